Source: an optimization exercise on an open RTL-to-GDS flow (aim: a short achievable clock period and few clock cycles). Production flows keep margins and buffers that such runs may drop. RTL that was checked went through simulation tests only; none was proved equivalent to the original. Order is by start time. A run may have started before the one above it ended, and the first run may already hold edits. Some runs may be left out. An edit can pass the tests and still lose a function that they never use. For run 2, only the layout was checked, not whether the RTL still works. Power is estimated from default activity; no workload was simulated.

==> flow/design.v <==
package core_pkg;
  typedef logic [31:0] word_t;
  typedef logic [4:0]  reg_idx_t;
  typedef enum logic [4:0] {
    OP_ADD, OP_SUB, OP_SLL, OP_SLT, OP_SLTU, OP_XOR, OP_SRL, OP_SRA, OP_OR, OP_AND,
    OP_ADDI, OP_SLTI, OP_SLTIU, OP_XORI, OP_ORI, OP_ANDI, OP_SLLI, OP_SRLI, OP_SRAI,
    OP_LUI, OP_AUIPC,
    OP_BEQ, OP_BNE, OP_BLT, OP_BGE, OP_BLTU, OP_BGEU,
    OP_JAL, OP_JALR,
    OP_LW, OP_SW
  } op_e;
  typedef enum logic [2:0] {
    ST_IDLE, ST_FETCH, ST_DECODE, ST_EXECUTE, ST_MEMORY, ST_WRITEBACK
  } stage_e;
  typedef struct packed {
    word_t result;
    word_t store_data;
    word_t next_pc;
    logic  write_rd;
  } exec_res_t;
  localparam logic [6:0] OPC_LUI    = 7'b0110111;
  localparam logic [6:0] OPC_AUIPC  = 7'b0010111;
  localparam logic [6:0] OPC_JAL    = 7'b1101111;
  localparam logic [6:0] OPC_JALR   = 7'b1100111;
  localparam logic [6:0] OPC_BRANCH = 7'b1100011;
  localparam logic [6:0] OPC_LOAD   = 7'b0000011;
  localparam logic [6:0] OPC_STORE  = 7'b0100011;
  localparam logic [6:0] OPC_OP_IMM = 7'b0010011;
  localparam logic [6:0] OPC_OP     = 7'b0110011;
  localparam logic [2:0] F3_ADD_SUB = 3'b000;
  localparam logic [2:0] F3_SLL     = 3'b001;
  localparam logic [2:0] F3_SLT     = 3'b010;
  localparam logic [2:0] F3_SLTU    = 3'b011;
  localparam logic [2:0] F3_XOR     = 3'b100;
  localparam logic [2:0] F3_SR      = 3'b101;
  localparam logic [2:0] F3_OR      = 3'b110;
  localparam logic [2:0] F3_AND     = 3'b111;
  localparam logic [2:0] F3_BEQ  = 3'b000;
  localparam logic [2:0] F3_BNE  = 3'b001;
  localparam logic [2:0] F3_BLT  = 3'b100;
  localparam logic [2:0] F3_BGE  = 3'b101;
  localparam logic [2:0] F3_BLTU = 3'b110;
  localparam logic [2:0] F3_BGEU = 3'b111;
  localparam logic [2:0] F3_W    = 3'b010;
  localparam logic [6:0] F7_BASE = 7'b0000000;
  localparam logic [6:0] F7_ALT  = 7'b0100000;
endpackage
`timescale 1ns/1ns
import core_pkg::*;
module core_fetch #(
  parameter logic [31:0] RESET_PC = '0
) (
  input  logic      CLK,
  input  logic      RST_N,
  input  core_pkg::word_t     i_imem_data,
  input  core_pkg::exec_res_t i_res,
  output core_pkg::word_t     o_imem_addr,
  output core_pkg::word_t     o_pc,
  output core_pkg::word_t     o_instr,
  output core_pkg::stage_e    o_stage
);
  core_pkg::word_t  pc_q;
  core_pkg::word_t  instr_q;
  core_pkg::stage_e stage_q;
  always_ff @(posedge CLK) begin
    if (!RST_N) begin
      stage_q <= ST_IDLE;
    end else begin
      case (stage_q)
        ST_IDLE:      stage_q <= ST_FETCH;
        ST_FETCH:     stage_q <= ST_DECODE;
        ST_DECODE:    stage_q <= ST_EXECUTE;
        ST_EXECUTE:   stage_q <= ST_MEMORY;
        ST_MEMORY:    stage_q <= ST_WRITEBACK;
        default:      stage_q <= ST_FETCH;
      endcase
    end
  end
  always_ff @(posedge CLK) begin
    if (!RST_N) begin
      pc_q <= RESET_PC;
    end else if (stage_q == ST_WRITEBACK) begin
      pc_q <= i_res.next_pc;
    end
  end
  always_ff @(posedge CLK) begin
    if (stage_q == ST_FETCH) begin
      instr_q <= i_imem_data;
    end
  end
  assign o_imem_addr = {2'b00, pc_q[31:2]};
  assign o_pc        = pc_q;
  assign o_instr     = instr_q;
  assign o_stage     = stage_q;
endmodule
`timescale 1ns/1ns
import core_pkg::*;
module core_decode (
  input  logic     CLK,
  input  logic     RST_N,
  input  core_pkg::stage_e   i_stage,
  input  core_pkg::word_t    i_instr,
  input  core_pkg::word_t    i_pc,
  output core_pkg::reg_idx_t o_rs1_idx,
  output core_pkg::reg_idx_t o_rs2_idx,
  input  core_pkg::word_t    i_rs1_val,
  input  core_pkg::word_t    i_rs2_val,
  output core_pkg::op_e      o_op,
  output core_pkg::reg_idx_t o_rd,
  output core_pkg::word_t    o_rs1_val,
  output core_pkg::word_t    o_rs2_val,
  output core_pkg::word_t    o_imm,
  output core_pkg::word_t    o_pc
);
  logic [6:0] opcode;
  logic [2:0] funct3;
  logic [6:0] funct7;
  core_pkg::reg_idx_t   rd_f;
  core_pkg::word_t      imm_i, imm_s, imm_b, imm_u, imm_j;
  core_pkg::op_e        op_next;
  core_pkg::reg_idx_t   rd_next;
  core_pkg::word_t      imm_next;
  assign opcode = i_instr[6:0];
  assign funct3 = i_instr[14:12];
  assign funct7 = i_instr[31:25];
  assign rd_f   = i_instr[11:7];
  assign imm_i = {{20{i_instr[31]}}, i_instr[31:20]};
  assign imm_s = {{20{i_instr[31]}}, i_instr[31:25], i_instr[11:7]};
  assign imm_b = {{19{i_instr[31]}}, i_instr[31], i_instr[7], i_instr[30:25],
                  i_instr[11:8], 1'b0};
  assign imm_u = {i_instr[31:12], 12'b0};
  assign imm_j = {{11{i_instr[31]}}, i_instr[31], i_instr[19:12], i_instr[20],
                  i_instr[30:21], 1'b0};
  assign o_rs1_idx = i_instr[19:15];
  assign o_rs2_idx = i_instr[24:20];
  always_comb begin
    op_next  = OP_ADDI;
    rd_next  = '0;
    imm_next = imm_i;
    case (opcode)
      OPC_LUI: begin
        op_next  = OP_LUI;
        rd_next  = rd_f;
        imm_next = imm_u;
      end
      OPC_AUIPC: begin
        op_next  = OP_AUIPC;
        rd_next  = rd_f;
        imm_next = imm_u;
      end
      OPC_JAL: begin
        op_next  = OP_JAL;
        rd_next  = rd_f;
        imm_next = imm_j;
      end
      OPC_JALR: begin
        op_next = OP_JALR;
        rd_next = rd_f;
      end
      OPC_BRANCH: begin
        imm_next = imm_b;
        case (funct3)
          F3_BEQ:  op_next = OP_BEQ;
          F3_BNE:  op_next = OP_BNE;
          F3_BLT:  op_next = OP_BLT;
          F3_BGE:  op_next = OP_BGE;
          F3_BLTU: op_next = OP_BLTU;
          F3_BGEU: op_next = OP_BGEU;
          default: op_next = OP_ADDI;
        endcase
      end
      OPC_LOAD: begin
        if (funct3 == F3_W) begin
          op_next = OP_LW;
          rd_next = rd_f;
        end
      end
      OPC_STORE: begin
        if (funct3 == F3_W) begin
          op_next  = OP_SW;
          imm_next = imm_s;
        end
      end
      OPC_OP_IMM: begin
        rd_next = rd_f;
        case (funct3)
          F3_ADD_SUB: op_next = OP_ADDI;
          F3_SLL:     op_next = OP_SLLI;
          F3_SLT:     op_next = OP_SLTI;
          F3_SLTU:    op_next = OP_SLTIU;
          F3_XOR:     op_next = OP_XORI;
          F3_SR:      op_next = (funct7 == F7_ALT) ? OP_SRAI : OP_SRLI;
          F3_OR:      op_next = OP_ORI;
          default:    op_next = OP_ANDI;
        endcase
      end
      OPC_OP: begin
        if (funct7 == F7_BASE || funct7 == F7_ALT) begin
          rd_next = rd_f;
          case (funct3)
            F3_ADD_SUB: op_next = (funct7 == F7_ALT) ? OP_SUB : OP_ADD;
            F3_SLL:     op_next = OP_SLL;
            F3_SLT:     op_next = OP_SLT;
            F3_SLTU:    op_next = OP_SLTU;
            F3_XOR:     op_next = OP_XOR;
            F3_SR:      op_next = (funct7 == F7_ALT) ? OP_SRA : OP_SRL;
            F3_OR:      op_next = OP_OR;
            default:    op_next = OP_AND;
          endcase
        end
      end
      default: begin
        op_next = OP_ADDI;
      end
    endcase
  end
  always_ff @(posedge CLK) begin
    if (!RST_N) begin
      o_op <= OP_ADDI;
      o_rd <= '0;
    end else if (i_stage == ST_DECODE) begin
      o_op <= op_next;
      o_rd <= rd_next;
    end
  end
  always_ff @(posedge CLK) begin
    if (i_stage == ST_DECODE) begin
      o_rs1_val <= i_rs1_val;
      o_rs2_val <= i_rs2_val;
      o_imm     <= imm_next;
      o_pc      <= i_pc;
    end
  end
endmodule
`timescale 1ns/1ns
import core_pkg::*;
module core_regfile (
  input  logic     CLK,
  input  logic     RST_N,
  input  core_pkg::reg_idx_t i_rs1_idx,
  input  core_pkg::reg_idx_t i_rs2_idx,
  output core_pkg::word_t    o_rs1_val,
  output core_pkg::word_t    o_rs2_val,
  input  core_pkg::reg_idx_t i_rd_idx,
  input  core_pkg::word_t    i_rd_val,
  input  logic     i_we
);
  core_pkg::word_t regs [32];
  always_ff @(posedge CLK) begin
    if (!RST_N) begin
      for (int i = 0; i < 32; i++) begin
        regs[i] <= '0;
      end
    end else if (i_we && i_rd_idx != '0) begin
      regs[i_rd_idx] <= i_rd_val;
    end
  end
  assign o_rs1_val = (i_rs1_idx == '0) ? '0 : regs[i_rs1_idx];
  assign o_rs2_val = (i_rs2_idx == '0) ? '0 : regs[i_rs2_idx];
endmodule
`timescale 1ns/1ns
import core_pkg::*;
module core_execute (
  input  logic      CLK,
  input  logic      RST_N,
  input  core_pkg::stage_e    i_stage,
  input  core_pkg::op_e       i_op,
  input  core_pkg::word_t     i_rs1_val,
  input  core_pkg::word_t     i_rs2_val,
  input  core_pkg::word_t     i_imm,
  input  core_pkg::word_t     i_pc,
  output core_pkg::exec_res_t o_res
);
  core_pkg::word_t     op_b;
  core_pkg::word_t     alu;
  core_pkg::word_t     pc_plus4;
  core_pkg::word_t     jalr_target;
  logic      lt_s;
  logic      lt_u;
  logic      taken;
  core_pkg::exec_res_t res_next;
  always_comb begin
    case (i_op)
      OP_ADD, OP_SUB, OP_SLL, OP_SLT, OP_SLTU,
      OP_XOR, OP_SRL, OP_SRA, OP_OR, OP_AND: op_b = i_rs2_val;
      default:                               op_b = i_imm;
    endcase
  end
  assign pc_plus4    = i_pc + 32'd4;
  assign jalr_target = (i_rs1_val + i_imm) & ~32'd1;
  assign lt_s        = $signed(i_rs1_val) < $signed(op_b);
  assign lt_u        = i_rs1_val < op_b;
  always_comb begin
    case (i_op)
      OP_ADD, OP_ADDI, OP_LW, OP_SW: alu = i_rs1_val + op_b;
      OP_SUB:                        alu = i_rs1_val - op_b;
      OP_SLL, OP_SLLI:               alu = i_rs1_val << op_b[4:0];
      OP_SRL, OP_SRLI:               alu = i_rs1_val >> op_b[4:0];
      OP_SRA, OP_SRAI:               alu = $signed(i_rs1_val) >>> op_b[4:0];
      OP_SLT, OP_SLTI:               alu = {31'b0, lt_s};
      OP_SLTU, OP_SLTIU:             alu = {31'b0, lt_u};
      OP_XOR, OP_XORI:               alu = i_rs1_val ^ op_b;
      OP_OR, OP_ORI:                 alu = i_rs1_val | op_b;
      OP_AND, OP_ANDI:               alu = i_rs1_val & op_b;
      OP_LUI:                        alu = i_imm;
      OP_AUIPC:                      alu = i_pc + i_imm;
      OP_JAL, OP_JALR:               alu = pc_plus4;
      default:                       alu = '0;
    endcase
  end
  always_comb begin
    case (i_op)
      OP_BEQ:  taken = i_rs1_val == i_rs2_val;
      OP_BNE:  taken = i_rs1_val != i_rs2_val;
      OP_BLT:  taken = $signed(i_rs1_val) < $signed(i_rs2_val);
      OP_BGE:  taken = $signed(i_rs1_val) >= $signed(i_rs2_val);
      OP_BLTU: taken = i_rs1_val < i_rs2_val;
      OP_BGEU: taken = i_rs1_val >= i_rs2_val;
      OP_JAL:  taken = 1'b1;
      default: taken = 1'b0;
    endcase
  end
  always_comb begin
    res_next.result     = alu;
    res_next.store_data = i_rs2_val;
    if (i_op == OP_JALR) begin
      res_next.next_pc = jalr_target;
    end else if (taken) begin
      res_next.next_pc = i_pc + i_imm;
    end else begin
      res_next.next_pc = pc_plus4;
    end
    case (i_op)
      OP_BEQ, OP_BNE, OP_BLT, OP_BGE, OP_BLTU, OP_BGEU, OP_SW: res_next.write_rd = 1'b0;
      default:                                                  res_next.write_rd = 1'b1;
    endcase
  end
  always_ff @(posedge CLK) begin
    if (!RST_N) begin
      o_res <= '0;
    end else if (i_stage == ST_EXECUTE) begin
      o_res <= res_next;
    end
  end
endmodule
`timescale 1ns/1ns
import core_pkg::*;
module core_writeback (
  input  logic      CLK,
  input  logic      RST_N,
  input  core_pkg::stage_e    i_stage,
  input  core_pkg::op_e       i_op,
  input  core_pkg::reg_idx_t  i_rd,
  input  core_pkg::exec_res_t i_res,
  input  core_pkg::word_t     i_dmem_rdata,
  output core_pkg::word_t     o_dmem_addr,
  output core_pkg::word_t     o_dmem_wdata,
  output logic      o_dmem_we,
  output core_pkg::reg_idx_t  o_rd_idx,
  output core_pkg::word_t     o_rd_val,
  output logic      o_rd_we
);
  core_pkg::word_t load_q;
  assign o_dmem_addr  = i_res.result;
  assign o_dmem_wdata = i_res.store_data;
  assign o_dmem_we    = (i_stage == ST_MEMORY) && (i_op == OP_SW);
  always_ff @(posedge CLK) begin
    if (!RST_N) begin
      load_q <= '0;
    end else if (i_stage == ST_MEMORY) begin
      load_q <= i_dmem_rdata;
    end
  end
  assign o_rd_idx = i_rd;
  assign o_rd_val = (i_op == OP_LW) ? load_q : i_res.result;
  assign o_rd_we  = (i_stage == ST_WRITEBACK) && i_res.write_rd;
endmodule
`timescale 1ns/1ns
import core_pkg::*;
module core_top #(
  parameter logic [31:0] RESET_PC = '0
) (
  input  logic  CLK,
  input  logic  RST_N,
  input  core_pkg::word_t i_imem_data,
  output core_pkg::word_t o_imem_addr,
  input  core_pkg::word_t i_dmem_rdata,
  output core_pkg::word_t o_dmem_addr,
  output core_pkg::word_t o_dmem_wdata,
  output logic  o_dmem_we
);
  core_pkg::stage_e    stage;
  core_pkg::word_t     pc;
  core_pkg::word_t     instr;
  core_pkg::exec_res_t res;
  core_pkg::reg_idx_t  rs1_idx;
  core_pkg::reg_idx_t  rs2_idx;
  core_pkg::word_t     rs1_val;
  core_pkg::word_t     rs2_val;
  core_pkg::reg_idx_t  rd_idx;
  core_pkg::word_t     rd_val;
  logic      rd_we;
  core_pkg::op_e       dec_op;
  core_pkg::reg_idx_t  dec_rd;
  core_pkg::word_t     dec_rs1_val;
  core_pkg::word_t     dec_rs2_val;
  core_pkg::word_t     dec_imm;
  core_pkg::word_t     dec_pc;
  core_fetch #(
    .RESET_PC (RESET_PC)
  ) u_fetch (
    .CLK         (CLK),
    .RST_N       (RST_N),
    .i_imem_data (i_imem_data),
    .i_res       (res),
    .o_imem_addr (o_imem_addr),
    .o_pc        (pc),
    .o_instr     (instr),
    .o_stage     (stage)
  );
  core_decode u_decode (
    .CLK       (CLK),
    .RST_N     (RST_N),
    .i_stage   (stage),
    .i_instr   (instr),
    .i_pc      (pc),
    .o_rs1_idx (rs1_idx),
    .o_rs2_idx (rs2_idx),
    .i_rs1_val (rs1_val),
    .i_rs2_val (rs2_val),
    .o_op      (dec_op),
    .o_rd      (dec_rd),
    .o_rs1_val (dec_rs1_val),
    .o_rs2_val (dec_rs2_val),
    .o_imm     (dec_imm),
    .o_pc      (dec_pc)
  );
  core_regfile u_regfile (
    .CLK       (CLK),
    .RST_N     (RST_N),
    .i_rs1_idx (rs1_idx),
    .i_rs2_idx (rs2_idx),
    .o_rs1_val (rs1_val),
    .o_rs2_val (rs2_val),
    .i_rd_idx  (rd_idx),
    .i_rd_val  (rd_val),
    .i_we      (rd_we)
  );
  core_execute u_execute (
    .CLK     (CLK),
    .RST_N   (RST_N),
    .i_stage (stage),
    .i_op      (dec_op),
    .i_rs1_val (dec_rs1_val),
    .i_rs2_val (dec_rs2_val),
    .i_imm     (dec_imm),
    .i_pc      (dec_pc),
    .o_res   (res)
  );
  core_writeback u_writeback (
    .CLK          (CLK),
    .RST_N        (RST_N),
    .i_stage      (stage),
    .i_op         (dec_op),
    .i_rd         (dec_rd),
    .i_res        (res),
    .i_dmem_rdata (i_dmem_rdata),
    .o_dmem_addr  (o_dmem_addr),
    .o_dmem_wdata (o_dmem_wdata),
    .o_dmem_we    (o_dmem_we),
    .o_rd_idx     (rd_idx),
    .o_rd_val     (rd_val),
    .o_rd_we      (rd_we)
  );
endmodule
==> flow/run.sh <==
#!/bin/bash
# synth_recipe.tcl (not shown) runs the flow's synth.tcl, then flattens the netlist and writes it again
# the make line also repeats each setting of config.mk as NAME=value (left out here)
make -C /OpenROAD-flow-scripts/flow DESIGN_CONFIG=/design/flow/config.mk WORK_HOME=/design/flow/orfs CLKGATE_MAP_FILE= SYNTH_SCRIPT=/design/flow/synth_recipe.tcl finish
==> flow/config.mk <==
export PLATFORM = sky130hd
export DESIGN_NAME = core_top
export DESIGN_NICKNAME = core_top
export VERILOG_FILES = /design/flow/design.v
export SDC_FILE = /design/flow/constraint.sdc
export NUM_CORES = 4
export LEC_CHECK = 0
export CAP_MARGIN = 20
export CORE_MARGIN = 2
export CORE_UTILIZATION = 40
export SLEW_MARGIN = 20
==> flow/constraint.sdc <==
create_clock -name core_clock -period 8.0 [get_ports {CLK}]
set_input_delay 1.6000 -clock core_clock [delete_from_list [all_inputs] [get_ports {CLK}]]
set_output_delay 1.6000 -clock core_clock [all_outputs]
set_load 0.01 [all_outputs]
==> notes.md, run 1 <==
status no timing/DRC/antenna violations; Die Y 450 um; Setup violations, final 0; CP max stage delay 910 ps; Crit path buffers/inverters 2; DR WL/cell 34.7 um; Req. time, crit path 8690 ps; Hold Path End u_fetch.pc_q[3]; drt first pass iters 8; CTS tree done; total core area 198000 um2; top-count cell post-synth nor2_1; vias per cell 6.43; dpl hpwl 225000 um; ys async rst share 0%; Post-CTS Setup Repair Bufs 0; GR Overflow Total 0; Seq/Total Area, Yosys 49.0%; crit end category flip-flop; Cell Pwr Density 212 nW/um2; Nets 6798; Root Buffer clkbuf_16; top post-synthesis cells by area edfxtp_1 (45%), mux4_2 (18%), nor2_1 (6.0%); type of the worst setup path reg -> reg; Crit Reg-Reg Startpoint u_decode.o_op[2]; Reg2Reg Depth 16; FF-to-FF End u_execute.o_res[89]; yosys warns 5; setup TNS 0 ps; hold depth 2; via count of the routed design 59.8k; Initial Utilization 40.3%; P_leak 0.0304 uW; Rows 163; clock sinks 1358; number of flops mapped to enable cells by yosys 1184; maximum VDD drop 0.241 mV; initial antenna violation count 14; Seq cells post-synth 1358; die area 203000 um2; post-CTS resize count 0; Residual DRC 0; total CTS buffers 155; min Tclk post-route 5570 ps; Worst-path clk slew 80 ps; critical path fanouts, max 49; Total GRT Usage 31.4%; Final Max Tran Viols 0; synth unique cells 98; synth cell count leaders nor2_1 (1273), edfxtp_1 (1184), mux4_2 (640); Pwr Total 18800 uW; top-area cell type share of the netlist area 44.7%; Die Wd 450 um; Area growth syn-to-layout 11.6%; crit share post-route 69.6%; clock latency on the worst-skew pair 850 ps; vias in the first global route 58.0k; worst relative slew slack 24.1%; Critical Path, Cell by Cell o21a_1 > o21ai_4 > nand2_2 > buf_4 > inv_2 > fa_1 > nand2b_1 > a211oi_1 > a211oi_1 > o31ai_2 > o21ai_0 > a21oi_1 > a31oi_1 > xnor2_1 > a211oi_1 > a31oi_1; final WL 323000 um; Worst EP arrival 6260 ps; htree depth 4; Hold-fix buffers, CTS 0; max frequency 179 MHz; Clock Tree Buf Depth 3; Syn Area/Cell 11.9 um2; post-route ant nets 0; Clock Skew 37.8 ps; gpl congestion 1.04; Final Hold Vio Count 0; largest net degree at the start of global routing 131; IO Pins 163; first-pass GRT wire length 451000 um; unrepaired setup endpoints after global routing no; Mapped Cells 6669; I/O Buffers 160; min-delay worst type reg -> reg; CP top delay family compound AO/OA/AOI/OAI gates; reg-to-reg slack, setup 2430 ps; ys flop type edfxtp_1; share of layout cells above drive strength 1 18.4%; crit start category flip-flop; mapped cell area 79600 um2; MaxCap Viol Count 0; number of DRC markers in iteration 0 8944; Max stage delay cell, worst path dfxtp_1; slew at the pin closest to its max-slew limit 1140 ps; min-delay src u_execute.o_res[4]; area leader, netlist edfxtp_1; crit-path most repeated cell a211oi_1
==> report_power, final <==
group | leakage [uW] | total (uW) | switching (uW) | internal (uW)
sequential | 0.0135 | 8230 | 257 | 7970
clock | 0.00241 | 7120 | 3130 | 3990
combinational | 0.0146 | 3490 | 2220 | 1270
==> per-stage QoR <==
stage / std cells / setup slack [ps] / cell area, um2 / hold slack [ps] / utilization (%)
2_1_floorplan: 6702 / 3530 / 79700 / 408 / -
3_3_place_gp: 9016 / 2620 / 83700 / 421 / 42.4
3_5_place_dp: 9017 / 2500 / 83800 / 432 / 42.4
4_1_cts: 9300 / 2570 / 88800 / 440 / 44.9
5_1_grt: 9300 / 2110 / 88800 / 454 / 44.9
6_report: 9308 / 2430 / 88800 / 426 / 44.9
==> area by class of cell <==
| cell class | count | area, um2 |
|---|---|---|
| antenna | 8 | 20.0 |
| clock buffer | 205 | 4230 |
| clock inverter | 78 | 764 |
| fill | 17900 | 109000 |
| inverter | 155 | 594 |
| multi-input combinational | 4531 | 37800 |
| sequential | 1358 | 39000 |
| tap | 2640 | 3300 |
| timing repair buffer | 333 | 3010 |
==> sequential cells by signal, indices dropped and copies added, names as in the netlist, 32 cells and up <==
register,cells
u_decode.o_rs1_val,32
u_decode.o_imm,32
u_fetch.instr_q,32
u_decode.o_rs2_val,32
u_execute.o_res,97
u_decode.o_pc,32
u_regfile.regs,1024
u_writeback.load_q,32
u_fetch.pc_q,32
==> kinds of logic (layout without fill, tap and decap cells) <==
logic type,count (synthesis),in the layout,share of synthesized area (%)
compound gates,1099,1099,9.06
xor+xnor,114,114,1.25
fa+ha+maj,198,198,3.14
buf+inv,813,771,4.43
flops,1358,1358,49.0
mux,934,934,21.9
other cells,1,42,0.00471
simple gates,2152,2152,11.2
==> placed cells by master (no fill, tap or decap), types with 34 or more instances in the layout <==
cell,synthesis,final
a211oi_1,49,49
a21o_1,85,85
a21oi_1,349,348
a221oi_1,36,36
buf_4,100,165
clkbuf_1,445,39
clkbuf_16,0,160
clkdlybuf4s50_1,0,159
conb_1,1,34
dfxtp_1,174,174
edfxtp_1,1184,1184
ha_1,195,195
inv_1,150,149
mux2_2,38,38
mux2i_1,255,223
mux4_2,640,640
nand2_1,519,456
nand2_2,0,59
nand3_1,69,69
nand4_1,37,37
nor2_1,1273,1266
nor3_1,56,53
o211ai_1,42,42
o21ai_0,198,198
xnor2_1,77,77
xor2_1,37,37
==> worst max path at each step <==
stage                                start                     end  slack (ps)  cells after the start
final                     u_decode.o_op[2]     u_execute.o_res[89]        2430                     16
after detailed placement             RST_N  u_regfile.regs[20][16]        2500                      5
after global placement               RST_N  u_regfile.regs[20][16]        2620                      5
after CTS                 u_decode.o_op[2]     u_execute.o_res[89]        2570                     16
after global routing      u_decode.o_op[2]     u_execute.o_res[96]        2110                     17
after floorplan           u_decode.o_op[2]     u_execute.o_res[95]        3530                     19
==> layer usage <==
layer	GRT usage, %	vias to the layer above	part of all wire, %
met4	19.8	4	7.7
met2	48.5	3820	45
met1	40.2	30500	37
met5	0	-	0.0093
li1	-	24800	-
met3	6.96	721	10
==> tightest hold or removal path: cells and delay by family, from the launching register on <==
kind | cells | cell delay [ps]
flip-flops | 1 | 310
AND/OR/NAND/NOR | 1 | 50
AO/OA/AOI/OAI | 1 | 50
Testbench counts, summed over its fixed seeds: cycles 753,675.
==> run 2: changes to the inputs <==
==> flow/design.v (replaced) <==
`timescale 1ns/1ns
module core_top #(
  parameter logic [31:0] RESET_PC = '0
) (
  input  logic        CLK,
  input  logic        RST_N,
  input  logic [31:0] i_imem_data,
  output logic [31:0] o_imem_addr,
  input  logic [31:0] i_dmem_rdata,
  output logic [31:0] o_dmem_addr,
  output logic [31:0] o_dmem_wdata,
  output logic        o_dmem_we
);
  localparam logic [6:0] OPC_LUI    = 7'b0110111;
  localparam logic [6:0] OPC_AUIPC  = 7'b0010111;
  localparam logic [6:0] OPC_JAL    = 7'b1101111;
  localparam logic [6:0] OPC_JALR   = 7'b1100111;
  localparam logic [6:0] OPC_BRANCH = 7'b1100011;
  localparam logic [6:0] OPC_LOAD   = 7'b0000011;
  localparam logic [6:0] OPC_STORE  = 7'b0100011;
  localparam logic [6:0] OPC_OP_IMM = 7'b0010011;
  localparam logic [6:0] OPC_OP     = 7'b0110011;
  logic [31:0] pc_f;
  logic        v_d;
  logic [31:0] ir_d;
  logic [31:0] pc_d;
  logic        v_e;
  logic        wr_e;         
  logic [4:0]  rd_e;
  logic        ld_e;
  logic        sw_e;
  logic        br_e;         
  logic        jalr_e;
  logic        pred_e;       
  logic [5:0]  cond_e;       
  logic        sub_e;
  logic        sra_e;
  logic [8:0]  rsel_e;       
  logic [31:0] a_e, b_e, s_e;
  logic        fa_e, fb_e, fs_e;
  logic [31:0] tgt_e;
  logic [31:0] pc4_e;
  logic        wr_m;
  logic [4:0]  rd_m;
  logic        ld_m;
  logic        sw_m;
  logic [31:0] res_m;
  logic [31:0] st_m;
  logic [31:0] regs [1:31];
  logic [31:0] wb_val;
  assign wb_val = ld_m ? i_dmem_rdata : res_m;
  assign o_dmem_addr  = res_m;
  assign o_dmem_wdata = st_m;
  assign o_dmem_we    = sw_m;
  always_ff @(posedge CLK) begin
    if (!RST_N) begin
      for (int i = 1; i < 32; i++) regs[i] <= '0;
    end else if (wr_m) begin
      regs[rd_m] <= wb_val;
    end
  end
  logic [6:0] opc;
  logic [2:0] f3;
  logic [6:0] f7;
  logic [4:0] rs1, rs2, rd;
  assign opc = ir_d[6:0];
  assign f3  = ir_d[14:12];
  assign f7  = ir_d[31:25];
  assign rs1 = ir_d[19:15];
  assign rs2 = ir_d[24:20];
  assign rd  = ir_d[11:7];
  logic is_lui, is_auipc, is_jal, is_jalr, is_br, is_lw, is_sw, is_opi, is_op;
  assign is_lui   = opc == OPC_LUI;
  assign is_auipc = opc == OPC_AUIPC;
  assign is_jal   = opc == OPC_JAL;
  assign is_jalr  = opc == OPC_JALR;
  assign is_br    = opc == OPC_BRANCH && f3[2:1] != 2'b01;
  assign is_lw    = opc == OPC_LOAD && f3 == 3'b010;
  assign is_sw    = opc == OPC_STORE && f3 == 3'b010;
  assign is_opi   = opc == OPC_OP_IMM;
  assign is_op    = opc == OPC_OP && (f7 == 7'b0000000 || f7 == 7'b0100000);
  logic writes_d, use1_d, use2_d;
  assign writes_d = (is_lui | is_auipc | is_jal | is_jalr | is_lw | is_opi | is_op) && rd != 5'd0;
  assign use1_d   = is_jalr | is_br | is_lw | is_sw | is_opi | is_op;
  assign use2_d   = is_br | is_sw | is_op;
  logic [31:0] imm_i, imm_s, imm_b, imm_u, imm_j;
  assign imm_i = {{20{ir_d[31]}}, ir_d[31:20]};
  assign imm_s = {{20{ir_d[31]}}, ir_d[31:25], ir_d[11:7]};
  assign imm_b = {{19{ir_d[31]}}, ir_d[31], ir_d[7], ir_d[30:25], ir_d[11:8], 1'b0};
  assign imm_u = {ir_d[31:12], 12'b0};
  assign imm_j = {{11{ir_d[31]}}, ir_d[31], ir_d[19:12], ir_d[20], ir_d[30:21], 1'b0};
  logic [31:0] imm_d;
  always_comb begin
    if (is_sw)                imm_d = imm_s;
    else if (is_lui | is_auipc) imm_d = imm_u;
    else                      imm_d = imm_i;
  end
  logic       sub_d, sra_d;
  logic [8:0] rsel_d;
  always_comb begin
    sub_d  = 1'b0;
    sra_d  = 1'b0;
    rsel_d = 9'b000000001;    
    if (is_jal | is_jalr) begin
      rsel_d = 9'b100000000;
    end else if (is_opi | is_op) begin
      case (f3)
        3'b000: begin
          rsel_d = 9'b000000001;
          sub_d  = is_op && f7 == 7'b0100000;
        end
        3'b001: rsel_d = 9'b000000010;
        3'b010: rsel_d = 9'b000001000;
        3'b011: rsel_d = 9'b000010000;
        3'b100: rsel_d = 9'b000100000;
        3'b101: begin
          rsel_d = 9'b000000100;
          sra_d  = f7 == 7'b0100000;
        end
        3'b110: rsel_d = 9'b001000000;
        default: rsel_d = 9'b010000000;
      endcase
    end
  end
  logic [5:0] cond_d;
  always_comb begin
    case (f3)
      3'b000:  cond_d = 6'b000001;
      3'b001:  cond_d = 6'b000010;
      3'b100:  cond_d = 6'b000100;
      3'b101:  cond_d = 6'b001000;
      3'b110:  cond_d = 6'b010000;
      default: cond_d = 6'b100000;
    endcase
  end
  logic [31:0] rf1, rf2, rv1, rv2;
  assign rf1 = (rs1 == 5'd0) ? 32'd0 : regs[rs1];
  assign rf2 = (rs2 == 5'd0) ? 32'd0 : regs[rs2];
  assign rv1 = (wr_m && rd_m == rs1) ? wb_val : rf1;
  assign rv2 = (wr_m && rd_m == rs2) ? wb_val : rf2;
  logic fwd1, fwd2;
  assign fwd1 = v_e && wr_e && rd_e == rs1;
  assign fwd2 = v_e && wr_e && rd_e == rs2;
  logic stall;
  assign stall = v_d && v_e && ld_e && wr_e &&
                 ((use1_d && rd_e == rs1) || (use2_d && rd_e == rs2));
  logic [31:0] tgt_d, pc4_d;
  logic        pred_d, id_jump;
  assign tgt_d   = pc_d + (is_jal ? imm_j : imm_b);
  assign pc4_d   = pc_d + 32'd4;
  assign pred_d  = is_br && ir_d[31];
  assign id_jump = v_d && (is_jal || pred_d);
  logic [31:0] a, b, s;
  assign a = fa_e ? res_m : a_e;
  assign b = fb_e ? res_m : b_e;
  assign s = fs_e ? res_m : s_e;
  logic [31:0] sum;
  assign sum = a + (sub_e ? ~b : b) + {31'd0, sub_e};
  logic eq, lt_s, lt_u;
  assign eq   = a == b;
  assign lt_u = a < b;
  assign lt_s = $signed(a) < $signed(b);
  logic [31:0] sll_v, sr_v;
  assign sll_v = a << b[4:0];
  assign sr_v  = 32'($signed({sra_e & a[31], a}) >>> b[4:0]);
  logic [31:0] res_e;
  assign res_e = ({32{rsel_e[0]}} & sum)
               | ({32{rsel_e[1]}} & sll_v)
               | ({32{rsel_e[2]}} & sr_v)
               | ({32{rsel_e[3]}} & {31'd0, lt_s})
               | ({32{rsel_e[4]}} & {31'd0, lt_u})
               | ({32{rsel_e[5]}} & (a ^ b))
               | ({32{rsel_e[6]}} & (a | b))
               | ({32{rsel_e[7]}} & (a & b))
               | ({32{rsel_e[8]}} & pc4_e);
  logic taken;
  assign taken = (cond_e[0] & eq) | (cond_e[1] & ~eq) | (cond_e[2] & lt_s) |
                 (cond_e[3] & ~lt_s) | (cond_e[4] & lt_u) | (cond_e[5] & ~lt_u);
  logic        redirect;
  logic [31:0] redirect_pc;
  assign redirect    = v_e && (jalr_e || (br_e && (taken != pred_e)));
  assign redirect_pc = jalr_e ? {sum[31:1], 1'b0} : (pred_e ? pc4_e : tgt_e);
  assign o_imem_addr = {2'b00, pc_f[31:2]};
  always_ff @(posedge CLK) begin
    if (!RST_N) begin
      pc_f <= RESET_PC;
      v_d  <= 1'b0;
    end else if (redirect) begin
      pc_f <= redirect_pc;
      v_d  <= 1'b0;
    end else if (!stall) begin
      pc_f <= id_jump ? tgt_d : pc_f + 32'd4;
      v_d  <= !id_jump;
    end
  end
  always_ff @(posedge CLK) begin
    if (!stall) begin
      ir_d <= i_imem_data;
      pc_d <= pc_f;
    end
  end
  always_ff @(posedge CLK) begin
    if (!RST_N || redirect || stall || !v_d) begin
      v_e    <= 1'b0;
      wr_e   <= 1'b0;
      ld_e   <= 1'b0;
      sw_e   <= 1'b0;
      br_e   <= 1'b0;
      jalr_e <= 1'b0;
    end else begin
      v_e    <= 1'b1;
      wr_e   <= writes_d;
      ld_e   <= is_lw;
      sw_e   <= is_sw;
      br_e   <= is_br;
      jalr_e <= is_jalr;
    end
  end
  always_ff @(posedge CLK) begin
    rd_e   <= rd;
    pred_e <= pred_d;
    cond_e <= cond_d;
    sub_e  <= sub_d;
    sra_e  <= sra_d;
    rsel_e <= rsel_d;
    a_e    <= is_lui ? 32'd0 : (is_auipc ? pc_d : rv1);
    b_e    <= (is_op | is_br) ? rv2 : imm_d;
    s_e    <= rv2;
    fa_e   <= fwd1 && !is_lui && !is_auipc;
    fb_e   <= fwd2 && (is_op | is_br);
    fs_e   <= fwd2;
    tgt_e  <= tgt_d;
    pc4_e  <= pc4_d;
  end
  always_ff @(posedge CLK) begin
    if (!RST_N) begin
      wr_m  <= 1'b0;
      ld_m  <= 1'b0;
      sw_m  <= 1'b0;
      rd_m  <= '0;
      res_m <= '0;
      st_m  <= '0;
    end else begin
      wr_m  <= v_e && wr_e;
      ld_m  <= v_e && ld_e;
      sw_m  <= v_e && sw_e;
      rd_m  <= rd_e;
      res_m <= res_e;
      st_m  <= s;
    end
  end
endmodule
--- a/flow/config.mk
+++ b/flow/config.mk
@@ -6,6 +6,8 @@
 export NUM_CORES = 4
 export LEC_CHECK = 0
+export ABC_CLOCK_PERIOD_IN_PS = 3000
 export CAP_MARGIN = 20
 export CORE_MARGIN = 2
 export CORE_UTILIZATION = 40
+export SETUP_SLACK_MARGIN = 4.5
 export SLEW_MARGIN = 20
==> notes.md, run 2 <==
post-route ant nets 0 (unchanged); dpl hpwl 189000 um (-16%); top-area cell type share of the netlist area 43.5% (-1.2 points); Die Wd 437 um (-2.8%); setup TNS 0 ps (unchanged); Seq cells post-synth 1394 (+2.7%); Highest Signal Layer met5; Max stage delay cell, worst path or4b_4; clock sinks 1394 (+2.7%); via count of the routed design 56.1k (-6.2%); Seq/Total Area, Yosys 51.6% (+2.6 points); drt first pass iters 8 (unchanged); min Tclk post-route 4250 ps (-1320 ps); share of layout cells above drive strength 1 27.2% (+8.8 points); ys async rst share 0% (unchanged); Critical Path, Cell by Cell buf_4 > buf_16 > buf_4 > mux2i_4 > ha_4 > nor4_4 > nand2_2 > buf_4 > a21oi_1 > or4_4 > a211oi_4 > o211ai_4 > or4b_4 > nand3_4 > nor2_4 > a221o_1; Initial Utilization 40.2% (-0.12 points); Worst-path clk slew 60 ps (-20 ps); Cell Pwr Density 219 nW/um2 (+3.4%); number of DRC markers in iteration 0 8136 (-9.0%); Hold-fix buffers, CTS 0 (unchanged); area leader, netlist edfxtp_1; met2 routed WL 140000 um (-4.3%); NetSw 5980 uW (+6.6%); synth unique cells 88 (-10%); Final Max Tran Viols 0 (unchanged); yosys warns 1 (-4); first-pass GRT wire length 411000 um (-8.8%); Core Util, Final 48.0% (+3.1 points); type of the worst setup path reg -> reg; gpl congestion 1.02 (-1.2%); synth cell count leaders nor2_1 (1249), edfxtp_1 (1088), mux4_2 (640); Metal-1 WL 106000 um (-12%); critical path fanouts, max 8 (-84%); max frequency 235 MHz (+31%); total core area 187000 um2 (-5.3%); IO Pins 163 (unchanged); Setup violations, final 0 (unchanged); GR Overflow Total 0 (unchanged); ys flop type edfxtp_1; mapped cell area 75200 um2 (-5.6%); Pwr Total 19700 uW (+4.7%); Seq pwr share 43.3% (-0.4 points); min-delay worst type reg -> reg; Area growth syn-to-layout 19.6%; top-count cell post-synth nor2_1; Die Y 437 um (-2.8%); Crit path buffers/inverters 4 (+2); total CTS buffers 155 (unchanged); die area 191000 um2 (-5.5%); Total GRT Usage 30.3% (-1.2 points); Top reg by flops regs; leading cell type in the layout, fill and taps excluded nor2_1; status no timing/DRC/antenna violations; slew at the pin closest to its max-slew limit 1180 ps (+36.3 ps); top post-synthesis cells by area edfxtp_1 (43%), mux4_2 (19%), dfxtp_1 (8.1%); number of flops mapped to enable cells by yosys 1088 (-8.1%); final WL 298000 um (-7.9%); Rows 159 (-2.5%); DR WL/cell 34.0 um (-2.2%); Final Hold Vio Count 0 (unchanged); P_leak 0.0323 uW (+6.1%); htree depth 4 (unchanged); crit-path most repeated cell buf_4; Syn Area/Cell 12.5 um2 (+4.5%); Req. time, crit path 8680 ps (about the same); Clk network pwr share 36.5% (-1.3 points); sw frac 30.3% (+0.55 points); largest net degree at the start of global routing 114 (-13%); vias per cell 6.40 (-0.33%); Nets 6368 (-6.3%); MaxCap Viol Count 0 (unchanged); Internal 13700 uW (+3.9%); Root Buffer clkbuf_16; Clock Tree Buf Depth 3 (unchanged); unrepaired setup endpoints after global routing yes; max reg flops 1024 (unchanged); clock latency on the worst-skew pair 820 ps (-30 ps); power share of the combinational group 20.2% (+1.7 points); Residual DRC 0 (unchanged); Clock Skew 49.8 ps (+12.0 ps); crit share post-route 53.1% (-17 points); highest-count cells in the layout ignoring fill and taps nor2_1 (1234), edfxtp_1 (1088), mux4_2 (640); initial antenna violation count 4 (-10); CP top delay family simple AND/OR/NAND/NOR gates; Min Hold Slack 428 ps (+2.01 ps); Worst EP arrival 4920 ps (-1340 ps); CTS tree done; crit start category flip-flop; I/O Buffers 160 (unchanged); worst relative slew slack 21.3% (-2.7 points); vias in the first global route 53.8k (-7.2%); Mapped Cells 6028 (-9.6%); CP max stage delay 610 ps (-300 ps); crit end category flip-flop; met3 routed WL 31200 um (-4.5%); maximum VDD drop 0.181 mV (-25%)
## run 2: cell types whose count changed in the layout (fill, tap and decap cells not counted), moves of 38 or more
cell	previous run	this run
a21o_1	85	39
a21oi_1	348	222
buf_4	165	260
dfxtp_1	174	238
dfxtp_4	0	38
edfxtp_1	1184	1088
ha_1	195	133
mux2i_1	223	144
mux2i_4	29	83
nand2_1	456	264
o21ai_0	198	136
## run 2: through the flow
step                instances  cell area [um2]  setup WS (ps)
finish                   8762            89900           3750
CTS                      8658            87900           3810
global route             8759            89900           3720
detailed placement       8255            79700           2120
floorplan                6029            75500           3780
global placement         8247            79600           2190
## run 2: kinds of logic (layout without fill, tap and decap cells)
kind of cell	Yosys count	count (layout)	synth area share, %
mux	912	912	22.8
buf+inv	704	937	3.71
other cells	1	5	0.00499
simple gates	1868	1870	10.2
xor+xnor	139	139	1.62
compound gates	849	849	7.34
flops	1394	1394	51.6
fa+ha+maj	161	161	2.70
## run 2: path summary, 6_finish.rpt
kind,cells after the start,end,slack [ps],startpoint
min,0,pc4_e[0],430,pc_d[0]
max reg2reg,16,pc_f[20],3750,fb_e
max,16,pc_f[20],3750,fb_e
min reg2reg,0,pc4_e[0],430,pc_d[0]
## run 2: timing repair
item	4_1_cts	5_1_grt
pin swaps	58	62
endpoints found under the setup margin	446	201
gates cloned	15	5
setup buffers	108	83
gates resized for setup	422	175
## run 2: routing by layer
layer	GRT usage [%]	vias to the layer above
met5	0	-
li1	-	22900
met2	48.4	3708
met1	38.1	28700
met3	6.38	829
met4	17.3	2
## run 2: area by class of cell
cell class	count	area, um2
repair inverters	1	5.00
clock buffers	196	4240
well taps	2495	3120
clock inverters	84	806
diodes	3	7.51
flip-flops and latches	1394	39000
multi-input cells	3933	36600
inverters	143	557
fillers	16200	97300
repair buffers	513	5580
## run 2: power groups by stage
stage / Sequential (uW) / Combinational (uW) / Clock (uW)
5_1_grt: 8550 / 4100 / 7530
2_1_floorplan: 8410 / 1940 / 0
6_report: 8540 / 3980 / 7210
3_3_place_gp: 8640 / 3170 / 0
3_5_place_dp: 8650 / 3230 / 0
4_1_cts: 8520 / 3590 / 7260
==> run 3: changes to the inputs <==
==> flow/design.v (replaced) <==
`timescale 1ns/1ns
module core_top #(
  parameter logic [31:0] RESET_PC = '0
) (
  input  logic        CLK,
  input  logic        RST_N,
  input  logic [31:0] i_imem_data,
  output logic [31:0] o_imem_addr,
  input  logic [31:0] i_dmem_rdata,
  output logic [31:0] o_dmem_addr,
  output logic [31:0] o_dmem_wdata,
  output logic        o_dmem_we
);
  localparam logic [6:0] OPC_LUI    = 7'b0110111;
  localparam logic [6:0] OPC_AUIPC  = 7'b0010111;
  localparam logic [6:0] OPC_JAL    = 7'b1101111;
  localparam logic [6:0] OPC_JALR   = 7'b1100111;
  localparam logic [6:0] OPC_BRANCH = 7'b1100011;
  localparam logic [6:0] OPC_LOAD   = 7'b0000011;
  localparam logic [6:0] OPC_STORE  = 7'b0100011;
  localparam logic [6:0] OPC_OP_IMM = 7'b0010011;
  localparam logic [6:0] OPC_OP     = 7'b0110011;
  localparam int NB = 4;    
  logic [31:0] pc_f;
  logic        v_d;
  logic [31:0] ir_d;
  logic [31:0] pc_d;
  logic        hitok_d;      
  logic        pt_d;         
  logic        static_d;     
  logic        jal_d;
  logic [31:0] tgtb_d;       
  logic [31:0] tgtj_d;       
  logic [31:0] pc4_d;
  logic          bv   [NB];
  logic [31:2]   btag [NB];
  logic [31:0]   btgt [NB];
  logic [31:0]   bw   [NB];
  logic [1:0]    bc   [NB];
  logic [1:0]    bptr;      
  logic          u_v;
  logic          u_tk;
  logic [31:0]   u_pc;
  logic [31:0]   u_tgt;
  logic [31:0]   u_ir;
  logic        wr_e;         
  logic [4:0]  rd_e;
  logic        ld_e;
  logic        sw_e;
  logic        br_e;         
  logic        jalr_e;
  logic        jal_e;
  logic        pred_e;       
  logic [5:0]  cond_e;       
  logic [5:0]  mcond_e;      
  logic        sub_e;
  logic        sra_e;
  logic        add_e;        
  logic [7:0]  rsel_e;       
  logic [31:0] a_e, b_e, bx_e, s_e;
  logic        fa_e, fb_e, fs_e;
  logic [6:0]  vs_e;         
  logic [31:0] tgt_e;
  logic [31:0] pc4_e;
  logic [31:0] pc_e;
  logic [31:0] ir_e;
  logic        wr_m;
  logic [4:0]  rd_m;
  logic        ld_m;
  logic        sw_m;
  logic [31:0] res_m;
  logic [31:0] st_m;
  logic [31:0] regs [1:31];
  logic [31:0] wb_val;
  assign wb_val = ld_m ? i_dmem_rdata : res_m;
  assign o_dmem_addr  = res_m;
  assign o_dmem_wdata = st_m;
  assign o_dmem_we    = sw_m;
  always_ff @(posedge CLK) begin
    if (!RST_N) begin
      for (int i = 1; i < 32; i++) regs[i] <= '0;
    end else if (wr_m) begin
      regs[rd_m] <= wb_val;
    end
  end
  logic [6:0] opc;
  logic [2:0] f3;
  logic [6:0] f7;
  logic [4:0] rs1, rs2, rd;
  assign opc = ir_d[6:0];
  assign f3  = ir_d[14:12];
  assign f7  = ir_d[31:25];
  assign rs1 = ir_d[19:15];
  assign rs2 = ir_d[24:20];
  assign rd  = ir_d[11:7];
  logic is_lui, is_auipc, is_jal, is_jalr, is_br, is_lw, is_sw, is_opi, is_op;
  assign is_lui   = opc == OPC_LUI;
  assign is_auipc = opc == OPC_AUIPC;
  assign is_jal   = opc == OPC_JAL;
  assign is_jalr  = opc == OPC_JALR;
  assign is_br    = opc == OPC_BRANCH && f3[2:1] != 2'b01;
  assign is_lw    = opc == OPC_LOAD && f3 == 3'b010;
  assign is_sw    = opc == OPC_STORE && f3 == 3'b010;
  assign is_opi   = opc == OPC_OP_IMM;
  assign is_op    = opc == OPC_OP && (f7 == 7'b0000000 || f7 == 7'b0100000);
  logic writes_d, use1_d, use2_d;
  assign writes_d = (is_lui | is_auipc | is_jal | is_jalr | is_lw | is_opi | is_op) && rd != 5'd0;
  assign use1_d   = is_jalr | is_br | is_lw | is_sw | is_opi | is_op;
  assign use2_d   = is_br | is_sw | is_op;
  logic [31:0] imm_i, imm_s, imm_b, imm_u, imm_j;
  assign imm_i = {{20{ir_d[31]}}, ir_d[31:20]};
  assign imm_s = {{20{ir_d[31]}}, ir_d[31:25], ir_d[11:7]};
  assign imm_b = {{19{ir_d[31]}}, ir_d[31], ir_d[7], ir_d[30:25], ir_d[11:8], 1'b0};
  assign imm_u = {ir_d[31:12], 12'b0};
  assign imm_j = {{11{ir_d[31]}}, ir_d[31], ir_d[19:12], ir_d[20], ir_d[30:21], 1'b0};
  logic [31:0] imm_d;
  always_comb begin
    if (is_sw)                  imm_d = imm_s;
    else if (is_lui | is_auipc) imm_d = imm_u;
    else                        imm_d = imm_i;
  end
  logic       sub_d, sra_d, add_d;
  logic [7:0] rsel_d;
  always_comb begin
    sub_d  = 1'b0;
    sra_d  = 1'b0;
    add_d  = 1'b0;
    rsel_d = '0;
    if (is_jal | is_jalr) begin
      rsel_d = 8'b10000000;
    end else if (is_opi | is_op) begin
      case (f3)
        3'b000: begin
          add_d = 1'b1;
          sub_d = is_op && f7 == 7'b0100000;
        end
        3'b001: rsel_d = 8'b00000001;
        3'b010: rsel_d = 8'b00000100;
        3'b011: rsel_d = 8'b00001000;
        3'b100: rsel_d = 8'b00010000;
        3'b101: begin
          rsel_d = 8'b00000010;
          sra_d  = f7 == 7'b0100000;
        end
        3'b110: rsel_d = 8'b00100000;
        default: rsel_d = 8'b01000000;
      endcase
    end else begin
      add_d = 1'b1;
    end
  end
  logic [5:0] cond_d, ncond_d;
  always_comb begin
    case (f3)
      3'b000:  cond_d = 6'b000001;
      3'b001:  cond_d = 6'b000010;
      3'b100:  cond_d = 6'b000100;
      3'b101:  cond_d = 6'b001000;
      3'b110:  cond_d = 6'b010000;
      default: cond_d = 6'b100000;
    endcase
  end
  assign ncond_d = {cond_d[4], cond_d[5], cond_d[2], cond_d[3], cond_d[0], cond_d[1]};
  logic [31:0] rf1, rf2, rv1, rv2;
  assign rf1 = (rs1 == 5'd0) ? 32'd0 : regs[rs1];
  assign rf2 = (rs2 == 5'd0) ? 32'd0 : regs[rs2];
  assign rv1 = (wr_m && rd_m == rs1) ? wb_val : rf1;
  assign rv2 = (wr_m && rd_m == rs2) ? wb_val : rf2;
  logic fwd1, fwd2;
  assign fwd1 = wr_e && rd_e == rs1;
  assign fwd2 = wr_e && rd_e == rs2;
  logic [31:0] tgt_d, id_pc;
  logic        pred_d, id_jump;
  assign tgt_d    = jal_d ? tgtj_d : tgtb_d;
  assign pred_d   = hitok_d ? pt_d : static_d;
  assign id_jump  = v_d && !hitok_d && (static_d || pt_d);
  assign id_pc    = static_d ? tgt_d : pc4_d;
  logic fa_d, fb_d;
  assign fa_d = fwd1 && !is_lui && !is_auipc;
  assign fb_d = fwd2 && (is_op | is_br);
  logic [31:0] a, b, s;
  logic [31:0] ldv;
  assign ldv = i_dmem_rdata;
  assign a = fa_e ? wb_val : a_e;
  assign b = fb_e ? wb_val : b_e;
  assign s = fs_e ? wb_val : s_e;
  logic [31:0] s00, s10, s01a, s01s, s11, sl0, sl1a, sl1s, sll2, sum;
  assign s00  = a_e + bx_e + {31'd0, sub_e};
  assign s10  = res_m + bx_e + {31'd0, sub_e};
  assign s01a = a_e + res_m;
  assign s01s = a_e - res_m;
  assign s11  = sub_e ? 32'd0 : {res_m[30:0], 1'b0};
  assign sl0  = ldv + bx_e + {31'd0, sub_e};
  assign sl1a = a_e + ldv;
  assign sl1s = a_e - ldv;
  assign sll2 = sub_e ? 32'd0 : {ldv[30:0], 1'b0};
  assign sum  = ({32{vs_e[0]}} & s00) | ({32{vs_e[1]}} & s10) |
                ({32{vs_e[2]}} & (sub_e ? s01s : s01a)) | ({32{vs_e[3]}} & s11) |
                ({32{vs_e[4]}} & sl0) | ({32{vs_e[5]}} & (sub_e ? sl1s : sl1a)) |
                ({32{vs_e[6]}} & sll2);
  logic [2:0] c00, c10, c01, c11, cl0, cl1;
  assign c00 = {a_e == b_e, $signed(a_e) < $signed(b_e), a_e < b_e};
  assign c10 = {res_m == b_e, $signed(res_m) < $signed(b_e), res_m < b_e};
  assign c01 = {a_e == res_m, $signed(a_e) < $signed(res_m), a_e < res_m};
  assign c11 = 3'b100;
  assign cl0 = {ldv == b_e, $signed(ldv) < $signed(b_e), ldv < b_e};
  assign cl1 = {a_e == ldv, $signed(a_e) < $signed(ldv), a_e < ldv};
  function automatic logic cond_hit(input logic [5:0] c, input logic [2:0] f);
    cond_hit = (c[0] & f[2]) | (c[1] & ~f[2]) | (c[2] & f[1]) |
           (c[3] & ~f[1]) | (c[4] & f[0]) | (c[5] & ~f[0]);
  endfunction
  logic [2:0] cmp;
  assign cmp = ({3{vs_e[0]}} & c00) | ({3{vs_e[1]}} & c10) |
               ({3{vs_e[2]}} & c01) | ({3{vs_e[3] | vs_e[6]}} & c11) |
               ({3{vs_e[4]}} & cl0) | ({3{vs_e[5]}} & cl1);
  logic taken, mispredict;
  assign taken      = (vs_e[0] & cond_hit(cond_e, c00)) | (vs_e[1] & cond_hit(cond_e, c10)) |
                      (vs_e[2] & cond_hit(cond_e, c01)) |
                      ((vs_e[3] | vs_e[6]) & cond_hit(cond_e, c11)) |
                      (vs_e[4] & cond_hit(cond_e, cl0)) | (vs_e[5] & cond_hit(cond_e, cl1));
  assign mispredict = (vs_e[0] & cond_hit(mcond_e, c00)) | (vs_e[1] & cond_hit(mcond_e, c10)) |
                      (vs_e[2] & cond_hit(mcond_e, c01)) |
                      ((vs_e[3] | vs_e[6]) & cond_hit(mcond_e, c11)) |
                      (vs_e[4] & cond_hit(mcond_e, cl0)) | (vs_e[5] & cond_hit(mcond_e, cl1));
  logic [31:0] sll_v, sr_v;
  assign sll_v = a << b[4:0];
  assign sr_v  = 32'($signed({sra_e & a[31], a}) >>> b[4:0]);
  logic [31:0] other;
  assign other = ({32{rsel_e[0]}} & sll_v)
               | ({32{rsel_e[1]}} & sr_v)
               | ({32{rsel_e[2]}} & {31'd0, cmp[1]})
               | ({32{rsel_e[3]}} & {31'd0, cmp[0]})
               | ({32{rsel_e[4]}} & (a ^ b))
               | ({32{rsel_e[5]}} & (a | b))
               | ({32{rsel_e[6]}} & (a & b))
               | ({32{rsel_e[7]}} & pc4_e);
  logic [31:0] res_e;
  assign res_e = add_e ? sum : other;
  logic        redirect;
  logic [31:0] redirect_pc;
  assign redirect    = jalr_e || mispredict;
  assign redirect_pc = jalr_e ? {sum[31:1], 1'b0} : (pred_e ? pc4_e : tgt_e);
  assign o_imem_addr = {2'b00, pc_f[31:2]};
  logic [NB-1:0] hit_f;
  logic [31:0]   btgt_f, bw_f;
  logic [1:0]    bc_f;
  logic          pt_f;
  always_comb begin
    btgt_f = '0;
    bw_f   = '0;
    bc_f   = '0;
    for (int i = 0; i < NB; i++) begin
      hit_f[i] = bv[i] && btag[i] == pc_f[31:2];
      btgt_f   = btgt_f | ({32{hit_f[i]}} & btgt[i]);
      bw_f     = bw_f | ({32{hit_f[i]}} & bw[i]);
      bc_f     = bc_f | ({2{hit_f[i]}} & bc[i]);
    end
  end
  assign pt_f = |hit_f && bc_f[1];
  logic [31:0] ib, ij, pc4_f;
  logic        jal_f, sbr_f;
  assign ib    = {{19{i_imem_data[31]}}, i_imem_data[31], i_imem_data[7], i_imem_data[30:25],
                  i_imem_data[11:8], 1'b0};
  assign ij    = {{11{i_imem_data[31]}}, i_imem_data[31], i_imem_data[19:12], i_imem_data[20],
                  i_imem_data[30:21], 1'b0};
  assign pc4_f = pc_f + 32'd4;
  assign jal_f = i_imem_data[6:0] == OPC_JAL;
  assign sbr_f = i_imem_data[6:0] == OPC_BRANCH && i_imem_data[14:13] != 2'b01 && i_imem_data[31];
  always_ff @(posedge CLK) begin
    if (!RST_N) begin
      pc_f <= RESET_PC;
      v_d  <= 1'b0;
    end else if (redirect) begin
      pc_f <= redirect_pc;
      v_d  <= 1'b0;
    end else begin
      pc_f <= id_jump ? id_pc : (pt_f ? btgt_f : pc4_f);
      v_d  <= !id_jump;
    end
  end
  always_ff @(posedge CLK) begin
    ir_d     <= i_imem_data;
    pc_d     <= pc_f;
    pc4_d    <= pc4_f;
    tgtb_d   <= pc_f + ib;
    tgtj_d   <= pc_f + ij;
    jal_d    <= jal_f;
    static_d <= jal_f | sbr_f;
    hitok_d  <= |hit_f && bw_f == i_imem_data;
    pt_d     <= pt_f;
  end
  logic          tk_e;
  assign tk_e = jal_e | taken;
  always_ff @(posedge CLK) begin
    if (!RST_N) begin
      u_v <= 1'b0;
    end else begin
      u_v <= br_e | jal_e;
    end
  end
  always_ff @(posedge CLK) begin
    u_tk  <= tk_e;
    u_pc  <= pc_e;
    u_tgt <= tgt_e;
    u_ir  <= ir_e;
  end
  logic [NB-1:0] hit_u;
  always_comb begin
    for (int i = 0; i < NB; i++) hit_u[i] = bv[i] && btag[i] == u_pc[31:2];
  end
  logic alloc_u;
  assign alloc_u = u_v && !(|hit_u) && u_tk;
  always_ff @(posedge CLK) begin
    if (!RST_N) begin
      for (int i = 0; i < NB; i++) bv[i] <= 1'b0;
      bptr <= '0;
    end else if (alloc_u) begin
      bv[bptr] <= 1'b1;
      bptr     <= bptr + 1'b1;
    end
  end
  always_ff @(posedge CLK) begin
    if (u_v) begin
      if (|hit_u) begin
        for (int i = 0; i < NB; i++) begin
          if (hit_u[i]) begin
            if (u_tk) bc[i] <= (bc[i] == 2'b11) ? 2'b11 : bc[i] + 2'b01;
            else      bc[i] <= (bc[i] == 2'b00) ? 2'b00 : bc[i] - 2'b01;
          end
        end
      end else if (u_tk) begin
        btag[bptr] <= u_pc[31:2];
        btgt[bptr] <= u_tgt;
        bw[bptr]   <= u_ir;
        bc[bptr]   <= 2'b11;
      end
    end
  end
  always_ff @(posedge CLK) begin
    if (!RST_N || redirect || !v_d) begin
      wr_e    <= 1'b0;
      ld_e    <= 1'b0;
      sw_e    <= 1'b0;
      br_e    <= 1'b0;
      jalr_e  <= 1'b0;
      jal_e   <= 1'b0;
      mcond_e <= '0;
    end else begin
      wr_e    <= writes_d;
      ld_e    <= is_lw;
      sw_e    <= is_sw;
      br_e    <= is_br;
      jalr_e  <= is_jalr;
      jal_e   <= is_jal;
      mcond_e <= is_br ? (pred_d ? ncond_d : cond_d) : 6'b0;
    end
  end
  always_ff @(posedge CLK) begin
    rd_e   <= rd;
    pc_e   <= pc_d;
    ir_e   <= ir_d;
    pred_e <= pred_d;
    cond_e <= cond_d;
    sub_e  <= sub_d;
    sra_e  <= sra_d;
    add_e  <= add_d;
    rsel_e <= rsel_d;
    a_e    <= is_lui ? 32'd0 : (is_auipc ? pc_d : rv1);
    b_e    <= (is_op | is_br) ? rv2 : imm_d;
    bx_e   <= is_op ? (sub_d ? ~rv2 : rv2) : imm_d;
    s_e    <= rv2;
    fa_e   <= fa_d;
    fb_e   <= fb_d;
    fs_e   <= fwd2;
    vs_e   <= {fa_d & fb_d & ld_e, ~fa_d & fb_d & ld_e, fa_d & ~fb_d & ld_e,
               fa_d & fb_d & ~ld_e, ~fa_d & fb_d & ~ld_e, fa_d & ~fb_d & ~ld_e,
               ~fa_d & ~fb_d};
    tgt_e  <= tgt_d;
    pc4_e  <= pc4_d;
  end
  always_ff @(posedge CLK) begin
    if (!RST_N) begin
      wr_m  <= 1'b0;
      ld_m  <= 1'b0;
      sw_m  <= 1'b0;
      rd_m  <= '0;
      res_m <= '0;
      st_m  <= '0;
    end else begin
      wr_m  <= wr_e;
      ld_m  <= ld_e;
      sw_m  <= sw_e;
      rd_m  <= rd_e;
      res_m <= res_e;
      st_m  <= s;
    end
  end
endmodule
--- a/flow/config.mk
+++ b/flow/config.mk
@@ -6,8 +6,8 @@
 export NUM_CORES = 4
 export LEC_CHECK = 0
-export ABC_CLOCK_PERIOD_IN_PS = 3000
+export ABC_CLOCK_PERIOD_IN_PS = 2500
 export CAP_MARGIN = 20
 export CORE_MARGIN = 2
-export CORE_UTILIZATION = 40
-export SETUP_SLACK_MARGIN = 4.5
+export CORE_UTILIZATION = 30
+export SETUP_SLACK_MARGIN = 5
 export SLEW_MARGIN = 20
==> notes.md, run 3 <==
Residual DRC 0 (unchanged); top-area cell type share of the netlist area 37.5% (-6.0 points); status no timing/DRC/antenna violations; maximum VDD drop 0.182 mV (+0.70%); P_leak 0.0529 uW (+64%); dpl hpwl 312000 um (+65%); die area 379000 um2 (+98%); top post-synthesis cells by area edfxtp_1 (37%), mux4_2 (12%), dfxtp_1 (12%); min-delay worst type reg -> reg; Area growth syn-to-layout 28.8%; Req. time, crit path 8810 ps (+130 ps); Setup violations, final 0 (unchanged); I/O Buffers 160 (unchanged); Core Util, Final 38.8% (-9.2 points); Syn Area/Cell 11.5 um2 (-7.9%); CTS tree done; highest-count cells in the layout ignoring fill and taps nor2_1 (1482), edfxtp_1 (1401), mux4_2 (608); post-route ant nets 0 (unchanged); type of the worst setup path in -> reg; GR Overflow Total 0 (unchanged); biggest regs regs: 1024 flops, btgt: 128 flops, bw: 128 flops; crit start category input port; drt first pass iters 9 (+1); FF-to-FF End pc_f[13]; ys flop type edfxtp_1; yosys warns 1 (unchanged); Nets 10.9k (+71%); crit end category flip-flop; NetSw 9980 uW (+67%); critical path fanouts, max 5 (-3); ys async rst share 0% (unchanged); number of flops mapped to enable cells by yosys 1401 (+29%); Top reg by flops regs; Root Buffer clkbuf_16; worst relative slew slack 22.7% (+1.3 points); Min Hold Slack 304 ps (-124 ps); Crit Reg-Reg Startpoint a_e[31]; clock sinks 2069 (+48%); vias in the first global route 86.1k (+60%); first-pass GRT wire length 679000 um (+65%); htree depth 4 (unchanged); MaxCap Viol Count 0 (unchanged); Rows 224 (+41%); Hold Path End pc4_e[29]; Die Wd 616 um (+41%); power share of the combinational group 27.3% (+7.1 points); synth unique cells 96 (+9.1%); synth cell count leaders nor2_1 (1506), edfxtp_1 (1401), dfxtp_1 (668); min-delay src pc4_d[29]; max reg flops 1024 (unchanged); slew at the pin closest to its max-slew limit 1160 ps (-17.2 ps); Seq pwr share 39.4% (-3.9 points); Final Hold Vio Count 0 (unchanged); Internal 20900 uW (+52%); Clock Skew 96.1 ps (+46.3 ps); Clock Tree Buf Depth 4 (+1); share of layout cells above drive strength 1 30.6% (+3.4 points); Worst EP arrival 4960 ps (+40 ps); final WL 503000 um (+69%); area leader, netlist edfxtp_1; sw frac 32.3% (+2.0 points); Initial Utilization 30.1% (-10 points); min Tclk post-route 4150 ps (-102 ps); hold depth 0 (unchanged); Total GRT Usage 25.2% (-5.1 points); reg-to-reg slack, setup 3900 ps (+150 ps); number of DRC markers in iteration 0 14.0k (+72%); gpl congestion 1.05 (+2.5%); via count of the routed design 92.2k (+64%); leading cell type in the layout, fill and taps excluded nor2_1; DR WL/cell 32.3 um (-4.9%); IO Pins 163 (unchanged); max frequency 241 MHz (+2.5%); total core area 372000 um2 (+99%); Seq cells post-synth 2069 (+48%); Seq/Total Area, Yosys 49.4% (-2.2 points); total CTS buffers 213 (+37%); largest net degree at the start of global routing 119 (+4.4%); Hold-fix buffers, CTS 0 (unchanged); initial antenna violation count 31 (+27); Mapped Cells 9769 (+62%); Reg2Reg Depth 17 (+1); unrepaired setup endpoints after global routing yes; clock latency on the worst-skew pair 930 ps (+110 ps); Final Max Tran Viols 0 (unchanged); Worst-path clk slew 60 ps (about the same); mapped cell area 112000 um2 (+49%); setup TNS 0 ps (unchanged); Cell Pwr Density 214 nW/um2 (-2.6%); vias per cell 5.93 (-7.5%); crit share post-route 51.8% (-1.3 points); top-count cell post-synth nor2_1; Clk network pwr share 33.3% (-3.2 points); Die Y 616 um (+41%)
-- run 3: worst max-delay path by stage --
| stage | start | slack, ps | endpoint |
|---|---|---|---|
| 2_1_floorplan | i_dmem_rdata[10] | 3540 | pc_f[27] |
| 3_3_place_gp | i_dmem_rdata[30] | 1680 | pc_f[3] |
| 3_5_place_dp | i_dmem_rdata[30] | 1620 | pc_f[27] |
| 4_1_cts | i_dmem_rdata[0] | 3840 | pc_f[27] |
| 5_1_grt | i_dmem_rdata[0] | 3800 | pc_f[13] |
| 6_report | i_dmem_rdata[0] | 3850 | pc_f[13] |
-- run 3: critical path: stages --
cell      delay, ps
buf_12           90
buf_6            90
ha_4            120
inv_2            30
fa_2            340
a211oi_2        220
o21ai_2         150
o21ai_2         220
a31o_4          240
a31oi_4         110
or2_4           290
mux2i_2         200
a31oi_2         160
a211oi_4        270
buf_12          170
buf_12          160
buf_12          110
buf_16          100
nand2_2          70
a21oi_2         160
-- run 3: through the flow --
stage	cells	cell area, um2	setup WS, ps	power (uW)
final	15600	144000	3850	30900
after global routing	15500	144000	3800	31500
after global placement	14400	121000	1680	18600
after CTS	15300	140000	3840	30100
after detailed placement	14400	121000	1620	18600
after floorplan	9770	114000	3540	16000
-- run 3: cell families after synthesis --
family,synth area share [%]
AO/OA/AOI/OAI,11.5
XOR/XNOR,4.22
adder cells (fa/ha/maj),4.95
buffers and inverters,3.87
flip-flops,49.4
multiplexers,15.0
other,0.00334
AND/OR/NAND/NOR,10.9
-- run 3: what timing repair did --
item / CTS / global route
setup buffers: 482 / 173
gates cloned: 72 / 26
endpoints found under the setup margin: 1889 / 741
pin swaps: 333 / 259
gates resized for setup: 2076 / 508
endpoints found under the hold margin: 0 / 0
-- run 3: cell type report --
cell class	count	area, um2
Antenna cell	13	32.5
Fill cell	35200	228000
Tap cell	4972	6220
Sequential cell	2069	55800
Multi-Input combinational cell	6588	59700
Inverter	380	1510
Clock buffer	291	5960
Timing Repair inverter	2	15.0
Timing Repair Buffer	1153	14200
Clock inverter	90	1010
-- run 3: power groups by stage --
| stage | combinational, uW | clock [uW] | sequential [uW] |
|---|---|---|---|
| after floorplan | 3710 | 0 | 12200 |
| after global placement | 6120 | 0 | 12500 |
| after detailed placement | 6110 | 0 | 12500 |
| after CTS | 7650 | 10300 | 12200 |
| after global routing | 8660 | 10700 | 12200 |
| final | 8430 | 10300 | 12200 |
-- run 3: metal layers --
metal,vias to the layer above,routed length [um],global-route usage (%)
met2,6563,217000,37.8
met4,28,38100,15.5
li1,37900,-,-
met5,-,189,0
met3,1470,65500,7.26
met1,46300,182000,32.1
Testbench counts for the RTL of run 3, summed over its fixed seeds: cycles 168,137.
==> run 4: changes to the inputs <==
--- a/flow/design.v
+++ b/flow/design.v
@@ -53,4 +53,5 @@
   logic        pred_e;       
   logic [5:0]  cond_e;       
+  logic [1:0]  meq_e;        
   logic [5:0]  mcond_e;      
   logic        sub_e;
@@ -71,4 +72,6 @@
   logic [31:0] res_m;
   logic [31:0] st_m;
+  logic        rd_mr;        
+  logic [31:0] rpc_m;
   logic [31:0] regs [1:31];
   logic [31:0] wb_val;
@@ -214,5 +217,10 @@
                ({3{vs_e[2]}} & c01) | ({3{vs_e[3] | vs_e[6]}} & c11) |
                ({3{vs_e[4]}} & cl0) | ({3{vs_e[5]}} & cl1);
-  logic taken, mispredict;
+  logic [5:0] eqv;
+  assign eqv = {cl1[2], cl0[2], c11[2], c01[2], c10[2], c00[2]};
+  logic eq_sel;
+  assign eq_sel = |(eqv & {vs_e[5], vs_e[4], vs_e[3] | vs_e[6], vs_e[2], vs_e[1], vs_e[0]});
+  logic taken, mispredict, mis_eq;
+  assign mis_eq = (meq_e[0] & eq_sel) | (meq_e[1] & ~eq_sel);
   assign taken      = (vs_e[0] & cond_hit(cond_e, c00)) | (vs_e[1] & cond_hit(cond_e, c10)) |
                       (vs_e[2] & cond_hit(cond_e, c01)) |
@@ -237,8 +245,10 @@
   logic [31:0] res_e;
   assign res_e = add_e ? sum : other;
-  logic        redirect;
-  logic [31:0] redirect_pc;
-  assign redirect    = jalr_e || mispredict;
-  assign redirect_pc = jalr_e ? {sum[31:1], 1'b0} : (pred_e ? pc4_e : tgt_e);
+  logic        redirect, redirect_e;
+  logic [31:0] redirect_pc, rpc_e;
+  assign redirect_e  = mis_eq && !rd_mr;
+  assign rpc_e       = pred_e ? pc4_e : tgt_e;
+  assign redirect    = redirect_e || rd_mr;
+  assign redirect_pc = redirect_e ? rpc_e : rpc_m;
   assign o_imem_addr = {2'b00, pc_f[31:2]};
   logic [NB-1:0] hit_f;
@@ -296,5 +306,5 @@
       u_v <= 1'b0;
     end else begin
-      u_v <= br_e | jal_e;
+      u_v <= (br_e | jal_e) & !rd_mr;
     end
   end
@@ -345,4 +355,5 @@
       jalr_e  <= 1'b0;
       jal_e   <= 1'b0;
+      meq_e   <= '0;
       mcond_e <= '0;
     end else begin
@@ -353,5 +364,6 @@
       jalr_e  <= is_jalr;
       jal_e   <= is_jal;
-      mcond_e <= is_br ? (pred_d ? ncond_d : cond_d) : 6'b0;
+      meq_e   <= (is_br && !f3[2]) ? ((pred_d ^ f3[0]) ? 2'b10 : 2'b01) : 2'b00;
+      mcond_e <= (is_br && f3[2]) ? (pred_d ? ncond_d : cond_d) : 6'b0;
     end
   end
@@ -384,11 +396,13 @@
       ld_m  <= 1'b0;
       sw_m  <= 1'b0;
+      rd_mr <= 1'b0;
       rd_m  <= '0;
       res_m <= '0;
       st_m  <= '0;
     end else begin
-      wr_m  <= wr_e;
-      ld_m  <= ld_e;
-      sw_m  <= sw_e;
+      wr_m  <= wr_e & !rd_mr;
+      ld_m  <= ld_e & !rd_mr;
+      sw_m  <= sw_e & !rd_mr;
+      rd_mr <= (jalr_e | mispredict) & !rd_mr;
       rd_m  <= rd_e;
       res_m <= res_e;
@@ -396,3 +410,6 @@
     end
   end
+  always_ff @(posedge CLK) begin
+    rpc_m <= jalr_e ? {sum[31:1], 1'b0} : (pred_e ? pc4_e : tgt_e);
+  end
 endmodule
==> notes.md, run 4 <==
Seq/Total Area, Yosys 49.4% (about the same); Nets 10.9k (-0.19%); share of layout cells above drive strength 1 31.3% (+0.70 points); die area 384000 um2 (+1.3%); CTS tree done; Final Max Tran Viols 0 (unchanged); Total GRT Usage 24.7% (-0.49 points); area leader, netlist edfxtp_1; worst relative slew slack 23.8% (+1.2 points); unrepaired setup endpoints after global routing yes; synth cell count leaders nor2_1 (1432), edfxtp_1 (1401), dfxtp_1 (703); vias in the first global route 87.1k (+1.1%); leading cell type in the layout, fill and taps excluded nor2_1; final WL 498000 um (-1.1%); min Tclk post-route 3880 ps (-261 ps); total CTS buffers 228 (+7.0%); ys flop type edfxtp_1; status no timing/DRC/antenna violations; highest-count cells in the layout ignoring fill and taps nor2_1 (1410), edfxtp_1 (1401), mux4_2 (608); Die Wd 619 um (+0.63%); ys async rst share 0% (unchanged); top-area cell type share of the netlist area 37.0% (-0.47 points); Hold-fix buffers, CTS 0 (unchanged); max frequency 257 MHz (+6.7%); synth unique cells 102 (+6.3%); DR WL/cell 31.9 um (-1.3%); Req. time, crit path 8860 ps (+50 ps); crit-path most repeated cell fa_2; sw frac 32.4% (+0.078 points); Worst EP arrival 4750 ps (-210 ps); NetSw 10500 uW (+5.4%); I/O Buffers 160 (unchanged); Worst-path clk slew 60 ps (about the same); gpl congestion 1.01 (-3.8%); htree depth 4 (unchanged); P_leak 0.0534 uW (+0.92%); Rows 225 (+0.45%); Hold Path End u_ir[3]; MaxCap Viol Count 0 (unchanged); drt first pass iters 12 (+3); power share of the combinational group 27.7% (+0.4 points); Internal 22000 uW (+5.0%); Residual DRC 0 (unchanged); post-route ant nets 0 (unchanged); number of DRC markers in iteration 0 12.8k (-8.4%); FF-to-FF End u_tk; Die Y 619 um (+0.63%); CP top delay family compound AO/OA/AOI/OAI gates; crit share post-route 48.6% (-3.3 points); placed cells 14.4k (+0.062%); Final Non-Filler Cells 15.6k (+0.19%); Clock Skew 62.2 ps (-34.0 ps); Cell Pwr Density 224 nW/um2 (+4.7%); hold depth 0 (unchanged); Seq pwr share 39.3% (about the same); Setup violations, final 0 (unchanged); reg-to-reg slack, setup 4160 ps (+260 ps); min-delay worst type reg -> reg; mapped cell area 114000 um2 (+1.3%); Root Buffer clkbuf_16; GR Overflow Total 0 (unchanged); Clk network pwr share 33.0% (-0.3 points); total core area 376000 um2 (+1.1%); Syn Area/Cell 11.7 um2 (+1.6%); slew at the pin closest to its max-slew limit 1140 ps (-17.2 ps); clock sinks 2104 (+1.7%); crit end category flip-flop; clock latency on the worst-skew pair 940 ps (about the same); first-pass GRT wire length 675000 um (-0.51%); setup TNS 0 ps (unchanged); yosys warns 1 (unchanged); top-count cell post-synth nor2_1; Seq cells post-synth 2104 (+1.7%); Crit Reg-Reg Startpoint b_e[12]; crit start category input port; critical path fanouts, max 4 (-1); initial antenna violation count 35 (+13%); biggest regs regs: 1024 flops, btgt: 128 flops, bw: 128 flops; Reg2Reg Depth 12 (-5); dpl hpwl 305000 um (-1.9%); Crit path buffers/inverters 2 (-5); IO Pins 163 (unchanged); Critical Path, Cell by Cell buf_12 > fa_2 > inv_2 > fa_2 > nor2b_4 > o31ai_4 > a21oi_4 > nor4_4 > o21bai_2 > a2111o_1 > and3_4 > or3_4 > o311a_4 > a21oi_2; final instance area 145000 um2 (+0.41%); Area growth syn-to-layout 27.7%; max reg flops 1024 (unchanged); fillers 35.5k (+1.1%); Clock Tree Buf Depth 4 (unchanged); via count of the routed design 91.7k (-0.49%); min-delay src ir_e[3]; Final Hold Vio Count 0 (unchanged); Cell Area, Placed 123000 um2 (+1.5%); Initial Utilization 30.2% (+0.045 points); Max stage delay cell, worst path a2111o_1; top post-synthesis cells by area edfxtp_1 (37%), dfxtp_1 (12%), mux4_2 (12%); number of flops mapped to enable cells by yosys 1401 (unchanged); maximum VDD drop 0.187 mV (+2.8%); CP max stage delay 440 ps (+100 ps); Mapped Cells 9737 (-0.33%); largest net degree at the start of global routing 69 (-42%); Top reg by flops regs; Core Util, Final 38.5% (-0.28 points); type of the worst setup path in -> reg; vias per cell 5.89 (-0.67%)
-- run 4: per-stage QoR --
step	hold WS [ps]	setup WS (ps)	power (uW)
floorplan	310	3650	16900
global placement	311	2010	19500
detailed placement	312	1970	19600
CTS	322	4100	31900
global route	324	4080	33300
finish	316	4120	32500
-- run 4: layout make-up --
cell class              count  area [um2]  area share, %
well taps                4994        6250           4.31
flip-flops and latches   2104       56500           38.9
inverters                 369        1500           1.03
clock buffers             307        6370           4.39
clock inverters           115        1080          0.742
diodes                     15        37.5         0.0259
repair buffers           1151       13600           9.35
multi-input cells        6526       59800           41.2
repair inverters            6        51.3         0.0354
-- run 4: power by group through the flow --
stage	clock, uW	sequential (uW)	combinational, uW
4_1_cts	10800	12700	8350
5_1_grt	11200	12800	9310
2_1_floorplan	0	12700	4140
3_5_place_dp	0	13000	6610
3_3_place_gp	0	12900	6610
6_report	10700	12800	8980
-- run 4: cells by family (layout without fill, tap and decap cells) --
group,count (synthesis),after routing,synth area share (%)
AO/OA/AOI/OAI,1941,1945,11.7
XOR/XNOR,511,511,3.94
adder cells (fa/ha/maj),437,437,4.89
buffers and inverters,1120,1948,4.02
flip-flops,2104,2104,49.4
multiplexers,1008,1008,15.7
other,1,19,0.00330
AND/OR/NAND/NOR,2615,2621,10.3
-- run 4: how the worst max path moves through the flow --
stage,from,endpoint,slack (ps),cells past startpoint
floorplan,i_dmem_rdata[0],rpc_m[20],3650,13
global placement,i_dmem_rdata[1],res_m[20],2010,13
detailed placement,i_dmem_rdata[1],res_m[24],1970,10
CTS,i_dmem_rdata[0],rpc_m[18],4100,14
global route,i_dmem_rdata[0],res_m[24],4080,15
finish,i_dmem_rdata[0],res_m[20],4120,14
-- run 4: metal layers --
layer | vias to the layer above | global-route usage (%) | share of wire [%]
met3 | 1337 | 5.97 | 12
li1 | 38000 | - | -
met1 | 46300 | 30.6 | 36
met4 | 6 | 15.9 | 7.5
met5 | - | 0 | 0.0086
met2 | 6124 | 38.5 | 45
-- run 4: what timing repair did --
action,CTS,global route
setup buffers,466,186
endpoints found under the hold margin,0,0
setup endpoints to repair,1791,759
pin swaps,277,242
resized for setup,1989,499
cloned,55,24
Testbench counts for the RTL of run 4, summed over its fixed seeds: cycles 172,196.
==> run 5: changes to the inputs <==
--- a/flow/design.v
+++ b/flow/design.v
@@ -34,5 +34,5 @@
   logic [31:0] pc4_d;
   logic          bv   [NB];
-  logic [31:2]   btag [NB];
+  logic [31:0]   btag [NB];
   logic [31:0]   btgt [NB];
   logic [31:0]   bw   [NB];
@@ -73,5 +73,7 @@
   logic [31:0] st_m;
   logic        rd_mr;        
-  logic [31:0] rpc_m;
+  logic [31:0] rpc_m;        
+  logic        jr_m;         
+  logic [31:0] ja_m, jb_m;   
   logic [31:0] regs [1:31];
   logic [31:0] wb_val;
@@ -221,10 +223,6 @@
   logic eq_sel;
   assign eq_sel = |(eqv & {vs_e[5], vs_e[4], vs_e[3] | vs_e[6], vs_e[2], vs_e[1], vs_e[0]});
-  logic taken, mispredict, mis_eq;
+  logic mispredict, mis_eq;
   assign mis_eq = (meq_e[0] & eq_sel) | (meq_e[1] & ~eq_sel);
-  assign taken      = (vs_e[0] & cond_hit(cond_e, c00)) | (vs_e[1] & cond_hit(cond_e, c10)) |
-                      (vs_e[2] & cond_hit(cond_e, c01)) |
-                      ((vs_e[3] | vs_e[6]) & cond_hit(cond_e, c11)) |
-                      (vs_e[4] & cond_hit(cond_e, cl0)) | (vs_e[5] & cond_hit(cond_e, cl1));
   assign mispredict = (vs_e[0] & cond_hit(mcond_e, c00)) | (vs_e[1] & cond_hit(mcond_e, c10)) |
                       (vs_e[2] & cond_hit(mcond_e, c01)) |
@@ -250,18 +248,20 @@
   assign rpc_e       = pred_e ? pc4_e : tgt_e;
   assign redirect    = redirect_e || rd_mr;
-  assign redirect_pc = redirect_e ? rpc_e : rpc_m;
+  logic [31:0] jt_m;
+  assign jt_m        = ja_m + jb_m;
+  assign redirect_pc = redirect_e ? rpc_e : (jr_m ? {jt_m[31:1], 1'b0} : rpc_m);
   assign o_imem_addr = {2'b00, pc_f[31:2]};
   logic [NB-1:0] hit_f;
-  logic [31:0]   btgt_f, bw_f;
+  logic [31:0]   btgt_f;
+  logic [NB-1:0] wok_f;      
   logic [1:0]    bc_f;
   logic          pt_f;
   always_comb begin
     btgt_f = '0;
-    bw_f   = '0;
     bc_f   = '0;
     for (int i = 0; i < NB; i++) begin
-      hit_f[i] = bv[i] && btag[i] == pc_f[31:2];
+      hit_f[i] = bv[i] && btag[i] == pc_f;
       btgt_f   = btgt_f | ({32{hit_f[i]}} & btgt[i]);
-      bw_f     = bw_f | ({32{hit_f[i]}} & bw[i]);
+      wok_f[i] = bw[i] == i_imem_data;
       bc_f     = bc_f | ({2{hit_f[i]}} & bc[i]);
     end
@@ -297,9 +297,9 @@
     jal_d    <= jal_f;
     static_d <= jal_f | sbr_f;
-    hitok_d  <= |hit_f && bw_f == i_imem_data;
+    hitok_d  <= |(hit_f & wok_f);
     pt_d     <= pt_f;
   end
   logic          tk_e;
-  assign tk_e = jal_e | taken;
+  assign tk_e = jal_e | (pred_e ^ (mis_eq | mispredict));
   always_ff @(posedge CLK) begin
     if (!RST_N) begin
@@ -317,5 +317,5 @@
   logic [NB-1:0] hit_u;
   always_comb begin
-    for (int i = 0; i < NB; i++) hit_u[i] = bv[i] && btag[i] == u_pc[31:2];
+    for (int i = 0; i < NB; i++) hit_u[i] = bv[i] && btag[i] == u_pc;
   end
   logic alloc_u;
@@ -340,5 +340,5 @@
         end
       end else if (u_tk) begin
-        btag[bptr] <= u_pc[31:2];
+        btag[bptr] <= u_pc;
         btgt[bptr] <= u_tgt;
         bw[bptr]   <= u_ir;
@@ -397,4 +397,5 @@
       sw_m  <= 1'b0;
       rd_mr <= 1'b0;
+      jr_m  <= 1'b0;
       rd_m  <= '0;
       res_m <= '0;
@@ -405,4 +406,5 @@
       sw_m  <= sw_e & !rd_mr;
       rd_mr <= (jalr_e | mispredict) & !rd_mr;
+      jr_m  <= jalr_e;
       rd_m  <= rd_e;
       res_m <= res_e;
@@ -411,5 +413,7 @@
   end
   always_ff @(posedge CLK) begin
-    rpc_m <= jalr_e ? {sum[31:1], 1'b0} : (pred_e ? pc4_e : tgt_e);
+    rpc_m <= pred_e ? pc4_e : tgt_e;
+    ja_m  <= a;
+    jb_m  <= b_e;
   end
 endmodule
==> notes.md, run 5 <==
Worst setup endpoint res_m[30]; hold depth 0 (unchanged); vias per cell 5.80 (-1.5%); reg-to-reg slack, setup 4080 ps (-80 ps); top-area cell type share of the netlist area 36.4% (-0.59 points); Reg2Reg Depth 15 (+3); die area 392000 um2 (+2.2%); Seq cells post-synth 2173 (+3.3%); number of flops mapped to enable cells by yosys 1409 (+0.57%); min Tclk post-route 3970 ps (+84.3 ps); type of the worst setup path in -> reg; yosys warns 1 (unchanged); crit end category flip-flop; Top reg by flops regs; Initial Utilization 30.1% (-0.054 points); total core area 385000 um2 (+2.4%); IO Pins 163 (unchanged); ys flop type edfxtp_1; CTS tree done; GR Overflow Total 0 (unchanged); total CTS buffers 230 (+0.88%); slew at the pin closest to its max-slew limit 1030 ps (-114 ps); number of DRC markers in iteration 0 12.3k (-3.4%); dpl hpwl 314000 um (+2.9%); Area growth syn-to-layout 28.9%; unrepaired setup endpoints after global routing yes; Cell Pwr Density 231 nW/um2 (+3.0%); min-delay worst type reg -> reg; maximum VDD drop 0.204 mV (+8.8%); FF-to-FF End res_m[30]; htree depth 4 (unchanged); Hold-fix buffers, CTS 0 (unchanged); status no timing/DRC/antenna violations; drt first pass iters 9 (-3); synth cell count leaders nor2_1 (1500), edfxtp_1 (1409), dfxtp_1 (764); Syn Area/Cell 11.5 um2 (-1.6%); vias in the first global route 89.2k (+2.5%); Clock Skew 114 ps (+52.1 ps); crit share post-route 49.6% (+1.1 points); max reg flops 1024 (unchanged); clock latency on the worst-skew pair 970 ps (+30 ps); MaxCap Viol Count 0 (unchanged); Crit Reg-Reg Startpoint sub_e; Total GRT Usage 25.2% (+0.47 points); Worst EP arrival 4740 ps (about the same); mapped cell area 116000 um2 (+2.2%); crit start category input port; Worst-path clk slew 70 ps (about the same); Final Max Tran Viols 0 (unchanged); top-count cell post-synth nor2_1; Setup violations, final 0 (unchanged); post-route ant nets 0 (unchanged); highest-count cells in the layout ignoring fill and taps nor2_1 (1469), edfxtp_1 (1409), dfxtp_1 (615); area leader, netlist edfxtp_1; gpl congestion 0.990 (-1.8%); Final Hold Vio Count 0 (unchanged); critical path fanouts, max 5 (+1); DR WL/cell 32.0 um (+0.10%); Die Y 626 um (+1.1%); synth unique cells 98 (-3.9%); crit path from i_dmem_rdata[0]; top post-synthesis cells by area edfxtp_1 (36%), dfxtp_1 (13%), mux4_2 (12%); via count of the routed design 94.0k (+2.5%); largest net degree at the start of global routing 72 (+4.3%); worst relative slew slack 30.9% (+7.0 points); clock sinks 2173 (+3.3%); ys async rst share 0% (unchanged); Clock Tree Buf Depth 4 (unchanged); leading cell type in the layout, fill and taps excluded nor2_1; Req. time, crit path 8770 ps (-90 ps); setup TNS 0 ps (unchanged); Rows 228 (+1.3%); first-pass GRT wire length 699000 um (+3.5%); Core Util, Final 38.8% (+0.29 points); initial antenna violation count 34 (-2.9%); Root Buffer clkbuf_16; P_leak 0.0555 uW (+4.0%); final WL 518000 um (+4.1%); Seq/Total Area, Yosys 49.6% (+0.19 points); max frequency 252 MHz (-2.1%); share of layout cells above drive strength 1 30.5% (-0.82 points); Die Wd 626 um (+1.1%); Mapped Cells 10.1k (+3.8%); Residual DRC 0 (unchanged); I/O Buffers 160 (unchanged); Nets 11.4k (+4.3%)
[run 5: worst max-delay path, stage by stage]
cell and delay (ps):
buf_12 120, ha_4 160, fa_2 360, nor2b_4 140, o211ai_1 170, buf_4 160, a31oi_4 100, a21o_4 250
a311oi_4 400, o21bai_4 120, a31oi_2 220, nor3_2 80, xnor2_1 160, a2111o_1 370, o311a_1 320
[run 5: worst min path at each step]
stage | to | slack, ps | startpoint
2_1_floorplan | u_pc[14] | 310 | pc_e[14]
5_1_grt | u_tgt[1] | 280 | tgt_e[1]
3_5_place_dp | u_pc[22] | 310 | pc_e[22]
3_3_place_gp | u_ir[3] | 310 | ir_e[3]
4_1_cts | u_tgt[1] | 260 | tgt_e[1]
6_report | u_tgt[1] | 270 | tgt_e[1]
[run 5: cell families after synthesis]
logic type      Yosys count  synth area share, %
buf+inv                1101                 3.64
fa+ha+maj               468                 5.13
other cells               1              0.00323
flops                  2173                 49.6
mux                     954                 14.9
compound gates         1907                 10.8
xor+xnor                679                 5.12
simple gates           2826                 10.9
[run 5: final cells by class]
| type | count | area, um2 |
|---|---|---|
| Sequential cell | 2173 | 57900 |
| Tap cell | 5175 | 6470 |
| Inverter | 368 | 1480 |
| Fill cell | 36300 | 236000 |
| Multi-Input combinational cell | 6864 | 61600 |
| Antenna cell | 17 | 42.5 |
| Timing Repair Buffer | 1186 | 14600 |
| Timing Repair inverter | 1 | 20.0 |
| Clock inverter | 127 | 1040 |
| Clock buffer | 299 | 6500 |
[run 5: per-layer routing]
| metal | part of all wire [%] | GRT usage [%] | vias to the layer above |
|---|---|---|---|
| met5 | 0.014 | 0 | - |
| met4 | 8.7 | 18.0 | 10 |
| met1 | 36 | 30.6 | 47200 |
| met2 | 45 | 39.3 | 6141 |
| met3 | 11 | 5.93 | 1573 |
| li1 | - | - | 39100 |
[run 5: what timing repair did]
action / in CTS / in global routing
setup endpoints to repair: 1263 / 1484
pin swaps: 260 / 240
setup buffers: 451 / 189
cloned: 86 / 43
resized for setup: 2063 / 457
[run 5: power by group]
part	total (uW)	switching (uW)	internal (uW)
Combinational	10000	5900	4120
Clock	10900	4860	6050
Sequential	13600	729	12900
[run 5: metrics by stage]
stage               hold slack [ps]  std cells  area [um2]  total power, uW  setup slack, ps
floorplan                       310      10100      118000            18100             3680
global placement                310      15000      126000            21100             1530
detailed placement              312      15000      126000            21100             1730
CTS                             263      16000      145000            33800             4160
global route                    280      16200      150000            35400             3990
finish                          270      16200      150000            34500             4030
Testbench counts for the RTL of run 5, summed over its fixed seeds: cycles 172,196.
==> run 6: changes to the inputs <==
--- a/flow/design.v
+++ b/flow/design.v
@@ -71,4 +71,5 @@
   logic        sw_m;
   logic [31:0] res_m;
+  logic [31:0] resf;         
   logic [31:0] st_m;
   logic        rd_mr;        
@@ -187,13 +188,15 @@
   logic [31:0] ldv;
   assign ldv = i_dmem_rdata;
-  assign a = fa_e ? wb_val : a_e;
-  assign b = fb_e ? wb_val : b_e;
-  assign s = fs_e ? wb_val : s_e;
+  logic [31:0] fv;
+  assign fv = ld_m ? ldv : resf;
+  assign a  = fa_e ? fv : a_e;
+  assign b  = fb_e ? fv : b_e;
+  assign s  = fs_e ? fv : s_e;
   logic [31:0] s00, s10, s01a, s01s, s11, sl0, sl1a, sl1s, sll2, sum;
   assign s00  = a_e + bx_e + {31'd0, sub_e};
-  assign s10  = res_m + bx_e + {31'd0, sub_e};
-  assign s01a = a_e + res_m;
-  assign s01s = a_e - res_m;
-  assign s11  = sub_e ? 32'd0 : {res_m[30:0], 1'b0};
+  assign s10  = resf + bx_e + {31'd0, sub_e};
+  assign s01a = a_e + resf;
+  assign s01s = a_e - resf;
+  assign s11  = sub_e ? 32'd0 : {resf[30:0], 1'b0};
   assign sl0  = ldv + bx_e + {31'd0, sub_e};
   assign sl1a = a_e + ldv;
@@ -206,6 +209,6 @@
   logic [2:0] c00, c10, c01, c11, cl0, cl1;
   assign c00 = {a_e == b_e, $signed(a_e) < $signed(b_e), a_e < b_e};
-  assign c10 = {res_m == b_e, $signed(res_m) < $signed(b_e), res_m < b_e};
-  assign c01 = {a_e == res_m, $signed(a_e) < $signed(res_m), a_e < res_m};
+  assign c10 = {resf == b_e, $signed(resf) < $signed(b_e), resf < b_e};
+  assign c01 = {a_e == resf, $signed(a_e) < $signed(resf), a_e < resf};
   assign c11 = 3'b100;
   assign cl0 = {ldv == b_e, $signed(ldv) < $signed(b_e), ldv < b_e};
@@ -413,4 +416,5 @@
   end
   always_ff @(posedge CLK) begin
+    resf  <= res_e;
     rpc_m <= pred_e ? pc4_e : tgt_e;
     ja_m  <= a;
==> notes.md, run 6 <==
status no timing/DRC/antenna violations; ys flop type edfxtp_1; fillers 36.9k (+1.5%); critical path fanouts, max 7 (+2); Crit Reg-Reg Startpoint a_e[1]; Initial Utilization 30.1% (about the same); crit end category flip-flop; Cell Area, Placed 128000 um2 (+1.6%); Seq cells post-synth 2205 (+1.5%); vias per cell 5.78 (-0.33%); Area growth syn-to-layout 27.8%; clock latency on the worst-skew pair 970 ps (about the same); Clock Tree Buf Depth 4 (unchanged); total CTS buffers 234 (+1.7%); highest-count cells in the layout ignoring fill and taps nor2_1 (1462), edfxtp_1 (1409), dfxtp_1 (629); synth cell count leaders nor2_1 (1489), edfxtp_1 (1409), dfxtp_1 (796); GR Overflow Total 0 (unchanged); Top reg by flops regs; die area 399000 um2 (+1.7%); Req. time, crit path 8790 ps (+20 ps); slew at the pin closest to its max-slew limit 1150 ps (+118 ps); Seq/Total Area, Yosys 49.3% (-0.27 points); largest net degree at the start of global routing 66 (-8.3%); Pwr Total 36000 uW (+4.2%); CTS tree done; vias in the first global route 89.2k (+0.033%); hold depth 0 (unchanged); min-delay worst type reg -> reg; setup TNS 0 ps (unchanged); number of DRC markers in iteration 0 12.9k (+4.8%); share of layout cells above drive strength 1 29.9% (-0.54 points); max frequency 256 MHz (+1.6%); dpl hpwl 326000 um (+3.8%); top post-synthesis cells by area edfxtp_1 (36%), dfxtp_1 (13%), mux4_2 (12%); total core area 392000 um2 (+1.8%); Syn Area/Cell 11.5 um2 (+0.30%); post-route ant nets 0 (unchanged); Final Hold Vio Count 0 (unchanged); MaxCap Viol Count 0 (unchanged); Reg area 58600 um2 (+1.3%); Hold-fix buffers, CTS 0 (unchanged); maximum VDD drop 0.209 mV (+2.5%); via count of the routed design 94.5k (+0.55%); Die Wd 631 um (+0.83%); Mapped Cells 10.2k (+1.4%); unrepaired setup endpoints after global routing yes; FF-to-FF End res_m[30]; number of flops mapped to enable cells by yosys 1409 (unchanged); Total GRT Usage 24.5% (-0.67 points); top-count cell post-synth nor2_1; IO Pins 163 (unchanged); initial antenna violation count 18 (-47%); Final Max Tran Viols 0 (unchanged); DR WL/cell 31.5 um (-1.4%); min Tclk post-route 3910 ps (-62.2 ps); Worst-path clk slew 70 ps (about the same); Hold Path End u_pc[16]; ys async rst share 0% (unchanged); Reg2Reg Depth 14 (-1); reg-to-reg slack, setup 4210 ps (+130 ps); min-delay src pc_e[16]; area leader, netlist edfxtp_1; Worst EP arrival 4700 ps (-40 ps); leading cell type in the layout, fill and taps excluded nor2_1; Clock Skew 95.7 ps (-18.6 ps); Setup violations, final 0 (unchanged); Die Y 631 um (+0.83%); crit start category input port; Min Hold Slack 321 ps (+50.9 ps); Nets 11.5k (+0.87%); final instance area 151000 um2 (+0.80%); Root Buffer clkbuf_16; yosys warns 1 (unchanged); mapped cell area 118000 um2 (+1.7%); gpl congestion 0.978 (-1.2%); Residual DRC 0 (unchanged); first-pass GRT wire length 698000 um (-0.11%); Cell Pwr Density 239 nW/um2 (+3.4%); crit share post-route 48.8% (-0.78 points); Rows 230 (+0.88%); type of the worst setup path in -> reg; worst relative slew slack 23.6% (-7.3 points); synth unique cells 89 (-9.2%); final WL 516000 um (-0.48%); P_leak 0.0552 uW (-0.49%); drt first pass iters 6 (-3); clock sinks 2205 (+1.5%); I/O Buffers 160 (unchanged); max reg flops 1024 (unchanged); multi-input logic area 62800 um2 (+1.9%); htree depth 4 (unchanged); top-area cell type share of the netlist area 35.8% (-0.60 points)
==> run 6: layout make-up <==
cell class | count | area share [%]
inverter | 376 | 0.996
antenna | 13 | 0.0216
clock buffer | 295 | 4.22
tap | 5220 | 4.33
clock inverter | 139 | 1.02
timing repair buffer | 1158 | 8.90
sequential | 2205 | 38.9
timing repair inverter | 5 | 0.0232
multi-input combinational | 6943 | 41.6
==> run 6: layer usage <==
layer | track usage [%] | part of all wire [%] | vias up
met1 | 30.5 | 37 | 47500
met4 | 14.8 | 7.6 | 8
met5 | 0 | 0.0081 | -
met3 | 5.15 | 10 | 1346
li1 | - | - | 39600
met2 | 39.1 | 46 | 6042
==> run 6: stage by stage <==
| stage | cells | setup slack [ps] | util (%) |
|---|---|---|---|
| 3_3_place_gp | 15200 | 1660 | 32.6 |
| 6_report | 16400 | 4090 | 38.5 |
| 3_5_place_dp | 15200 | 1670 | 32.6 |
| 4_1_cts | 16100 | 4170 | 37.3 |
| 5_1_grt | 16400 | 4060 | 38.5 |
| 2_1_floorplan | 10300 | 3750 | - |
==> run 6: power breakdown <==
part           switching [uW]  internal, uW
combinational            6470          4220
clock                    4960          6380
sequential                869         13100
==> run 6: worst max-delay path: stages <==
cell	delay, ps
buf_12	120
ha_4	160
fa_2	390
nor2b_4	150
o311ai_4	320
a21oi_2	120
a221oi_2	370
o211ai_1	140
buf_4	180
a311oi_4	350
xnor2_1	180
nor3_2	80
a2111oi_4	410
a211oi_2	120
==> run 6: cells by family (layout without fill, tap and decap cells) <==
group           count (synthesis)  count (layout)  share of synthesized area [%]
compound gates               1905            1907                           10.8
mux                          1065            1066                           15.6
xor+xnor                      659             659                           4.89
fa+ha+maj                     468             468                           5.04
flops                        2205            2205                           49.3
buf+inv                      1127            1973                           3.66
simple gates                 2817            2839                           10.7
other cells                     1              17                        0.00318
==> run 6: worst max-delay path by stage <==
stage	from	end	slack, ps	cells after the start
CTS	i_dmem_rdata[0]	u_tk	4170	14
global placement	i_dmem_rdata[2]	mcond_e[2]	1660	13
detailed placement	i_dmem_rdata[2]	mcond_e[2]	1670	13
global route	i_dmem_rdata[0]	res_m[26]	4060	14
finish	i_dmem_rdata[0]	res_m[26]	4090	14
floorplan	i_dmem_rdata[8]	res_m[31]	3750	12
==> run 6: what timing repair did <==
| action | in CTS | in global routing |
|---|---|---|
| pin swaps | 319 | 264 |
| setup endpoints to repair | 894 | 1215 |
| setup buffers | 440 | 180 |
| resized for setup | 2001 | 407 |
| gates cloned | 63 | 43 |
Testbench counts for the RTL of run 6, summed over its fixed seeds: cycles 172,196.
==> run 7: changes to the inputs <==
--- a/flow/config.mk
+++ b/flow/config.mk
@@ -10,4 +10,4 @@
 export CORE_MARGIN = 2
 export CORE_UTILIZATION = 30
-export SETUP_SLACK_MARGIN = 5
+export SETUP_SLACK_MARGIN = 4.3
 export SLEW_MARGIN = 20
==> notes.md, run 7 <==
Clock Skew 77.6 ps (-18.1 ps); dpl hpwl 330000 um (+1.1%); top-area cell type share of the netlist area 35.8% (unchanged); Cell Area, Placed 127000 um2 (-0.36%); top post-synthesis cells by area edfxtp_1 (36%), dfxtp_1 (13%), mux4_2 (12%); top-count cell post-synth nor2_1; ys async rst share 0% (unchanged); Final Hold Vio Count 0 (unchanged); CP top delay family simple AND/OR/NAND/NOR gates; crit end category flip-flop; unrepaired setup endpoints after global routing yes; status no timing/DRC/antenna violations; type of the worst setup path in -> reg; Setup violations, final 0 (unchanged); Root Buffer clkbuf_16; Worst-path clk slew 70 ps (about the same); slew at the pin closest to its max-slew limit 1200 ps (+56.7 ps); final WL 485000 um (-5.8%); multi-input logic area 59600 um2 (-5.0%); synth unique cells 89 (unchanged); highest-count cells in the layout ignoring fill and taps nor2_1 (1479), edfxtp_1 (1409), dfxtp_1 (703); ys flop type edfxtp_1; gpl congestion 0.976 (-0.24%); yosys warns 1 (unchanged); vias in the first global route 87.4k (-2.1%); GR Overflow Total 0 (unchanged); clock latency on the worst-skew pair 960 ps (about the same); Syn Area/Cell 11.5 um2 (unchanged); MaxCap Viol Count 0 (unchanged); Area growth syn-to-layout 19.4%; CP max stage delay 400 ps (about the same); post-route ant nets 0 (unchanged); Core Util, Final 35.9% (-2.5 points); I/O Buffers 160 (unchanged); Hold-fix buffers, CTS 0 (unchanged); Die Y 631 um (unchanged); final instance area 141000 um2 (-6.6%); Die Wd 631 um (unchanged); Crit path buffers/inverters 9 (+7); vias per cell 5.71 (-1.2%); Min Hold Slack 309 ps (-12.2 ps); Req. time, crit path 8810 ps (+20 ps); Initial Utilization 30.1% (unchanged); Max stage delay cell, worst path or3_4; crit-path most repeated cell buf_6; clock sinks 2205 (unchanged); fillers 38.1k (+3.4%); IO Pins 163 (unchanged); area leader, netlist edfxtp_1; Mapped Cells 10.2k (unchanged); number of flops mapped to enable cells by yosys 1409 (unchanged); initial antenna violation count 33 (+15); Total GRT Usage 23.5% (-1.0 points); Final Max Tran Viols 0 (unchanged); total CTS buffers 232 (-0.85%); synth cell count leaders nor2_1 (1489), edfxtp_1 (1409), dfxtp_1 (796); worst relative slew slack 19.1% (-4.5 points); die area 399000 um2 (unchanged); Cell Pwr Density 246 nW/um2 (+3.2%); leading cell type in the layout, fill and taps excluded nor2_1; Seq/Total Area, Yosys 49.3% (unchanged); htree depth 4 (unchanged); Rows 230 (unchanged); Seq cells post-synth 2205 (unchanged); via count of the routed design 90.7k (-4.0%); Reg area 58400 um2 (-0.34%); max reg flops 1024 (unchanged); DR WL/cell 30.5 um (-3.1%); mapped cell area 118000 um2 (unchanged); total core area 392000 um2 (unchanged); drt first pass iters 6 (unchanged); Pwr Total 34700 uW (-3.6%); critical path fanouts, max 4 (-3); Critical Path, Cell by Cell buf_6 > buf_8 > inv_4 > ha_4 > or3_4 > or3_4 > o21ai_4 > o211ai_1 > buf_4 > a21boi_4 > a211o_1 > buf_4 > buf_6 > buf_6 > buf_6 > a2111oi_4 > or3_1 > nand3_2 > buf_4 > a21oi_1; P_leak 0.0512 uW (-7.3%); CTS tree done; number of DRC markers in iteration 0 11.3k (-13%); min-delay worst type reg -> reg; Residual DRC 0 (unchanged); largest net degree at the start of global routing 113 (+71%); crit start category input port; maximum VDD drop 0.173 mV (-17%); Nets 11.0k (-4.0%); min Tclk post-route 3900 ps (-3.00 ps); setup TNS 0 ps (unchanged); Worst EP arrival 4710 ps (about the same); max frequency 256 MHz (about the same); first-pass GRT wire length 673000 um (-3.7%); share of layout cells above drive strength 1 22.3% (-7.6 points); Top reg by flops regs; Clock Tree Buf Depth 4 (unchanged); crit share post-route 48.8% (about the same)
## run 7: cell counts after synthesis
No cell type changed its count.
## run 7: stage by stage
step,instances,worst slack [ps]
3_5_place_dp,15200,1830
6_report,15900,4100
4_1_cts,15800,4180
2_1_floorplan,10300,3750
5_1_grt,15900,4050
3_3_place_gp,15200,1830
## run 7: path summary, 6_finish.rpt
path              startpoint         to  slack [ps]  cells after the start
max          i_dmem_rdata[7]   resf[29]        4100                     20
min                  ir_e[4]    u_ir[4]         310                      0
max reg2reg          resf[2]  res_m[31]        4210                     15
min reg2reg          ir_e[4]    u_ir[4]         310                      0
## run 7: logic make-up after synthesis
| family | after synthesis | share of synthesized area [%] |
|---|---|---|
| xor+xnor | 659 | 4.89 |
| simple gates | 2817 | 10.7 |
| other cells | 1 | 0.00318 |
| mux | 1065 | 15.6 |
| compound gates | 1905 | 10.8 |
| fa+ha+maj | 468 | 5.04 |
| flops | 2205 | 49.3 |
| buf+inv | 1127 | 3.66 |
## run 7: where the power goes
group / switching (uW) / internal [uW]
clock network: 4890 / 6160
registers: 948 / 13100
logic: 5960 / 3660
total: 11800 / 22900
## run 7: metal layers
metal / vias to the layer above / share of wire, % / GRT usage [%]
met3: 1251 / 9.6 / 4.83
li1: 38600 / - / -
met2: 5046 / 46 / 37.6
met1: 45800 / 38 / 29.5
met4: 22 / 6.7 / 13.1
met5: - / 0.029 / 0
## run 7: layout make-up
class	count	share of cell area, %
Antenna cell	10	0.0178
Tap cell	5220	4.63
Clock inverter	128	0.875
Multi-Input combinational cell	6919	42.3
Sequential cell	2205	41.5
Inverter	376	1.06
Clock buffer	305	4.57
Timing Repair Buffer	724	5.04
Timing Repair inverter	3	0.0160
## run 7: timing repair
item / in CTS / in global routing
setup buffers: 143 / 80
resized for setup: 749 / 316
pin swaps: 148 / 129
cloned: 15 / 6
endpoints found under the setup margin: 805 / 343
==> run 8: changes to the inputs <==
--- a/flow/config.mk
+++ b/flow/config.mk
@@ -9,5 +9,5 @@
 export CAP_MARGIN = 20
 export CORE_MARGIN = 2
-export CORE_UTILIZATION = 30
-export SETUP_SLACK_MARGIN = 4.3
+export CORE_UTILIZATION = 25
+export SETUP_SLACK_MARGIN = 5
 export SLEW_MARGIN = 20
==> notes.md, run 8 <==
status no timing/DRC/antenna violations; Initial Utilization 25.1% (-5.0 points); htree depth 4 (unchanged); drt first pass iters 8 (+2); ys flop type edfxtp_1; Clock Skew 52.9 ps (-24.7 ps); Rows 252 (+9.6%); Hold-fix buffers, CTS 0 (unchanged); placed cells 16.2k (+6.3%); min-delay worst type reg -> reg; highest-count cells in the layout ignoring fill and taps nor2_1 (1462), edfxtp_1 (1409), dfxtp_1 (611); crit start category flip-flop; worst relative slew slack 14.5% (-4.6 points); Seq cells post-synth 2205 (unchanged); Core Util, Final 32.5% (-3.5 points); crit share post-route 48.6% (-0.24 points); top-count cell post-synth nor2_1; yosys warns 1 (unchanged); Total GRT Usage 21.1% (-2.3 points); critical path fanouts, max 8 (+4); final WL 534000 um (+10%); Die Wd 691 um (+9.5%); Pwr Total 36400 uW (+4.9%); top post-synthesis cells by area edfxtp_1 (36%), dfxtp_1 (13%), mux4_2 (12%); DR WL/cell 30.7 um (+0.57%); vias per cell 5.48 (-4.0%); GR Overflow Total 0 (unchanged); first-pass GRT wire length 722000 um (+7.3%); Mapped Cells 10.2k (unchanged); Top reg by flops regs; Req. time, crit path 8820 ps (about the same); vias in the first global route 90.0k (+3.0%); total core area 471000 um2 (+20%); largest net degree at the start of global routing 69 (-39%); number of DRC markers in iteration 0 13.2k (+16%); mapped cell area 118000 um2 (unchanged); Setup violations, final 0 (unchanged); initial antenna violation count 41 (+24%); clock latency on the worst-skew pair 970 ps (about the same); type of the worst setup path reg -> reg; leading cell type in the layout, fill and taps excluded nor2_1; Seq/Total Area, Yosys 49.3% (unchanged); Reg area 58700 um2 (+0.48%); share of layout cells above drive strength 1 31.0% (+8.7 points); max frequency 257 MHz (+0.50%); CTS tree done; IO Pins 163 (unchanged); ys async rst share 0% (unchanged); Root Buffer clkbuf_16; number of flops mapped to enable cells by yosys 1409 (unchanged); die area 478000 um2 (+20%); Final Hold Vio Count 0 (unchanged); Clock Tree Buf Depth 4 (unchanged); MaxCap Viol Count 0 (unchanged); top-area cell type share of the netlist area 35.8% (unchanged); Residual DRC 0 (unchanged); via count of the routed design 95.2k (+5.0%); Final Non-Filler Cells 17.4k (+9.4%); I/O Buffers 160 (unchanged); Worst-path clk slew 70 ps (about the same); Cell Pwr Density 238 nW/um2 (-3.3%); synth cell count leaders nor2_1 (1489), edfxtp_1 (1409), dfxtp_1 (796); Worst EP arrival 4700 ps (about the same); Final Max Tran Viols 0 (unchanged); P_leak 0.0555 uW (+8.4%); synth unique cells 89 (unchanged); max reg flops 1024 (unchanged); crit end category flip-flop; min Tclk post-route 3880 ps (-19.6 ps); total CTS buffers 238 (+2.6%); maximum VDD drop 0.205 mV (+19%); clock sinks 2205 (unchanged); slew at the pin closest to its max-slew limit 1280 ps (+72.6 ps); Nets 11.5k (+4.3%); Die Y 691 um (+9.5%); setup TNS 0 ps (unchanged); fillers 46.5k (+22%); dpl hpwl 338000 um (+2.6%); post-route ant nets 0 (unchanged); gpl congestion 0.971 (-0.49%); Min Hold Slack 307 ps (-1.92 ps); multi-input logic area 63400 um2 (+6.2%); area leader, netlist edfxtp_1; Area growth syn-to-layout 29.4%; unrepaired setup endpoints after global routing yes; Syn Area/Cell 11.5 um2 (unchanged)
run 8: cell types whose count changed in the layout (fill, tap and decap cells not counted), moves of 55 or more:
cell             before  now
buf_6                59  279
mux2i_1             317  232
clkdlybuf4s50_1      95    8
mux2i_4              35   90
dfxtp_1             703  611
buf_12               45  113
dfxtp_4              31   97
buf_4               446  592
run 8: report_power, final:
group	internal, uW	switching, uW
Combinational	4360	6590
Clock	6290	5030
Sequential	13100	1010
run 8: cell type report:
| class | instances | share of cell area, % |
|---|---|---|
| Multi-Input combinational cell | 6938 | 41.5 |
| Sequential cell | 2205 | 38.4 |
| Timing Repair Buffer | 1170 | 8.88 |
| Tap cell | 6223 | 5.09 |
| Clock buffer | 311 | 4.31 |
| Inverter | 376 | 0.981 |
| Clock inverter | 136 | 0.826 |
| Antenna cell | 17 | 0.0278 |
| Timing Repair inverter | 3 | 0.0131 |
run 8: path summary, 6_finish.rpt:
path	startpoint	endpoint	slack, ps	cells after the start
worst max-delay path	b_e[27]	pc_f[11]	4120	15
worst min-delay path	ir_e[5]	u_ir[5]	310	0
worst max register to register	b_e[27]	pc_f[11]	4120	15
worst min register to register	ir_e[5]	u_ir[5]	310	0
run 8: what timing repair did:
item                       4_1_cts  5_1_grt
gates resized for setup       2158      483
pin swaps                      324      249
gates cloned                    66       35
setup endpoints to repair     1731     1600
setup buffers                  498      156
run 8: cell families after synthesis:
group | synth area share, %
simple gates | 10.7
fa+ha+maj | 5.04
other cells | 0.00318
compound gates | 10.8
buf+inv | 3.66
mux | 15.6
xor+xnor | 4.89
flops | 49.3
run 8: metrics by stage:
| step | instance area, um2 | setup slack, ps |
|---|---|---|
| 2_1_floorplan | 120000 | 3750 |
| 3_3_place_gp | 129000 | 1700 |
| 3_5_place_dp | 129000 | 1830 |
| 4_1_cts | 149000 | 4180 |
| 5_1_grt | 153000 | 4070 |
| 6_report | 153000 | 4120 |
run 8: worst max-delay path, cell delays in order (launching register included):
cell and delay, ps:
dfxtp_1 540, inv_1 240, ha_1 350, nand4_1 180, nor3_4 250, nand2_1 230, nor4_2 520, nor3_1 100
buf_4 200, mux2i_4 210, buf_6 130, buf_12 140, buf_16 170, o211ai_1 100, o21a_1 140, o221a_2 260
run 8: per-layer routing:
layer / vias to the layer above / wire [um] / track usage [%]
li1: 39700 / - / -
met1: 47900 / 191000 / 25.4
met2: 6059 / 243000 / 34.1
met3: 1550 / 54800 / 4.55
met4: 14 / 44800 / 13.8
met5: - / 84 / 0
==> run 9: changes to the inputs <==
--- a/flow/config.mk
+++ b/flow/config.mk
@@ -10,4 +10,4 @@
 export CORE_MARGIN = 2
 export CORE_UTILIZATION = 25
-export SETUP_SLACK_MARGIN = 5
+export SETUP_SLACK_MARGIN = 4.3
 export SLEW_MARGIN = 20
==> notes.md, run 9 <==
worst relative slew slack 22.3% (+7.8 points); yosys warns 1 (unchanged); max reg flops 1024 (unchanged); critical path fanouts, max 8 (unchanged); clock sinks 2205 (unchanged); Final Non-Filler Cells 16.9k (-2.8%); top-area cell type share of the netlist area 35.8% (unchanged); drt first pass iters 9 (+1); vias in the first global route 87.5k (-2.8%); dpl hpwl 343000 um (+1.5%); number of flops mapped to enable cells by yosys 1409 (unchanged); fillers 47.6k (+2.3%); Root Buffer clkbuf_16; DR WL/cell 29.6 um (-3.7%); crit share post-route 49.1% (+0.56 points); max frequency 255 MHz (-1.1%); Die Y 691 um (unchanged); highest-count cells in the layout ignoring fill and taps nor2_1 (1464), edfxtp_1 (1409), dfxtp_1 (719); setup TNS 0 ps (unchanged); Clk network pwr share 32.9% (+1.8 points); met1 usage 24.7% (-0.72 points); Final Hold Vio Count 0 (unchanged); synth unique cells 89 (unchanged); crit start category input port; mapped cell area 118000 um2 (unchanged); Worst EP arrival 4740 ps (+40 ps); power share of the combinational group 27.3% (-2.8 points); total CTS buffers 236 (-0.84%); Req. time, crit path 8810 ps (about the same); top post-synthesis cells by area edfxtp_1 (36%), dfxtp_1 (13%), mux4_2 (12%); Cell Pwr Density 247 nW/um2 (+3.6%); area leader, netlist edfxtp_1; Top reg by flops regs; min-delay worst type reg -> reg; maximum VDD drop 0.191 mV (-7.0%); met2 usage 32.4% (-1.7 points); Total GRT Usage 20.0% (-1.1 points); first-pass GRT wire length 688000 um (-4.7%); post-route ant nets 0 (unchanged); top-count cell post-synth nor2_1; gpl congestion 0.973 (+0.19%); Setup violations, final 0 (unchanged); Seq cells post-synth 2205 (unchanged); Seq pwr share 39.8% (+1.0 points); met3 usage 3.67% (-0.89 points); min Tclk post-route 3930 ps (+44.5 ps); leading cell type in the layout, fill and taps excluded nor2_1; Clock Tree Buf Depth 4 (unchanged); Hold-fix buffers, CTS 0 (unchanged); Area growth syn-to-layout 20.6%; number of DRC markers in iteration 0 11.6k (-12%); Syn Area/Cell 11.5 um2 (unchanged); P_leak 0.0513 uW (-7.5%); via count of the routed design 91.4k (-4.1%); initial antenna violation count 38 (-7.3%); Die Wd 691 um (unchanged); type of the worst setup path in -> reg; vias per cell 5.41 (-1.3%); crit end category flip-flop; ys flop type edfxtp_1; status no timing/DRC/antenna violations; Worst-path clk slew 70 ps (about the same); synth cell count leaders nor2_1 (1489), edfxtp_1 (1409), dfxtp_1 (796); unrepaired setup endpoints after global routing yes; placed cells 16.2k (+0.45%); total core area 471000 um2 (unchanged); NetSw 11900 uW (-5.6%); die area 478000 um2 (unchanged); Core Util, Final 30.3% (-2.2 points); grt peak-use layer met2; Seq/Total Area, Yosys 49.3% (unchanged); largest net degree at the start of global routing 128 (+86%); Internal 23200 uW (-2.3%); CTS tree done; Final Max Tran Viols 0 (unchanged); Reg2Reg Depth 19 (+4); Clock Skew 81.6 ps (+28.8 ps); IO Pins 163 (unchanged); hold depth 0 (unchanged); ys async rst share 0% (unchanged); Initial Utilization 25.1% (unchanged); share of layout cells above drive strength 1 22.6% (-8.4 points); reg-to-reg slack, setup 4130 ps (about the same); GR Overflow Total 0 (unchanged); Nets 11.0k (-4.1%); final WL 500000 um (-6.4%); MaxCap Viol Count 0 (unchanged); Mapped Cells 10.2k (unchanged); slew at the pin closest to its max-slew limit 1160 ps (-116 ps); sw frac 34.0% (-0.77 points); Residual DRC 0 (unchanged); htree depth 4 (unchanged); Rows 252 (unchanged); clock latency on the worst-skew pair 960 ps (about the same); I/O Buffers 160 (unchanged); Reg area 58400 um2 (-0.55%); multi-input logic area 59700 um2 (-5.8%)
[run 9: cell counts after synthesis]
No cell type changed its count.
[run 9: final timing paths]
path	start	to
worst max-delay path	i_dmem_rdata[1]	pc_f[7]
worst min-delay path	ir_e[29]	u_ir[29]
worst max register to register	resf[26]	pc_f[7]
worst min register to register	ir_e[29]	u_ir[29]
[run 9: cell type report]
type / count / area share, %
repair buffers: 719 / 4.91
repair inverters: 2 / 0.0105
flip-flops and latches: 2205 / 41.0
clock inverters: 133 / 1.06
clock buffers: 301 / 4.61
inverters: 376 / 1.03
diodes: 17 / 0.0299
multi-input cells: 6919 / 41.9
well taps: 6223 / 5.47
[run 9: power groups by stage]
stage	Clock [uW]	Combinational (uW)	Sequential (uW)
global placement	0	8520	14100
CTS	11600	9140	13900
global route	12000	10100	14000
finish	11600	9600	14000
detailed placement	0	8520	14100
floorplan	0	5310	13700
[run 9: timing repair]
action,CTS,global route
resized for setup,814,238
cloned,17,2
setup endpoints to repair,647,296
setup buffers,139,53
pin swaps,164,136
[run 9: through the flow]
step / setup WS [ps] / total power [uW] / area, um2 / hold WS (ps)
after floorplan: 3750 / 19000 / 119000 / 310
after global placement: 1790 / 22600 / 129000 / 310
after detailed placement: 2040 / 22700 / 129000 / 312
after CTS: 4100 / 34700 / 141000 / 312
after global routing: 4010 / 36100 / 142000 / 318
final: 4070 / 35100 / 142000 / 314
[run 9: worst max-delay path, cell delays in order]
cell and delay (ps):
buf_8 70, buf_8 120, clkinvlp_4 120, ha_4 300
nand4_1 350, nor4_4 340, nand4_1 200, o211ai_1 230
nor3_2 90, buf_4 180, mux2i_4 190, buf_12 140
buf_6 110, buf_12 130, buf_16 170, nor2_2 90
a21oi_1 50, o21ai_1 140, a21oi_1 90
[run 9: logic make-up after synthesis]
group / share of synthesized area (%)
mux: 15.6
flops: 49.3
fa+ha+maj: 5.04
xor+xnor: 4.89
simple gates: 10.7
buf+inv: 3.66
compound gates: 10.8
other cells: 0.00318
[run 9: layer usage]
layer  up-vias  share of wire, %
met5         -             0.020
met4        14               7.4
met3      1331               9.0
met2      5367                46
met1     46000                38
li1      38600                 -

[re-timing with driven ports]
The results above use ideal ports. As a check the final layouts listed here were re-extracted and re-timed, cells and wires unchanged. Step 1: set_driving_cell puts a clkbuf_16 on CLK and a buf_2 on each other input, an assumption about the parent block. Step 2 moves the port delays by t, midway between the first and last clock arrival at a register: inputs arrive t later, outputs are due t later. That takes back most of the time a late clock gives input paths. a / b / c = ideal / step 1 / step 2; a / b = the first two.
run	t (ns)	setup WS [ns]	cell pins on the clock port's net
run 1	0.921	2.429 / 2.429 / 2.360	1
run 2	0.879	3.753 / 3.753 / 3.658	1
run 3	0.998	3.854 / 3.896 / 2.908	1
run 4	1.032	4.115 / 4.149 / 3.117	1
run 5	1.015	4.031 / 4.043 / 3.028	1
run 6	1.008	4.093 / 4.096 / 3.088	1
run 7	1.006	4.096 / 4.053 / 3.048	1
run 8	1.032	4.116 / 4.086 / 3.054	1
run 9	1.026	4.071 / 4.068 / 3.043	1
After both steps setup and hold are still met in every run listed. The setup slack of run 8, which loses most, moves by -0.030 ns with the drivers and by -1.062 ns with both steps.
